From an optimization exercise on the open Yosys and OpenROAD flow, aimed at small area and few clock cycles; shortcuts taken in it are not production practice.
The RTL was checked by simulation tests, not by an equivalence proof against the original design.
Order is by start time. A run may have started before the one above it ended, and the first run may already hold edits.
Not every run is shown, and edits may drop behaviour that the tests do not exercise.
Power is estimated from default activity; no workload was simulated.

## flow/config.mk

```make
export PLATFORM = sky130hd
export DESIGN_NAME = feature_window_ctrl
export DESIGN_NICKNAME = feature_window_ctrl
export VERILOG_FILES = /design/flow/design.v
export SDC_FILE = /design/flow/constraint.sdc
export NUM_CORES = 4
export LEC_CHECK = 0
export CAP_MARGIN = 20
export CORE_MARGIN = 2
export CORE_UTILIZATION = 40
export SLEW_MARGIN = 20
```

## flow/constraint.sdc

```tcl
create_clock -name core_clock -period 10.0 [get_ports {clk}]
set_input_delay 2.0000 -clock core_clock [delete_from_list [all_inputs] [get_ports {clk}]]
set_output_delay 2.0000 -clock core_clock [all_outputs]
set_load 0.01 [all_outputs]
```

## flow/design.v

```verilog
`timescale 1ns/10ps
`default_nettype none
module feature_mem #(
    parameter int ADDR_WIDTH = 8,
    parameter int PIX_W      = 16
)(
    input  wire                   clk,
    input  wire                   rst_n,
    input  wire                   wb_cyc,
    input  wire                   wb_stb,
    input  wire                   wb_we,
    input  wire [ADDR_WIDTH-1:0]  wb_adr,
    input  wire [PIX_W-1:0]       wb_dat_w,
    output logic [PIX_W-1:0]      wb_dat_r,
    output logic                  wb_ack,
    input  wire                   rd_en,
    input  wire [ADDR_WIDTH-1:0]  rd_addr,
    output logic                  valid,
    output logic [PIX_W-1:0]      pixel
);
    localparam int MEM_DEPTH = 1 << ADDR_WIDTH;
    logic [PIX_W-1:0] mem [MEM_DEPTH];
    logic             wb_req;
    assign wb_req = wb_cyc && wb_stb && !wb_ack;
    always_ff @(posedge clk or negedge rst_n)
    begin
        if (!rst_n)
        begin
            wb_ack <= 1'b0;
            valid  <= 1'b0;
        end
        else
        begin
            wb_ack <= wb_req;
            valid  <= rd_en;
        end
    end
    always_ff @(posedge clk)
    begin
        if (wb_req)
        begin
            if (wb_we)
                mem[wb_adr] <= wb_dat_w;
            wb_dat_r <= mem[wb_adr];     
        end
    end
    always_ff @(posedge clk)
    begin
        if (rd_en)
            pixel <= mem[rd_addr];
    end
endmodule
`default_nettype wire
`timescale 1ns/10ps
`default_nettype none
module scan_counter #(
    parameter int FMAP_WIDTH  = 8,
    parameter int FMAP_HEIGHT = 6
)(
    input  wire  clk,
    input  wire  rst_n,
    input  wire  clear,
    input  wire  step,
    output logic col_last,
    output logic map_last
);
    localparam int COL_W = $clog2(FMAP_WIDTH);
    localparam int ROW_W = $clog2(FMAP_HEIGHT + 1);
    logic [COL_W-1:0] col;
    logic [ROW_W-1:0] row;
    assign col_last = (col == COL_W'(FMAP_WIDTH - 1));
    assign map_last = col_last && (row == ROW_W'(FMAP_HEIGHT - 1));
    always_ff @(posedge clk or negedge rst_n)
    begin
        if (!rst_n)
        begin
            col <= '0;
            row <= '0;
        end
        else if (clear)
        begin
            col <= '0;
            row <= '0;
        end
        else if (step)
        begin
            if (map_last)
            begin
                col <= '0;
                row <= '0;
            end
            else if (col_last)
            begin
                col <= '0;           
                row <= row + 1'b1;
            end
            else
                col <= col + 1'b1;
        end
    end
endmodule
`default_nettype wire
`timescale 1ns/10ps
`default_nettype none
module read_sequencer #(
    parameter int FMAP_WIDTH  = 8,
    parameter int FMAP_HEIGHT = 6,
    parameter int ADDR_WIDTH  = 8
)(
    input  wire                   clk,
    input  wire                   rst_n,
    input  wire                   start,
    input  wire                   kernel_mode,   
    input  wire [ADDR_WIDTH-1:0]  fmap_base,
    output logic                  busy,
    output logic                  mode,
    output logic                  rd_en,
    output logic [ADDR_WIDTH-1:0] rd_addr,
    output logic                  col_last,
    output logic                  map_last
);
    localparam logic [1:0] RD_IDLE  = 2'd0;
    localparam logic [1:0] RD_SCAN  = 2'd1;
    localparam logic [1:0] RD_FLUSH = 2'd2;
    logic [1:0]            state;
    logic [ADDR_WIDTH-1:0] addr;
    logic                  flush_cnt;
    logic                  idle;
    logic                  scanning;
    logic                  cnt_col_last;
    logic                  cnt_map_last;
    assign idle     = (state == RD_IDLE);
    assign scanning = (state == RD_SCAN);
    assign busy     = !idle;
    assign rd_en   = scanning;
    assign rd_addr = addr;
    scan_counter #(
        .FMAP_WIDTH  (FMAP_WIDTH),
        .FMAP_HEIGHT (FMAP_HEIGHT)
    ) u_counter (
        .clk      (clk),
        .rst_n    (rst_n),
        .clear    (idle),
        .step     (scanning),
        .col_last (cnt_col_last),
        .map_last (cnt_map_last)
    );
    always_ff @(posedge clk or negedge rst_n)
    begin
        if (!rst_n)
        begin
            state     <= RD_IDLE;
            mode      <= 1'b0;
            addr      <= '0;
            flush_cnt <= 1'b0;
        end
        else
        begin
            case (state)
                RD_IDLE:
                begin
                    flush_cnt <= 1'b0;
                    if (start)
                    begin
                        state <= RD_SCAN;
                        mode  <= kernel_mode;    
                        addr  <= fmap_base;
                    end
                end
                RD_SCAN:
                begin
                    addr <= addr + 1'b1;
                    if (cnt_map_last)
                        state <= RD_FLUSH;
                end
                RD_FLUSH:
                begin
                    flush_cnt <= 1'b1;
                    if (flush_cnt)
                        state <= RD_IDLE;    
                end
                default: state <= RD_IDLE;
            endcase
        end
    end
    always_ff @(posedge clk or negedge rst_n)
    begin
        if (!rst_n)
        begin
            col_last <= 1'b0;
            map_last <= 1'b0;
        end
        else
        begin
            col_last <= scanning && cnt_col_last;
            map_last <= scanning && cnt_map_last;
        end
    end
endmodule
`default_nettype wire
`timescale 1ns/10ps
`default_nettype none
module line_buffer #(
    parameter int LINE_LENGTH = 8,
    parameter int PIX_W       = 16
)(
    input  wire              clk,
    input  wire              rst_n,
    input  wire              shift,
    input  wire [PIX_W-1:0]  data_in,
    output logic [PIX_W-1:0] data_out
);
    localparam int PTR_W = $clog2(LINE_LENGTH);
    logic [PIX_W-1:0] line_mem [LINE_LENGTH];
    logic [PTR_W-1:0] wr_ptr;
    assign data_out = line_mem[wr_ptr];
    always_ff @(posedge clk or negedge rst_n)
    begin
        if (!rst_n)
            wr_ptr <= '0;
        else if (shift)
        begin
            if (wr_ptr == PTR_W'(LINE_LENGTH - 1))
                wr_ptr <= '0;
            else
                wr_ptr <= wr_ptr + 1'b1;
        end
    end
    always_ff @(posedge clk)
    begin
        if (shift)
            line_mem[wr_ptr] <= data_in;
    end
endmodule
`default_nettype wire
`timescale 1ns/10ps
`default_nettype none
module window_builder #(
    parameter int FMAP_WIDTH = 8,
    parameter int PIX_W      = 16
)(
    input  wire                  clk,
    input  wire                  rst_n,
    input  wire                  mode,           
    input  wire                  valid,
    input  wire [PIX_W-1:0]      pixel,
    input  wire                  col_last,
    input  wire                  map_last,
    output logic                 window_valid,
    output logic [9*PIX_W-1:0]   window_data     
);
    localparam int KERNEL_SIZE = 3;
    localparam int WINDOW_TAPS = KERNEL_SIZE * KERNEL_SIZE;
    localparam int COL_W       = $clog2(FMAP_WIDTH);
    logic [PIX_W-1:0]                   row1_pix;      
    logic [PIX_W-1:0]                   row0_pix;      
    logic [KERNEL_SIZE-1:0][PIX_W-1:0]  row_pix;
    logic [WINDOW_TAPS-1:0][PIX_W-1:0]  win_q;
    logic [WINDOW_TAPS-1:0][PIX_W-1:0]  win_next;
    logic [COL_W-1:0]                   col;
    logic [1:0]                         row;           
    logic                               complete;
    line_buffer #(.LINE_LENGTH(FMAP_WIDTH), .PIX_W(PIX_W)) u_line0 (
        .clk      (clk),
        .rst_n    (rst_n),
        .shift    (valid),
        .data_in  (pixel),
        .data_out (row1_pix)
    );
    line_buffer #(.LINE_LENGTH(FMAP_WIDTH), .PIX_W(PIX_W)) u_line1 (
        .clk      (clk),
        .rst_n    (rst_n),
        .shift    (valid),
        .data_in  (row1_pix),
        .data_out (row0_pix)
    );
    assign row_pix  = {pixel, row1_pix, row0_pix};
    assign complete = (row == 2'd2) && (col >= COL_W'(KERNEL_SIZE - 1));
    always_comb
    begin
        for (int r = 0; r < KERNEL_SIZE; r++)
        begin
            for (int c = 0; c < KERNEL_SIZE - 1; c++)
                win_next[r*KERNEL_SIZE + c] = win_q[r*KERNEL_SIZE + c + 1];
            win_next[r*KERNEL_SIZE + KERNEL_SIZE - 1] = row_pix[r];    
        end
    end
    always_ff @(posedge clk)
    begin
        if (valid)
        begin
            win_q <= win_next;
            if (mode == 1'b0)
                window_data <= {{(WINDOW_TAPS-1)*PIX_W{1'b0}}, pixel};
            else
                window_data <= win_next;
        end
    end
    always_ff @(posedge clk or negedge rst_n)
    begin
        if (!rst_n)
        begin
            col <= '0;
            row <= '0;
        end
        else if (valid)
        begin
            if (map_last)
            begin
                col <= '0;
                row <= '0;
            end
            else if (col_last)
            begin
                col <= '0;
                if (row != 2'd2)
                    row <= row + 2'd1;
            end
            else
                col <= col + 1'b1;
        end
    end
    always_ff @(posedge clk or negedge rst_n)
    begin
        if (!rst_n)
            window_valid <= 1'b0;
        else
            window_valid <= valid && ((mode == 1'b0) || complete);
    end
endmodule
`default_nettype wire
`timescale 1ns/10ps
`default_nettype none
module feature_window_ctrl #(
    parameter int FMAP_WIDTH  = 8,
    parameter int FMAP_HEIGHT = 6
)(
    input  wire          clk,
    input  wire          rst_n,
    input  wire          wb_cyc,
    input  wire          wb_stb,
    input  wire          wb_we,
    input  wire  [7:0]   wb_adr,
    input  wire  [15:0]  wb_dat_w,
    output logic [15:0]  wb_dat_r,
    output logic         wb_ack,
    input  wire          start,
    input  wire          kernel_mode,    
    input  wire  [7:0]   fmap_base,
    output logic         busy,
    output logic         window_valid,
    output logic [143:0] window_data
);
    logic        scan_mode;     
    logic        rd_en;
    logic [7:0]  rd_addr;
    logic        s_valid;
    logic [15:0] s_pixel;
    logic        s_col_last;
    logic        s_map_last;
    feature_mem #(.ADDR_WIDTH(8), .PIX_W(16)) u_mem (
        .clk      (clk),
        .rst_n    (rst_n),
        .wb_cyc   (wb_cyc),
        .wb_stb   (wb_stb),
        .wb_we    (wb_we),
        .wb_adr   (wb_adr),
        .wb_dat_w (wb_dat_w),
        .wb_dat_r (wb_dat_r),
        .wb_ack   (wb_ack),
        .rd_en    (rd_en),
        .rd_addr  (rd_addr),
        .valid    (s_valid),
        .pixel    (s_pixel)
    );
    read_sequencer #(
        .FMAP_WIDTH  (FMAP_WIDTH),
        .FMAP_HEIGHT (FMAP_HEIGHT),
        .ADDR_WIDTH  (8)
    ) u_seq (
        .clk         (clk),
        .rst_n       (rst_n),
        .start       (start),
        .kernel_mode (kernel_mode),
        .fmap_base   (fmap_base),
        .busy        (busy),
        .mode        (scan_mode),
        .rd_en       (rd_en),
        .rd_addr     (rd_addr),
        .col_last    (s_col_last),
        .map_last    (s_map_last)
    );
    window_builder #(
        .FMAP_WIDTH (FMAP_WIDTH),
        .PIX_W      (16)
    ) u_builder (
        .clk          (clk),
        .rst_n        (rst_n),
        .mode         (scan_mode),
        .valid        (s_valid),
        .pixel        (s_pixel),
        .col_last     (s_col_last),
        .map_last     (s_map_last),
        .window_valid (window_valid),
        .window_data  (window_data)
    );
endmodule
`default_nettype wire
```

## flow/run.sh

```bash
#!/bin/bash
# synth_recipe.tcl (not shown) runs the flow's synth.tcl, then flattens the netlist and writes it again
# the make line also repeats each setting of config.mk as NAME=value (left out here)
make -C /OpenROAD-flow-scripts/flow DESIGN_CONFIG=/design/flow/config.mk WORK_HOME=/design/flow/orfs CLKGATE_MAP_FILE= SYNTH_SCRIPT=/design/flow/synth_recipe.tcl finish
```

==> results.txt, run 1 <==
* Top Ports at 202
* Via-per-instance ratio at 6.74
* CP peak stage delay at 830 ps
* First-pass GRT wire length at 1010000 um
* Status: no timing/DRC/antenna violations
* Worst Tran Pin Value at 1360 ps
* Worst Setup End Kind: flip-flop
* Placed wire-length estimate at 489000 um
* Routed WL at 750000 um
* DRT iter0 DRCs at 19970
* Final Hold Fails at 0
* PwrDens at 261 nW/um2
* Fill cell count at 43598
* Slew HR at 9.18%
* Commonest cells after routing, fill and taps aside: edfxtp_1 (4624), mux4_2 (2318), clkbuf_16 (487)
* Max-Cap Viols at 0
* Vias in the first global route at 115583
* Post-CTS sizing at 0
* CP delay by family, top: multiplexers
* Total GRT Usage at 27.8%
* TritonCTS clock tree: done
* Routed wire per std cell at 42.9 um
* Largest net degree at the start of global routing at 146
* Starting Density at 40.1%
* Critical path type: primary input to flip-flop
* Fmax at 167 MHz
* Synthesized Nets at 9909
* DRC viols at 0
* Fin cells at 17497
* Clk sinks at 4658
* Syn avg cell area at 21.3 um2
* Antenna violations before repair at 54
* Clock Latency Late Sink at 1090 ps
* Synth async-reset ratio at 0.730%
* Leading area contributor after synthesis: edfxtp_1
* CP Buf/Inv Count at 4
* Prevailing post-synth register cell: edfxtp_1
* Worst Skew at 103 ps
* Nets at 10144
* # setup viols final at 0
* Slew Viols, Final at 0
* Syn Std Cell Area at 210000 um2
* Core ar. at 524000 um2
* Post-CTS setup buffers at 0
* Slowest-stage cell, CP: mux2i_1
* CTS clk-pin slew, worst paths at 80 ps
* Chip Width at 728 um
* Post-synth top area share at 66.1%
* Gp weighted congestion at 0.978
* Root buf cell: clkbuf_16
* Startpoint types: primary input
* Tot Pwr at 61.8 mW
* M1 WL at 269000 um
* Initial DRT Pass Iterations at 6
* WHS at 435 ps
* Worst Path Required at 10830 ps
* Post-place setup slack at 2990 ps
* TNS Setup at 0 ps
* Final Critical Period at 5990 ps
* Routed vias at 117879
* Post-synth EDFFs at 4624
* RSZ-0062 raised after global routing: false
* Met2 WL at 339000 um
* Peak supply drop at 209 uV
* Max Root-Sink Buffers at 4
* Number of core rows at 266
* Post-route ant nets at 0
* Hold Path Class: flip-flop to flip-flop
* Count of different cell masters after synthesis at 71
* Congestion Overflow GR at 0
* Highest Signal Layer: met5
* CTS Hold Bufs at 0
* CP cell instances: buf_16 > buf_12 > buf_4 > mux4_2 > mux4_2 > mux2i_1 > buf_4 > nor3_1 > or4_1
* CTS H-tree depth at 5
* Final Worst Setup Slack at 4010 ps
* Flop2flop setup slack at 4030 ps
* Leak at 73.4 nW
* Synth area leaders: edfxtp_1 (66%), mux4_2 (25%), mux2i_1 (1.9%)
* Post-synthesis instance total at 9858
* Commonest non-fill, non-tap cell in the layout: edfxtp_1
* Die Height at 728 um
* Die area at 531000 um2
* CP Data Arrival Time at 6820 ps
* CTS buffer count at 478
* YS warnings at 5
* Yosys reg bits at 4658
* Area Growth Syn to Fin at 13.0%
* DR WL met3 at 95100 um
* Placed cell count at 16576
* CP max FO at 67
* Share of cells above drive strength 1 at 36.1%
* Count of input and output buffers at 201
* Tcrit/Tclk final at 59.9%
* Seq/Total Area, Yosys at 66.6%
-- per-stage QoR --
step | area [um2] | utilization (%)
3_3_place_gp | 221000 | 42.2
2_1_floorplan | 210000 | -
6_report | 237000 | 45.3
3_5_place_dp | 221000 | 42.2
5_1_grt | 237000 | 45.3
4_1_cts | 237000 | 45.2
-- state kept, by name, summed over array words and instances, names as in the netlist, 2 cells and up --
name                        cells
u_mem.mem                    4096
u_builder.window_data         144
u_builder.u_line0.line_mem    128
u_builder.u_line1.line_mem    128
u_builder.win_q                96
u_mem.pixel                    16
u_mem.wb_dat_r                 16
u_seq.addr                      8
u_builder.col                   3
u_builder.u_line0.wr_ptr        3
u_builder.u_line1.wr_ptr        3
u_seq.u_counter.col             3
u_seq.u_counter.row             3
u_builder.row                   2
u_seq.state                     2
-- final cells by class --
| class | instances | area (um2) | share of cell area (%) |
|---|---|---|---|
| Antenna cell | 28 | 70.1 | 0.0295 |
| Timing Repair Buffer | 529 | 5170 | 2.18 |
| Inverter | 15 | 66.3 | 0.0280 |
| Clock inverter | 298 | 2960 | 1.25 |
| Clock buffer | 590 | 12600 | 5.31 |
| Tap cell | 6968 | 8720 | 3.68 |
| Sequential cell | 4658 | 140000 | 58.9 |
| Multi-Input combinational cell | 4411 | 67800 | 28.6 |
-- worst register-to-register path, stage by stage, from the launching register on --
cell and delay [ps]:
dfrtp_4 810, buf_4 630, buf_12 400, nor2b_4 640, buf_4 650, a22oi_1 230, a21oi_1 700, o221ai_1 740
a32oi_1 570, o2bb2ai_1 160, buf_4 230
-- cells by family (layout without fill, tap and decap cells) --
group,Yosys count,count (layout),share of synthesized area [%]
buffers and inverters,789,1432,1.81
other,0,28,0
AO/OA/AOI/OAI,733,733,2.45
multiplexers,2800,2800,27.2
AND/OR/NAND/NOR,866,866,1.91
adder cells (fa/ha/maj),12,12,0.0715
flip-flops,4658,4658,66.6
-- synthesized netlist by cell type, types with 4 or more instances --
master and n:
o22a_1 6, inv_1 13, o22ai_1 45, buf_4 105
a211oi_1 30, nand3b_1 4, clkbuf_1 340, o31ai_1 6
a221oi_1 83, buf_1 93, nand2_1 195, ha_1 12
o211ai_1 33, nand2b_1 17, a22o_1 27, buf_2 213
o32ai_1 7, dfrtp_1 34, o21ai_0 77, a21o_1 11
mux4_2 2318, nor4_1 6, or2_2 7, a22oi_1 91
nor2b_1 35, a311oi_1 5, a21oi_1 168, a211o_1 8
nand3_1 57, mux2i_1 404, buf_6 23, nor3b_1 6
nand4_1 24, nor3_1 23, a31oi_1 18, o221ai_1 60
edfxtp_1 4624, and2_1 134, a32oi_1 16, nor2_1 343
mux2_2 78, o2111ai_1 6
-- power breakdown --
| part | internal (mW) | total, mW | switching [mW] |
|---|---|---|---|
| sequential | 22.9 | 23.6 | 0.697 |
| combinational | 7.26 | 20.1 | 12.8 |
| clock | 10.2 | 18.1 | 7.91 |
-- per-layer routing --
layer  GRT usage (%)  vias up
met5           0.626        -
met4            14.6       30
met3            8.70     1487
met2            41.8     8705
met1            36.3    63913
li1                -    43744
-- worst paths after layout --
kind	end	start	cells after the start
worst max-delay path	u_mem.wb_dat_r[15]$_DFFE_PN_	wb_adr[0]	9
worst min-delay path	u_builder.win_q[27]$_DFFE_PP_	u_builder.win_q[43]$_DFFE_PP_	0
worst max register to register	u_mem.pixel[9]$_DFFE_PN_	u_seq.addr[2]$_DFFE_PN0P_	10
worst min register to register	u_builder.win_q[27]$_DFFE_PP_	u_builder.win_q[43]$_DFFE_PP_	0
max in group asynchronous	u_mem.valid$_DFF_PN0_	rst_n	1
min in group asynchronous	u_seq.mode$_DFFE_PN0P_	rst_n	1
Testbench counts, summed over its fixed seeds: cycles 10,864.
==> run 2, diff against run 1 <==
==> flow/design.v (replaced) <==
`timescale 1ns/10ps
`default_nettype none
module feature_mem (
    input  wire              clk,
    input  wire              wr_en,
    input  wire  [4:0]       wr_ring,
    input  wire  [15:0]      wr_data,
    input  wire  [8*5-1:0]   bank_sel,
    output logic [8*16-1:0]  bank_data
);
    genvar k, q;
    logic [7:0][15:0] pos_q [32];
    generate
        for (k = 0; k < 32; k++)
        begin : g_ring
            always_ff @(posedge clk)
            begin
                pos_q[k][7:1] <= pos_q[k][6:0];
                if (wr_en && wr_ring == 5'(k))
                    pos_q[k][0] <= wr_data;
                else
                    pos_q[k][0] <= pos_q[k][7];
            end
        end
        for (q = 0; q < 8; q++)
        begin : g_bank
            logic [15:0] col [32];
            for (k = 0; k < 32; k++)
            begin : g_col
                assign col[k] = pos_q[k][q];
            end
            assign bank_data[q*16 +: 16] = col[bank_sel[q*5 +: 5]];
        end
    endgenerate
endmodule
`default_nettype wire
`timescale 1ns/10ps
`default_nettype none
module feature_window_ctrl #(
    parameter int FMAP_WIDTH  = 8,
    parameter int FMAP_HEIGHT = 6
)(
    input  wire          clk,
    input  wire          rst_n,
    input  wire          wb_cyc,
    input  wire          wb_stb,
    input  wire          wb_we,
    input  wire  [7:0]   wb_adr,
    input  wire  [15:0]  wb_dat_w,
    output logic [15:0]  wb_dat_r,
    output logic         wb_ack,
    input  wire          start,
    input  wire          kernel_mode,    
    input  wire  [7:0]   fmap_base,
    output logic         busy,
    output logic         window_valid,
    output logic [143:0] window_data
);
    localparam int FD = 6;       
    function automatic logic [2:0] jidx(input logic [7:0] a);
        jidx = a[2:0] + a[5:3];
    endfunction
    logic [2:0] ph;
    always_ff @(posedge clk)
        ph <= ph + 3'd1;
    logic [FD-1:0] fv;
    logic [7:0]    fa [FD];
    logic [15:0]   fd [FD];
    logic [FD-1:0] sv;
    logic [7:0]    sa [FD];
    logic [15:0]   sd [FD];
    logic [FD-1:0] fmatch;
    logic [FD-1:0] fgone;
    logic          drain_en;
    logic [4:0]    drain_ring;
    logic [15:0]   drain_data;
    logic          push_ok;
    logic          push;
    logic          wb_req;
    assign wb_req = wb_cyc && wb_stb && !wb_ack;
    always_comb
    begin
        for (int i = 0; i < FD; i++)
            fmatch[i] = fv[i] && ((ph - jidx(fa[i])) == 3'd7);
        drain_en   = 1'b0;
        drain_ring = fa[0][7:3];
        drain_data = fd[0];
        for (int i = FD - 1; i >= 0; i--)
            if (fmatch[i])
            begin
                drain_en   = 1'b1;
                drain_ring = fa[i][7:3];
                drain_data = fd[i];
            end
        for (int i = 0; i < FD; i++)
        begin
            fgone[i] = 1'b0;
            for (int m = 0; m <= i; m++)
                if (drain_en ? fmatch[m] : !fv[m])
                    fgone[i] = 1'b1;
        end
    end
    always_comb
    begin
        for (int i = 0; i < FD; i++)
        begin
            if (fgone[i])
            begin
                if (i < FD - 1)
                begin
                    sv[i] = fv[i+1];
                    sa[i] = fa[i+1];
                    sd[i] = fd[i+1];
                end
                else
                begin
                    sv[i] = 1'b0;
                    sa[i] = fa[i];
                    sd[i] = fd[i];
                end
            end
            else
            begin
                sv[i] = fv[i];
                sa[i] = fa[i];
                sd[i] = fd[i];
            end
        end
    end
    assign push_ok = !sv[FD-1];
    assign push    = wb_req && wb_we && push_ok;
    logic [FD-1:0] ftail;
    always_comb
    begin
        ftail = '0;
        ftail[0] = 1'b1;
        for (int i = 0; i < FD - 1; i++)
            if (sv[i])
            begin
                ftail = '0;
                ftail[i+1] = 1'b1;
            end
    end
    always_ff @(posedge clk)
    begin
        for (int i = 0; i < FD; i++)
        begin
            if (push && ftail[i])
            begin
                fv[i] <= 1'b1;
                fa[i] <= wb_adr;
                fd[i] <= wb_dat_w;
            end
            else
            begin
                fv[i] <= sv[i];
                fa[i] <= sa[i];
                fd[i] <= sd[i];
            end
        end
    end
    function automatic logic [15:0] fwd(input logic [7:0] a, input logic [15:0] raw,
                                        input logic [FD-1:0] v, input logic [FD*8-1:0] qa,
                                        input logic [FD*16-1:0] qd);
        fwd = raw;
        for (int i = 0; i < FD; i++)
            if (v[i] && qa[i*8 +: 8] == a)
                fwd = qd[i*16 +: 16];
    endfunction
    logic [FD*8-1:0]  fa_flat;
    logic [FD*16-1:0] fd_flat;
    always_comb
        for (int i = 0; i < FD; i++)
        begin
            fa_flat[i*8 +: 8]   = fa[i];
            fd_flat[i*16 +: 16] = fd[i];
        end
    logic       mode_q;
    logic [7:0] addr_q;
    logic [5:0] n_q;
    logic       start_ok;
    logic       scan_rd;
    logic [7:0] a0;
    logic       m3;
    logic [5:0] n_cur;
    logic [2:0] p0;
    logic [4:0] k0;
    assign start_ok = start && !busy;
    assign scan_rd  = start_ok || (busy && n_q != (mode_q ? 6'd32 : 6'd48));
    assign a0       = busy ? addr_q : fmap_base;
    assign m3       = busy ? mode_q : kernel_mode;
    assign n_cur    = busy ? n_q : 6'd0;
    assign p0       = ph - jidx(a0);
    assign k0       = a0[7:3];
    always_ff @(posedge clk or negedge rst_n)
    begin
        if (!rst_n)
        begin
            busy   <= 1'b0;
            mode_q <= 1'b0;
            addr_q <= '0;
            n_q    <= '0;
        end
        else if (start_ok)
        begin
            busy   <= 1'b1;
            mode_q <= kernel_mode;
            addr_q <= fmap_base + 8'd1;
            n_q    <= 6'd1;
        end
        else if (busy)
        begin
            if (scan_rd)
            begin
                addr_q <= addr_q + 8'd1;
                n_q    <= n_q + 6'd1;
            end
            else
                busy <= 1'b0;
        end
    end
    always_ff @(posedge clk or negedge rst_n)
    begin
        if (!rst_n)
            window_valid <= 1'b0;
        else
            window_valid <= scan_rd && (!m3 || n_cur[2:0] >= 3'd2);
    end
    logic [2:0]       pw;
    logic [2:0]       dw;
    logic             wb_conf;
    logic [8*5-1:0]   bank_sel;
    logic [8*16-1:0]  bank_data;
    assign pw      = ph - jidx(wb_adr);
    assign dw      = p0 - pw;
    assign wb_conf = scan_rd && (dw == 3'd0 || (m3 && (dw == 3'd1 || dw == 3'd2)));
    always_comb
    begin
        for (int q = 0; q < 8; q++)
        begin
            logic [2:0] d;
            d = p0 - 3'(q);
            if (scan_rd && (d == 3'd0 || (m3 && (d == 3'd1 || d == 3'd2))))
                bank_sel[q*5 +: 5] = k0 + {2'b00, d};
            else
                bank_sel[q*5 +: 5] = wb_adr[7:3];
        end
    end
    feature_mem u_mem (
        .clk       (clk),
        .wr_en     (drain_en),
        .wr_ring   (drain_ring),
        .wr_data   (drain_data),
        .bank_sel  (bank_sel),
        .bank_data (bank_data)
    );
    function automatic logic [15:0] bank_pick(input logic [8*16-1:0] bd, input logic [2:0] q);
        bank_pick = bd[q*16 +: 16];
    endfunction
    logic [15:0] lane0, lane1, lane2, lanew;
    assign lane0 = fwd(a0,          bank_pick(bank_data, p0),        fv, fa_flat, fd_flat);
    assign lane1 = fwd(a0 + 8'd8,   bank_pick(bank_data, p0 - 3'd1), fv, fa_flat, fd_flat);
    assign lane2 = fwd(a0 + 8'd16,  bank_pick(bank_data, p0 - 3'd2), fv, fa_flat, fd_flat);
    assign lanew = fwd(wb_adr,      bank_pick(bank_data, pw),        fv, fa_flat, fd_flat);
    always_ff @(posedge clk or negedge rst_n)
    begin
        if (!rst_n)
            wb_ack <= 1'b0;
        else
            wb_ack <= wb_req && (wb_we ? push_ok : !wb_conf);
    end
    always_ff @(posedge clk)
        wb_dat_r <= lanew;
    always_ff @(posedge clk)
    begin
        if (m3)
        begin
            window_data[0*16 +: 16] <= window_data[1*16 +: 16];
            window_data[1*16 +: 16] <= window_data[2*16 +: 16];
            window_data[2*16 +: 16] <= lane0;
            window_data[3*16 +: 16] <= window_data[4*16 +: 16];
            window_data[4*16 +: 16] <= window_data[5*16 +: 16];
            window_data[5*16 +: 16] <= lane1;
            window_data[6*16 +: 16] <= window_data[7*16 +: 16];
            window_data[7*16 +: 16] <= window_data[8*16 +: 16];
            window_data[8*16 +: 16] <= lane2;
        end
        else
            window_data <= {128'd0, lane0};
    end
endmodule
`default_nettype wire
==> run 2 against run 1 <==
The run now fails in 5_1_grt. Synthesized cell count is 40% higher. Synthesized area down 27%.
==> results.txt, run 2 <==
* Status: stopped before the end
* Exit stage: 5_1_grt
* Tool error: [ERROR GRT-0116] Global routing finished with congestion. Check the congestion regions in the DRC Viewer.
* Die Height at 623 um (-14%)
* CTS buffer count at 440 (-7.9%)
* Largest family of logic cells by synthesized area: compound AO/OA/AOI/OAI gates
* Top Ports at 202 (unchanged)
* Synthesized Nets at 13942 (+41%)
* Largest net degree at the start of global routing at 84
* Placed wire-length estimate at 1250000 um (+150%)
* Chip Width at 623 um (-14%)
* Prevailing post-synth register cell: dfxtp_1
* Vias in the first global route at 192077
* Post-CTS sizing at 0 (unchanged)
* CTS Hold Bufs at 0 (unchanged)
* Yosys reg bits at 4427 (-5.0%)
* Syn Std Cell Area at 153000 um2 (-27%)
* Mux share of post-synthesis cell area at 7.40% (-20 points)
* Seq/Total Area, Yosys at 58.7% (-7.8 points)
* Post-synthesis compound-gate area fraction at 19.4% (+17 points)
* Count of different cell masters after synthesis at 117 (+65%)
* Root buf cell: clkbuf_16
* Max Root-Sink Buffers at 4 (unchanged)
* Clk sinks at 4427 (-5.0%)
* Count of input and output buffers at 201 (unchanged)
* XOR/XNOR share of the synthesized area at 1.35% (+1.4 points)
* Number of core rows at 227 (-15%)
* Starting Density at 40.2% (+0.078 points)
* Post-synthesis instance total at 13833 (+40%)
* Synth area leaders: dfxtp_1 (56%), a22oi_1 (5.0%), mux2_2 (5.0%)
* Simple-gate area share of the yosys netlist at 9.83% (+7.9 points)
* Synth async-reset ratio at 0.407% (-0.32 points)
* Leading area contributor after synthesis: dfxtp_1
* Post-synth top area share at 55.6% (-11 points)
* Post-synth EDFFs at 144 (-97%)
* Post-CTS setup buffers at 0 (unchanged)
* Synth top cells by count: dfxtp_1 (4265), a22oi_1 (1022), nand2_1 (908)
* Syn avg cell area at 11.1 um2 (-48%)
* Gp weighted congestion at 1.59 (+62%)
* CTS H-tree depth at 5 (unchanged)
* Congestion Overflow GR at 6708
* Adder-Cell Fraction of Synth Area at 0.664% (+0.59 points)
* YS warnings at 15 (+10)
* Total GRT Usage at 90.7%
* First-pass GRT wire length at 2390000 um
* Most frequent cell after synthesis: dfxtp_1
-- run 2: cell count changes after synthesis, sizes merged, moves of 234 or more --
cell	change
edfxtp	-4480
dfxtp	+4265
mux4	-2298
a22oi	+931
nand2	+713
mux2	+601
o21ai	+348
clkbuf	+344
nor2	+328
nand3	+311
a22o	+257
a21oi	+248
nand4	+246
buf	-234
-- run 2: worst max path at each step --
stage	slack (ps)	to	from	cells after the start
2_1_floorplan	70	window_data[142]$_SDFF_PN0_	fmap_base[4]	36
3_5_place_dp	-850	window_data[14]$_DFF_P_	fmap_base[3]	29
3_3_place_gp	-1390	wb_dat_r[3]$_DFF_P_	fmap_base[4]	29
4_1_cts	200	window_data[14]$_DFF_P_	fmap_base[3]	29
-- run 2: through the flow --
step	worst slack (ps)	utilization, %	instance area (um2)	std cells
3_5_place_dp	-847	48.3	185000	20411
4_1_cts	200	52.3	200000	21223
2_1_floorplan	66.1	-	154000	13833
3_3_place_gp	-1390	48.1	184000	20384
-- run 2: kinds of logic after synthesis --
kind of cell / Yosys count
AO/OA/AOI/OAI: 3979
XOR/XNOR: 223
adder cells (fa/ha/maj): 70
buffers and inverters: 1008
flip-flops: 4427
multiplexers: 1020
AND/OR/NAND/NOR: 3106
-- run 2: metal layers --
| layer | overflow | GRT usage, % |
|---|---|---|
| met5 | 94 | 70.0 |
| met4 | 1794 | 86.8 |
| met3 | 947 | 85.7 |
| met2 | 3048 | 97.6 |
| met1 | 825 | 91.4 |
Testbench counts for the RTL of run 2, summed over its fixed seeds: cycles 9,155.
==> run 3, diff against run 2 <==
==> flow/design.v (replaced) <==
`timescale 1ns/10ps
`default_nettype none
module feature_mem (
    input  wire              clk,
    input  wire              wr_en,
    input  wire  [6:0]       wr_pair,
    input  wire  [15:0]      wr_data,
    input  wire  [8*5-1:0]   bank_sel,
    output logic [8*16-1:0]  bank_data
);
    genvar p, q, i;
    logic [15:0] slot0 [128];
    logic [15:0] slot1 [128];
    generate
        for (p = 0; p < 128; p++)
        begin : g_pair
            always_ff @(posedge clk)
            begin
                slot1[p] <= slot0[p];
                if (wr_en && wr_pair == 7'(p))
                    slot0[p] <= wr_data;
                else
                    slot0[p] <= slot1[p];
            end
        end
        for (q = 0; q < 8; q++)
        begin : g_bank
            logic [15:0] word [32];
            for (i = 0; i < 16; i++)
            begin : g_entry
                localparam int P = i * 8 + ((q - (i % 8) + 8) % 8);
                assign word[2*i]     = slot0[P];
                assign word[2*i + 1] = slot1[P];
            end
            assign bank_data[q*16 +: 16] = word[bank_sel[q*5 +: 5]];
        end
    endgenerate
endmodule
`default_nettype wire
`timescale 1ns/10ps
`default_nettype none
module feature_window_ctrl #(
    parameter int FMAP_WIDTH  = 8,
    parameter int FMAP_HEIGHT = 6
)(
    input  wire          clk,
    input  wire          rst_n,
    input  wire          wb_cyc,
    input  wire          wb_stb,
    input  wire          wb_we,
    input  wire  [7:0]   wb_adr,
    input  wire  [15:0]  wb_dat_w,
    output logic [15:0]  wb_dat_r,
    output logic         wb_ack,
    input  wire          start,
    input  wire          kernel_mode,    
    input  wire  [7:0]   fmap_base,
    output logic         busy,
    output logic         window_valid,
    output logic [143:0] window_data
);
    function automatic logic [2:0] bank_of(input logic [7:0] a);
        bank_of = a[3:1] + a[6:4];
    endfunction
    logic ph;
    always_ff @(posedge clk)
        ph <= !ph;
    logic        wb_req;
    logic        wr_now;
    logic        buf_v;
    logic [7:0]  buf_a;
    logic [15:0] buf_d;
    logic        buf_go;
    logic        wr_en;
    logic [6:0]  wr_pair;
    logic [15:0] wr_data;
    assign wb_req = wb_cyc && wb_stb && !wb_ack;
    assign wr_now = wb_req && wb_we && (ph ^ wb_adr[0]);
    assign buf_go = buf_v && (ph ^ buf_a[0]);
    assign wr_en   = buf_go || wr_now;
    assign wr_pair = buf_go ? buf_a[7:1] : wb_adr[7:1];
    assign wr_data = buf_go ? buf_d : wb_dat_w;
    always_ff @(posedge clk)
    begin
        if (wb_req && wb_we && !wr_now)
        begin
            buf_v <= 1'b1;
            buf_a <= wb_adr;
            buf_d <= wb_dat_w;
        end
        else if (buf_go)
            buf_v <= 1'b0;
    end
    logic       mode_q;
    logic [7:0] addr_q;
    logic [5:0] n_q;
    logic       start_ok;
    logic       scan_rd;
    logic [7:0] a0;
    logic       m3;
    logic [5:0] n_cur;
    assign start_ok = start && !busy;
    assign scan_rd  = start_ok || (busy && n_q != (mode_q ? 6'd32 : 6'd48));
    assign a0       = busy ? addr_q : fmap_base;
    assign m3       = busy ? mode_q : kernel_mode;
    assign n_cur    = busy ? n_q : 6'd0;
    always_ff @(posedge clk or negedge rst_n)
    begin
        if (!rst_n)
        begin
            busy   <= 1'b0;
            mode_q <= 1'b0;
            addr_q <= '0;
            n_q    <= '0;
        end
        else if (start_ok)
        begin
            busy   <= 1'b1;
            mode_q <= kernel_mode;
            addr_q <= fmap_base + 8'd1;
            n_q    <= 6'd1;
        end
        else if (busy)
        begin
            if (scan_rd)
            begin
                addr_q <= addr_q + 8'd1;
                n_q    <= n_q + 6'd1;
            end
            else
                busy <= 1'b0;
        end
    end
    always_ff @(posedge clk or negedge rst_n)
    begin
        if (!rst_n)
            window_valid <= 1'b0;
        else
            window_valid <= scan_rd && (!m3 || n_cur[2:0] >= 3'd2);
    end
    logic [7:0]      a1;
    logic [7:0]      a2;
    logic [2:0]      b0;
    logic [2:0]      b1;
    logic [2:0]      b2;
    logic [2:0]      bw;
    logic            wb_conf;
    logic [8*5-1:0]  bank_sel;
    logic [8*16-1:0] bank_data;
    assign a1 = a0 + 8'd8;
    assign a2 = a0 + 8'd16;
    assign b0 = bank_of(a0);
    assign b1 = bank_of(a1);
    assign b2 = bank_of(a2);
    assign bw = bank_of(wb_adr);
    assign wb_conf = scan_rd && (bw == b0 || (m3 && (bw == b1 || bw == b2)));
    function automatic logic [4:0] sel_of(input logic [7:0] a, input logic p);
        sel_of = {a[7:4], p ^ a[0]};
    endfunction
    always_comb
    begin
        for (int q = 0; q < 8; q++)
        begin
            if (scan_rd && b0 == 3'(q))
                bank_sel[q*5 +: 5] = sel_of(a0, ph);
            else if (scan_rd && m3 && b1 == 3'(q))
                bank_sel[q*5 +: 5] = sel_of(a1, ph);
            else if (scan_rd && m3 && b2 == 3'(q))
                bank_sel[q*5 +: 5] = sel_of(a2, ph);
            else
                bank_sel[q*5 +: 5] = sel_of(wb_adr, ph);
        end
    end
    feature_mem u_mem (
        .clk       (clk),
        .wr_en     (wr_en),
        .wr_pair   (wr_pair),
        .wr_data   (wr_data),
        .bank_sel  (bank_sel),
        .bank_data (bank_data)
    );
    function automatic logic [15:0] bank_pick(input logic [8*16-1:0] bd, input logic [2:0] q);
        bank_pick = bd[q*16 +: 16];
    endfunction
    logic [15:0] lane0, lane1, lane2, lanew;
    assign lane0 = bank_pick(bank_data, b0);
    assign lane1 = bank_pick(bank_data, b1);
    assign lane2 = bank_pick(bank_data, b2);
    assign lanew = bank_pick(bank_data, bw);
    always_ff @(posedge clk or negedge rst_n)
    begin
        if (!rst_n)
            wb_ack <= 1'b0;
        else
            wb_ack <= wb_req && (wb_we || !wb_conf);
    end
    always_ff @(posedge clk)
        wb_dat_r <= lanew;
    always_ff @(posedge clk)
    begin
        if (m3)
        begin
            window_data[0*16 +: 16] <= window_data[1*16 +: 16];
            window_data[1*16 +: 16] <= window_data[2*16 +: 16];
            window_data[2*16 +: 16] <= lane0;
            window_data[3*16 +: 16] <= window_data[4*16 +: 16];
            window_data[4*16 +: 16] <= window_data[5*16 +: 16];
            window_data[5*16 +: 16] <= lane1;
            window_data[6*16 +: 16] <= window_data[7*16 +: 16];
            window_data[7*16 +: 16] <= window_data[8*16 +: 16];
            window_data[8*16 +: 16] <= lane2;
        end
        else
            window_data <= {128'd0, lane0};
    end
endmodule
`default_nettype wire
==> run 3 against run 2 <==
Synthesized cell count grew 19%. Synthesized area grew 0.67%. The run now finishes clean.
==> results.txt, run 3 <==
* Startpoint types: primary input
* Hold Crit Start: u_mem.slot0[5][14]$_DFF_P_
* Nets at 16812
* Share of cells above drive strength 1 at 13.9%
* Final Critical Period at 9620 ps
* Commonest non-fill, non-tap cell in the layout: dfxtp_1
* CP Data Arrival Time at 10600 ps
* Congestion Overflow GR at 0
* Post-synthesis instance total at 16484 (+19%)
* Chip Width at 626 um (+0.33%)
* CP cell instances: clkdlybuf4s50_1 > mux2i_4 > clkinv_1 > ha_1 > inv_1 > fa_1 > buf_4 > nand2_1 > nor2_1 > nand2_1 > o2111ai_2 > nand2_2 > buf_4 > nor2_1 > a32oi_1 > o22ai_1 > nor4_1 > buf_4 > a31oi_1 > buf_4 > o22ai_1 > nor4bb_2 > buf_4 > mux2_2
* Placed wire-length estimate at 488000 um (-61%)
* Synth top cells by count: dfxtp_1 (4258), nand2_1 (2152), o21ai_0 (1673)
* Worst Tran Pin Value at 1370 ps
* Post-synth top area share at 55.2% (-0.46 points)
* Post-synth EDFFs at 24 (-83%)
* Die area at 391000 um2
* TNS Setup at 0 ps
* Yosys reg bits at 4300 (-2.9%)
* Slew Viols, Final at 0
* First-pass GRT wire length at 1000000 um
* Clk sinks at 4300 (-2.9%)
* Clock Latency Late Sink at 1080 ps
* Post-route ant nets at 0
* Synth area leaders: dfxtp_1 (55%), o21ai_0 (5.4%), nand2_1 (5.2%)
* Worst Reg-to-Reg Cells at 22
* Total GRT Usage at 35.3%
* Slowest-stage cell, CP: nor4bb_2
* Hold Path Class: flip-flop to flip-flop
* Area Growth Syn to Fin at 18.2%
* Routed wire per std cell at 32.4 um
* Worst Hold Depth at 0
* CTS clk-pin slew, worst paths at 70 ps
* WHS at 284 ps
* CP peak stage delay at 1050 ps
* # setup viols final at 0
* Critical path type: primary input to flip-flop
* Slew HR at 8.89%
* Die Height at 626 um (+0.33%)
* Largest registers: u_mem.slot0 x2048, u_mem.slot1 x2048, window_data x144
* Prevailing post-synth register cell: dfxtp_1
* Count of different cell masters after synthesis at 131 (+12%)
* Core ar. at 385000 um2
* TritonCTS clock tree: done
* Routed WL at 720000 um
* Max-Cap Viols at 0
* Status: no timing/DRC/antenna violations
* Tcrit/Tclk final at 96.2%
* Post-CTS sizing at 0 (unchanged)
* Syn Std Cell Area at 155000 um2 (+0.67%)
* Leading area contributor after synthesis: dfxtp_1
* CTS buffer count at 439 (-0.23%)
* Synthesized Nets at 16536 (+19%)
* Initial DRT Pass Iterations at 10
* Post-CTS setup buffers at 0 (unchanged)
* Via-per-instance ratio at 6.25
* Commonest cells after routing, fill and taps aside: dfxtp_1 (4257), nand2_1 (2100), o21ai_0 (1671)
* Root buf cell: clkbuf_16
* CP max FO at 23
* RSZ-0062 raised after global routing: false
* Max Root-Sink Buffers at 4 (unchanged)
* Largest net degree at the start of global routing at 129
* Reg2reg start: busy$_DFF_PN0_
* Number of core rows at 228 (+0.44%)
* CTS Hold Bufs at 0 (unchanged)
* Gp weighted congestion at 1.05 (-34%)
* Worst Skew at 97.3 ps
* Worst Path Required at 10970 ps
* Seq/Total Area, Yosys at 55.9% (-2.8 points)
* CTS H-tree depth at 5 (unchanged)
* Most frequent cell after synthesis: dfxtp_1
* Starting Density at 40.1% (about the same)
* Fmax at 104 MHz
* Critical path startpoint: fmap_base[4]
* Worst Setup End Kind: flip-flop
* DRT iter0 DRCs at 20604
* Antenna violations before repair at 56
* Vias in the first global route at 130346
* Count of input and output buffers at 201 (unchanged)
* Routed vias at 138959
* Top Ports at 202 (unchanged)
* CP dominant cell by count: buf_4
* YS warnings at 12 (-3)
* Synth async-reset ratio at 0.419% (+0.012 points)
* Final Hold Fails at 0
* Syn avg cell area at 9.37 um2 (-16%)
* DRC viols at 0
==> run 3: cell types whose count changed after synthesis, sizes merged, moves of 206 or more <==
cell	change
o21ai	+1267
nand3	+206
clkbuf	+279
nor2	+623
mux2	-534
a22oi	-556
nand2	+1254
a21oi	+836
buf	+222
==> run 3: final timing paths <==
path	to	slack (ps)
min in group asynchronous	addr_q[7]$_DFFE_PN0P_	970
worst min-delay path	u_mem.slot1[5][14]$_DFF_P_	280
worst max-delay path	window_data[9]$_DFF_P_	380
worst max register to register	window_data[9]$_DFF_P_	1240
worst min register to register	u_mem.slot1[5][14]$_DFF_P_	280
max in group asynchronous	window_valid$_DFF_PN0_	8630
==> run 3: through the flow <==
step / setup slack (ps) / instance area, um2 / util, % / cells
global route: 430 / 183000 / 47.4 / 22212
floorplan: 2080 / 155000 / - / 16484
detailed placement: -255 / 167000 / 43.3 / 21369
CTS: 812 / 182000 / 47.4 / 22190
finish: 377 / 183000 / 47.4 / 22226
global placement: -543 / 167000 / 43.3 / 21360
==> run 3: critical path: cells and delay by family <==
| family | cells | cell delay, ps |
|---|---|---|
| compound gates | 5 | 1340 |
| buf+inv | 8 | 2400 |
| fa+ha+maj | 2 | 1090 |
| mux | 2 | 340 |
| simple gates | 7 | 3330 |
==> run 3: layout make-up <==
class                   count  area [um2]
clock buffers             595       12500
diodes                     26        65.1
multi-input cells       10759       63800
clock inverters           226        3020
well taps                5060        6330
inverters                  40         150
fillers                 36227      202000
flip-flops and latches   4300       86400
repair buffers           1220       10300
==> run 3: cells by family (layout without fill, tap and decap cells) <==
logic type | count (synthesis) | after routing | share of synthesized area (%)
muxes | 537 | 537 | 3.95
DFF | 4300 | 4300 | 55.9
and+or+nand+nor | 4921 | 4921 | 14.0
buffers and inverters | 1425 | 2081 | 3.82
adders and majority gates | 13 | 13 | 0.125
AOI/OAI and AO/OA | 5247 | 5247 | 21.9
other | 0 | 26 | 0
xor gates and xnor gates | 41 | 41 | 0.254
==> run 3: layer usage <==
| layer | share of wire, % | vias up | track usage (%) |
|---|---|---|---|
| met5 | 0.061 | - | 0 |
| met4 | 7.1 | 40 | 21.4 |
| met3 | 12 | 1912 | 9.24 |
| met2 | 41 | 9194 | 51.0 |
| met1 | 40 | 67631 | 47.1 |
| li1 | - | 60182 | - |
Testbench counts for the RTL of run 3, summed over its fixed seeds: cycles 9,166.
Power of run 3 is left out: the tool's default activity adds up to more than one toggle a clock period on the data nets, which glitch-free logic cannot reach.
==> run 4, diff against run 3 <==
--- a/flow/design.v
+++ b/flow/design.v
@@ -3,34 +3,34 @@
 module feature_mem (
     input  wire              clk,
     input  wire              wr_en,
-    input  wire  [6:0]       wr_pair,
+    input  wire  [5:0]       wr_ring,
     input  wire  [15:0]      wr_data,
     input  wire  [8*5-1:0]   bank_sel,
     output logic [8*16-1:0]  bank_data
 );
-    genvar p, q, i;
-    logic [15:0] slot0 [128];
-    logic [15:0] slot1 [128];
+    genvar r, q, i, s;
+    logic [3:0][15:0] slot_q [64];
     generate
-        for (p = 0; p < 128; p++)
-        begin : g_pair
+        for (r = 0; r < 64; r++)
+        begin : g_ring
             always_ff @(posedge clk)
             begin
-                slot1[p] <= slot0[p];
-                if (wr_en && wr_pair == 7'(p))
-                    slot0[p] <= wr_data;
+                slot_q[r][3:1] <= slot_q[r][2:0];
+                if (wr_en && wr_ring == 6'(r))
+                    slot_q[r][0] <= wr_data;
                 else
-                    slot0[p] <= slot1[p];
+                    slot_q[r][0] <= slot_q[r][3];
             end
         end
         for (q = 0; q < 8; q++)
         begin : g_bank
             logic [15:0] word [32];
-            for (i = 0; i < 16; i++)
+            for (i = 0; i < 8; i++)
             begin : g_entry
-                localparam int P = i * 8 + ((q - (i % 8) + 8) % 8);
-                assign word[2*i]     = slot0[P];
-                assign word[2*i + 1] = slot1[P];
+                for (s = 0; s < 4; s++)
+                begin : g_slot
+                    assign word[4*i + s] = slot_q[i*8 + q][s];
+                end
             end
             assign bank_data[q*16 +: 16] = word[bank_sel[q*5 +: 5]];
         end
@@ -59,38 +59,125 @@
     output logic         window_valid,
     output logic [143:0] window_data
 );
+    localparam int FD = 4;       
     function automatic logic [2:0] bank_of(input logic [7:0] a);
-        bank_of = a[3:1] + a[6:4];
+        bank_of = a[4:2];
     endfunction
-    logic ph;
+    logic [1:0] ph;
     always_ff @(posedge clk)
-        ph <= !ph;
-    logic        wb_req;
-    logic        wr_now;
-    logic        buf_v;
-    logic [7:0]  buf_a;
-    logic [15:0] buf_d;
-    logic        buf_go;
-    logic        wr_en;
-    logic [6:0]  wr_pair;
-    logic [15:0] wr_data;
+        ph <= ph + 2'd1;
+    logic [FD-1:0] fv;
+    logic [7:0]    fa [FD];
+    logic [15:0]   fd [FD];
+    logic [FD-1:0] sv;
+    logic [7:0]    sa [FD];
+    logic [15:0]   sd [FD];
+    logic [FD-1:0] fmatch;
+    logic [FD-1:0] fgone;
+    logic          drain_en;
+    logic [5:0]    drain_ring;
+    logic [15:0]   drain_data;
+    logic          push_ok;
+    logic          push;
+    logic          wb_req;
     assign wb_req = wb_cyc && wb_stb && !wb_ack;
-    assign wr_now = wb_req && wb_we && (ph ^ wb_adr[0]);
-    assign buf_go = buf_v && (ph ^ buf_a[0]);
-    assign wr_en   = buf_go || wr_now;
-    assign wr_pair = buf_go ? buf_a[7:1] : wb_adr[7:1];
-    assign wr_data = buf_go ? buf_d : wb_dat_w;
+    always_comb
+    begin
+        for (int i = 0; i < FD; i++)
+            fmatch[i] = fv[i] && ((ph - fa[i][1:0]) == 2'd3);
+        drain_en   = 1'b0;
+        drain_ring = fa[0][7:2];
+        drain_data = fd[0];
+        for (int i = FD - 1; i >= 0; i--)
+            if (fmatch[i])
+            begin
+                drain_en   = 1'b1;
+                drain_ring = fa[i][7:2];
+                drain_data = fd[i];
+            end
+        for (int i = 0; i < FD; i++)
+        begin
+            fgone[i] = 1'b0;
+            for (int m = 0; m <= i; m++)
+                if (drain_en ? fmatch[m] : !fv[m])
+                    fgone[i] = 1'b1;
+        end
+    end
+    always_comb
+    begin
+        for (int i = 0; i < FD; i++)
+        begin
+            if (fgone[i])
+            begin
+                if (i < FD - 1)
+                begin
+                    sv[i] = fv[i+1];
+                    sa[i] = fa[i+1];
+                    sd[i] = fd[i+1];
+                end
+                else
+                begin
+                    sv[i] = 1'b0;
+                    sa[i] = fa[i];
+                    sd[i] = fd[i];
+                end
+            end
+            else
+            begin
+                sv[i] = fv[i];
+                sa[i] = fa[i];
+                sd[i] = fd[i];
+            end
+        end
+    end
+    assign push_ok = !sv[FD-1];
+    assign push    = wb_req && wb_we && push_ok;
+    logic [FD-1:0] ftail;
+    always_comb
+    begin
+        ftail = '0;
+        ftail[0] = 1'b1;
+        for (int i = 0; i < FD - 1; i++)
+            if (sv[i])
+            begin
+                ftail = '0;
+                ftail[i+1] = 1'b1;
+            end
+    end
     always_ff @(posedge clk)
     begin
-        if (wb_req && wb_we && !wr_now)
-        begin
-            buf_v <= 1'b1;
-            buf_a <= wb_adr;
-            buf_d <= wb_dat_w;
-        end
-        else if (buf_go)
-            buf_v <= 1'b0;
-    end
+        for (int i = 0; i < FD; i++)
+        begin
+            if (push && ftail[i])
+            begin
+                fv[i] <= 1'b1;
+                fa[i] <= wb_adr;
+                fd[i] <= wb_dat_w;
+            end
+            else
+            begin
+                fv[i] <= sv[i];
+                fa[i] <= sa[i];
+                fd[i] <= sd[i];
+            end
+        end
+    end
+    function automatic logic [15:0] fwd(input logic [7:0] a, input logic [15:0] raw,
+                                        input logic [FD-1:0] v, input logic [FD*8-1:0] qa,
+                                        input logic [FD*16-1:0] qd);
+        fwd = raw;
+        for (int i = 0; i < FD; i++)
+            if (v[i] && qa[i*8 +: 8] == a)
+                fwd = qd[i*16 +: 16];
+    endfunction
+    logic [FD*8-1:0]  fa_flat;
+    logic [FD*16-1:0] fd_flat;
+    always_comb
+        for (int i = 0; i < FD; i++)
+        begin
+            fa_flat[i*8 +: 8]   = fa[i];
+            fd_flat[i*16 +: 16] = fd[i];
+        end
     logic       mode_q;
     logic [7:0] addr_q;
     logic [5:0] n_q;
@@ -154,8 +241,8 @@
     assign b2 = bank_of(a2);
     assign bw = bank_of(wb_adr);
     assign wb_conf = scan_rd && (bw == b0 || (m3 && (bw == b1 || bw == b2)));
-    function automatic logic [4:0] sel_of(input logic [7:0] a, input logic p);
-        sel_of = {a[7:4], p ^ a[0]};
+    function automatic logic [4:0] sel_of(input logic [7:0] a, input logic [1:0] p);
+        sel_of = {a[7:5], 2'(p - a[1:0])};
     endfunction
     always_comb
     begin
@@ -173,9 +260,9 @@
     end
     feature_mem u_mem (
         .clk       (clk),
-        .wr_en     (wr_en),
-        .wr_pair   (wr_pair),
-        .wr_data   (wr_data),
+        .wr_en     (drain_en),
+        .wr_ring   (drain_ring),
+        .wr_data   (drain_data),
         .bank_sel  (bank_sel),
         .bank_data (bank_data)
     );
@@ -183,16 +270,16 @@
         bank_pick = bd[q*16 +: 16];
     endfunction
     logic [15:0] lane0, lane1, lane2, lanew;
-    assign lane0 = bank_pick(bank_data, b0);
-    assign lane1 = bank_pick(bank_data, b1);
-    assign lane2 = bank_pick(bank_data, b2);
-    assign lanew = bank_pick(bank_data, bw);
+    assign lane0 = fwd(a0,     bank_pick(bank_data, b0), fv, fa_flat, fd_flat);
+    assign lane1 = fwd(a1,     bank_pick(bank_data, b1), fv, fa_flat, fd_flat);
+    assign lane2 = fwd(a2,     bank_pick(bank_data, b2), fv, fa_flat, fd_flat);
+    assign lanew = fwd(wb_adr, bank_pick(bank_data, bw), fv, fa_flat, fd_flat);
     always_ff @(posedge clk or negedge rst_n)
     begin
         if (!rst_n)
             wb_ack <= 1'b0;
         else
-            wb_ack <= wb_req && (wb_we || !wb_conf);
+            wb_ack <= wb_req && (wb_we ? push_ok : !wb_conf);
     end
     always_ff @(posedge clk)
         wb_dat_r <= lanew;
==> run 4 against run 3 <==
Non-clock buffer count shrank 215. Synthesized area shrank 4.1%. Synthesized cell count shrank 13%. Die area shrank 4.0%. Hold slack lost 12 ps. Utilization shrank 0.082 points. Global-route usage shrank 0.62 points. Final cell count shrank 9.8%. Design area shrank 4.4%. Critical path type unchanged. Largest cell class unchanged.
==> results.txt, run 4 <==
* Nets at 14750 (-12%)
* CP Data Arrival Time at 10660 ps (+60 ps)
* RSZ-0062 raised after global routing: false
* Congestion Overflow GR at 0 (unchanged)
* Routed wire per std cell at 33.8 um (+4.3%)
* Share of cells above drive strength 1 at 13.6% (-0.24 points)
* Post-route ant nets at 0 (unchanged)
* TNS Setup at 0 ps (unchanged)
* Die Height at 613 um (-2.0%)
* XOR/XNOR share of the synthesized area at 0.766% (+0.51 points)
* Simple-gate area share of the yosys netlist at 11.2% (-2.8 points)
* Max Root-Sink Buffers at 4 (unchanged)
* Commonest cells after routing, fill and taps aside: dfxtp_1 (4262), o21ai_0 (1639), nand2_1 (1622)
* TritonCTS clock tree: done
* CP max FO at 30 (+30%)
* DRC viols at 0 (unchanged)
* Startpoint types: primary input
* Post-synth EDFFs at 96 (+300%)
* Hold EP: u_mem.slot_q[47][33]$_DFF_P_
* Worst Reg-to-Reg Cells at 21 (-4.5%)
* Core ar. at 369000 um2 (-4.2%)
* Post-place setup slack at -437 ps (-182 ps)
* Register area at 88700 um2 (+2.6%)
* Routed vias at 127410 (-8.3%)
* Tot Pwr at 69.0 mW
* YS warnings at 15 (+3)
* Adder-Cell Fraction of Synth Area at 0.0929% (-0.032 points)
* Largest family of logic cells by synthesized area: compound AO/OA/AOI/OAI gates
* Peak supply drop at 251 uV
* Post-synth top area share at 57.6% (+2.4 points)
* Via-per-instance ratio at 6.36 (+1.7%)
* Area of the multi-input gates at 56300 um2 (-12%)
* Slew HR at 10.4% (+1.5 points)
* Worst Hold Depth at 0 (unchanged)
* Area of placed instances at 160000 um2 (-4.4%)
* Status: no timing/DRC/antenna violations
* Worst Setup End Kind: flip-flop
* DRT iter0 DRCs at 18434 (-11%)
* Fin cells at 20045 (-9.8%)
* Largest registers: u_mem.slot_q x4096, window_data x144, fd x64
* Reg2reg start: busy$_DFF_PN0_
* Worst Tran Pin Value at 1340 ps (-28.3 ps)
* Slew Viols, Final at 0 (unchanged)
* Syn avg cell area at 10.3 um2 (+10%)
* Syn Std Cell Area at 148000 um2 (-4.1%)
* Antenna violations before repair at 56 (unchanged)
* Mux share of post-synthesis cell area at 2.74% (-1.2 points)
* Synthesized Nets at 14422 (-13%)
* Leak at 62.8 nW
* Synth top cells by count: dfxtp_1 (4262), nand2_1 (1665), o21ai_0 (1644)
* Fill cell count at 34289 (-5.3%)
* Seq/Total Area, Yosys at 59.8% (+3.9 points)
* CTS Hold Bufs at 0 (unchanged)
* Worst Skew at 132 ps (+34.9 ps)
* Top Ports at 202 (unchanged)
* Critical path type: primary input to flip-flop
* Post-CTS setup buffers at 0 (unchanged)
* Biggest register: u_mem.slot_q
* Total GRT Usage at 34.7% (-0.62 points)
* Fmax at 103 MHz (-0.45%)
* First-pass GRT wire length at 939000 um (-6.5%)
* PwrDens at 395 nW/um2
* WHS at 272 ps (-11.8 ps)
* Post-synthesis instance total at 14372 (-13%)
* Final Hold Fails at 0 (unchanged)
* Clk sinks at 4376 (+1.8%)
* Area Growth Syn to Fin at 17.8%
* Count of different cell masters after synthesis at 134 (+2.3%)
* Number of core rows at 223 (-2.2%)
* # setup viols final at 0 (unchanged)
* Commonest non-fill, non-tap cell in the layout: dfxtp_1
* Root buf cell: clkbuf_16
* Worst Path Required at 10990 ps (+20 ps)
* Hold Crit Start: u_mem.slot_q[47][17]$_DFF_P_
* Synth area leaders: dfxtp_1 (58%), o21ai_0 (5.6%), nand2_1 (4.2%)
* Prevailing post-synth register cell: dfxtp_1
* Reg-to-Reg End: window_data[12]$_DFF_P_
* Starting Density at 40.2% (+0.062 points)
* Synth async-reset ratio at 0.411% (-0.0073 points)
* Core Util, Final at 47.3% (-0.082 points)
* Routed WL at 677000 um (-6.0%)
* CTS buffer count at 435 (-0.91%)
* Initial DRT Pass Iterations at 7 (-3)
* Vias in the first global route at 119895 (-8.0%)
* Leading area contributor after synthesis: dfxtp_1
* Max reg flops at 4096
* Final Critical Period at 9670 ps (+43.6 ps)
* Yosys reg bits at 4376 (+1.8%)
* Flop2flop setup slack at 750 ps (-490 ps)
* Tcrit/Tclk final at 96.7% (+0.44 points)
* Placed cell count at 19212 (-10%)
* Count of input and output buffers at 201 (unchanged)
* CTS H-tree depth at 5 (unchanged)
* Design area at 175000 um2 (-4.4%)
* Placed wire-length estimate at 467000 um (-4.3%)
* Max-Cap Viols at 0 (unchanged)
* Die area at 375000 um2 (-4.0%)
* Chip Width at 613 um (-2.0%)
* Final Worst Setup Slack at 333 ps (-43.6 ps)
* Hold Path Class: flip-flop to flip-flop
* CTS clk-pin slew, worst paths at 60 ps (about the same)
* Post-CTS sizing at 0 (unchanged)
* Largest net degree at the start of global routing at 79 (-39%)
* Clock Latency Late Sink at 1050 ps (-30 ps)
* Gp weighted congestion at 1.05 (-0.48%)
* Post-synthesis compound-gate area fraction at 22.1% (+0.18 points)
* Most frequent cell after synthesis: dfxtp_1
run 4: cell count changes after synthesis, sizes merged, moves of 75 or more:
cell / previous run / this run
nand3: 574 / 456
a32oi: 104 / 179
a21oi: 1252 / 439
a222oi: 57 / 138
nand2: 2162 / 1672
and2: 125 / 27
nor2: 1294 / 475
clkbuf: 963 / 760
nor2b: 5 / 91
mux2i: 350 / 186
run 4: critical path, stage by stage:
cell and delay (ps):
clkdlybuf4s50_1 660, mux2i_1 240, buf_4 250, inv_1 70, ha_1 190, xnor2_1 300, xor2_2 770, nand2_1 800
nor3_1 400, buf_4 290, or2_4 480, o32ai_1 190, a2111oi_2 410, and3_1 720, nor4_2 250, o32ai_1 1080
buf_4 260, mux2i_1 260, a32o_1 400, a2111oi_2 440, a21o_1 170
run 4: kinds of logic after synthesis:
group | count (synthesis)
adder cells (fa/ha/maj) | 11
XOR/XNOR | 122
buffers and inverters | 1161
flip-flops | 4376
AO/OA/AOI/OAI | 4756
multiplexers | 356
AND/OR/NAND/NOR | 3590
run 4: per-layer routing:
layer	up-vias	part of all wire (%)	wire length, um	global-route usage, %
met5	-	0.033	224	0
met4	30	7.2	48600	21.5
met3	1949	11	76400	9.12
met2	8363	42	281000	50.4
met1	62829	40	271000	45.8
li1	54239	-	-	-
run 4: how the worst max path moves through the flow:
stage / end / cells after the start / startpoint
detailed placement: window_data[12]$_DFF_P_ / 21 / fmap_base[0]
finish: window_data[12]$_DFF_P_ / 21 / fmap_base[0]
floorplan: window_data[9]$_DFF_P_ / 22 / fmap_base[3]
global route: window_data[12]$_DFF_P_ / 21 / fmap_base[0]
global placement: window_data[10]$_DFF_P_ / 21 / fmap_base[0]
CTS: window_data[12]$_DFF_P_ / 21 / fmap_base[0]
run 4: cell type report:
class                   instances  area share (%)
flip-flops and latches       4376            50.8
clock inverters               178            1.39
clock buffers                 608            7.15
multi-input cells            8835            32.3
well taps                    4950            3.55
diodes                         46          0.0659
repair buffers               1005            4.71
inverters                      47           0.102
run 4: power by group:
part | total (mW) | leakage, nW | switching, mW | internal (mW)
clock network | 17.1 | 7.29 | 7.29 | 9.80
logic | 28.4 | 19.9 | 21.4 | 6.98
registers | 23.5 | 35.6 | 2.44 | 21.1
Testbench counts for the RTL of run 4, summed over its fixed seeds: cycles 9,190.
==> run 5, diff against run 4 <==
--- a/flow/design.v
+++ b/flow/design.v
@@ -187,10 +187,10 @@
     logic       m3;
     logic [5:0] n_cur;
     assign start_ok = start && !busy;
-    assign scan_rd  = start_ok || (busy && n_q != (mode_q ? 6'd32 : 6'd48));
-    assign a0       = busy ? addr_q : fmap_base;
-    assign m3       = busy ? mode_q : kernel_mode;
-    assign n_cur    = busy ? n_q : 6'd0;
+    assign scan_rd  = busy && n_q != (mode_q ? 6'd32 : 6'd48);
+    assign a0       = addr_q;
+    assign m3       = mode_q;
+    assign n_cur    = n_q;
     always_ff @(posedge clk or negedge rst_n)
     begin
         if (!rst_n)
@@ -204,8 +204,8 @@
         begin
             busy   <= 1'b1;
             mode_q <= kernel_mode;
-            addr_q <= fmap_base + 8'd1;
-            n_q    <= 6'd1;
+            addr_q <= fmap_base;
+            n_q    <= 6'd0;
         end
         else if (busy)
         begin
--- a/flow/config.mk
+++ b/flow/config.mk
@@ -8,4 +8,6 @@
 export CAP_MARGIN = 20
 export CORE_MARGIN = 2
 export CORE_UTILIZATION = 40
+export CTS_CLUSTER_DIAMETER = 60
+export CTS_CLUSTER_SIZE = 30
 export SLEW_MARGIN = 20
==> run 5 against run 4 <==
Synthesized cell count hardly changed. Critical endpoint is now window_data[0]$_DFF_P_. Count of clock-buffer cells in the layout is 304 lower. Wire length is 6.8% lower.
==> results.txt, run 5 <==
* Max-Cap Viols at 0 (unchanged)
* TritonCTS clock tree: done
* Congestion Overflow GR at 0 (unchanged)
* CP peak stage delay at 1050 ps (-30 ps)
* CP cell instances: ha_2 > nand2_1 > o21ai_1 > nand2_1 > a21oi_4 > buf_4 > nor2_2 > buf_4 > a221oi_1 > nor4_1 > or3_1 > o32ai_2 > buf_4 > mux4_2 > a21oi_1 > a221oi_1 > buf_4 > o31ai_1
* Slew HR at 10.2% (-0.14 points)
* Syn Std Cell Area at 148000 um2 (about the same)
* DRC viols at 0 (unchanged)
* Post-CTS sizing at 0 (unchanged)
* Antenna violations before repair at 46 (-18%)
* Via-per-instance ratio at 6.35 (about the same)
* Slowest-stage cell, CP: o21ai_1
* Seq/Total Area, Yosys at 59.8% (about the same)
* Worst Path Required at 10810 ps (-180 ps)
* Status: no timing/DRC/antenna violations
* Max reg flops at 4096 (unchanged)
* CTS buffer count at 271 (-38%)
* Syn avg cell area at 10.3 um2 (about the same)
* Root buf cell: clkbuf_16
* Post-synth top area share at 57.5% (about the same)
* DRT iter0 DRCs at 18588 (+0.84%)
* Starting Density at 40.2% (about the same)
* Fill cell count at 34766 (+1.4%)
* Fmax at 117 MHz (+13%)
* Synth area leaders: dfxtp_1 (58%), o21ai_0 (5.0%), nand2_1 (4.5%)
* Number of core rows at 223 (unchanged)
* GR Util met3 at 8.36% (-0.76 points)
* PwrDens at 379 nW/um2 (-4.0%)
* Largest registers: u_mem.slot_q x4096, window_data x144, fd x64
* Post-synthesis instance total at 14375 (+0.021%)
* Initial DRT Pass Iterations at 7 (unchanged)
* Biggest register: u_mem.slot_q
* GRT busiest layer: met2
* Nets at 14303 (-3.0%)
* Leak at 59.5 nW (-5.3%)
* Critical path type: flip-flop to flip-flop
* Post-place setup slack at 1180 ps (+1620 ps)
* Final Hold Fails at 0 (unchanged)
* Final Critical Period at 8570 ps (-1100 ps)
* Post-synth EDFFs at 96 (unchanged)
* Hold Path Class: flip-flop to flip-flop
* Synthesized Nets at 14425 (+0.021%)
* CP Data Arrival Time at 9380 ps (-1280 ps)
* Clock Latency Late Sink at 980 ps (-70 ps)
* Die Height at 613 um (about the same)
* Vias in the first global route at 116106 (-3.2%)
* Count of input and output buffers at 201 (unchanged)
* Synth async-reset ratio at 0.411% (unchanged)
* Yosys reg bits at 4376 (unchanged)
* Worst Skew at 70.7 ps (-61.6 ps)
* Max Root-Sink Buffers at 4 (unchanged)
* Startpoint types: flip-flop
* CTS Hold Bufs at 0 (unchanged)
* Tcrit/Tclk final at 85.7% (-11 points)
* Fin cells at 19466 (-2.9%)
* Top Ports at 202 (unchanged)
* Gp weighted congestion at 1.05 (-0.31%)
* Worst Setup End Kind: flip-flop
* Clk sinks at 4376 (unchanged)
* Synth top cells by count: dfxtp_1 (4262), nand2_1 (1780), o21ai_0 (1483)
* Routed wire per std cell at 32.4 um (-4.0%)
* YS warnings at 15 (unchanged)
* Prevailing post-synth register cell: dfxtp_1
* Peak supply drop at 248 uV (-0.90%)
* Slew Viols, Final at 0 (unchanged)
* CP dominant cell by count: buf_4
* First-pass GRT wire length at 882000 um (-6.0%)
* CTS clk-pin slew, worst paths at 100 ps (+40 ps)
* Placed cell count at 18928 (-1.5%)
* Commonest cells after routing, fill and taps aside: dfxtp_1 (4262), nand2_1 (1729), o21ai_0 (1479)
* CTS H-tree depth at 5 (unchanged)
* Die area at 376000 um2 (about the same)
* Area Growth Syn to Fin at 12.8%
* Met2 Track Usage GR at 46.5% (-3.9 points)
* Routed vias at 123650 (-3.0%)
* TNS Setup at 0 ps (unchanged)
* Routed WL at 631000 um (-6.8%)
* Worst Tran Pin Value at 1340 ps (+1.04 ps)
* Core ar. at 369000 um2 (unchanged)
* Met1 GRT Util at 42.8% (-3.1 points)
* Most frequent cell after synthesis: dfxtp_1
* CP max FO at 31 (+3.3%)
* Post-CTS setup buffers at 0 (unchanged)
* Share of cells above drive strength 1 at 11.1% (-2.6 points)
* RSZ-0062 raised after global routing: false
* Count of different cell masters after synthesis at 133 (-0.75%)
* Placed wire-length estimate at 421000 um (-10%)
* Final Worst Setup Slack at 1430 ps (+1100 ps)
* Commonest non-fill, non-tap cell in the layout: dfxtp_1
* Chip Width at 613 um (about the same)
* Leading area contributor after synthesis: dfxtp_1
* Total GRT Usage at 32.3% (-2.5 points)
* Post-route ant nets at 0 (unchanged)
* Largest net degree at the start of global routing at 93 (+18%)
* # setup viols final at 0 (unchanged)
run 5: metrics by stage:
| step | util (%) | hold slack, ps | power, mW | cell area (um2) |
|---|---|---|---|---|
| 6_report | 45.3 | 303 | 63.5 | 167000 |
| 5_1_grt | 45.3 | 322 | 64.7 | 167000 |
| 4_1_cts | 45.3 | 309 | 62.1 | 167000 |
| 3_5_place_dp | 42.6 | 328 | 49.1 | 157000 |
| 3_3_place_gp | 42.5 | 326 | 49.1 | 157000 |
| 2_1_floorplan | - | 323 | 36.2 | 148000 |
run 5: where the power goes:
group	internal (mW)	switching (mW)	total (mW)	leakage (nW)
clock	6.17	7.03	13.2	4.90
combinational	6.41	19.2	25.6	18.9
sequential	21.8	2.83	24.6	35.7
total	34.4	29.1	63.5	59.5
run 5: logic make-up after synthesis:
group | share of synthesized area [%]
simple gates | 11.2
fa+ha+maj | 0.0928
xor+xnor | 0.800
flops | 59.8
buf+inv | 3.52
mux | 3.19
compound gates | 21.4
run 5: area by class of cell:
type                       instances  area [um2]  area share, %
sequential                      4376       88700           53.0
antenna                           39        97.6         0.0584
clock inverter                   193        2880           1.72
timing repair buffer             751        6270           3.75
clock buffer                     304        7250           4.33
inverter                          42         164         0.0980
tap                             4950        6190           3.70
multi-input combinational       8811       55700           33.3
run 5: path summary, 6_finish.rpt:
check                                             startpoint                           end  slack [ps]  cells after the start
worst min-delay path            u_mem.slot_q[47][39]$_DFF_P_  u_mem.slot_q[47][55]$_DFF_P_         300                      0
min in group asynchronous                              rst_n        window_valid$_DFF_PN0_        1370                      2
worst min register to register  u_mem.slot_q[47][39]$_DFF_P_  u_mem.slot_q[47][55]$_DFF_P_         300                      0
max in group asynchronous                              rst_n         addr_q[3]$_DFFE_PN0P_        8260                      2
worst max register to register         addr_q[3]$_DFFE_PN0P_        window_data[0]$_DFF_P_        1430                     18
worst max-delay path                   addr_q[3]$_DFFE_PN0P_        window_data[0]$_DFF_P_        1430                     18
run 5: per-layer routing:
layer,wire (um),share of wire (%)
met1,252000,40
met4,45800,7.3
met3,71500,11
met5,20,0.0032
met2,262000,41
run 5: critical path, delay by kind of cell (launching register included):
family | cells | cell delay [ps]
AOI/OAI and AO/OA | 7 | 3560
adders and majority gates | 1 | 1010
buffers and inverters | 4 | 1230
DFF | 1 | 690
muxes | 1 | 280
and+or+nand+nor | 5 | 1570
Testbench counts for the RTL of run 5, summed over its fixed seeds: cycles 9,341.

## port drivers added, routing unchanged
How much do the figures lean on ideal ports? The routed layouts below were timed once more, with nothing changed but the port constraints.
Step 1: set_driving_cell puts a clkbuf_16 on clk and a buf_2 on each other input, an assumption about the parent block.
Step 2 adds t to the input delays and takes it off the output delays; t is the mean of the earliest and latest rising clock arrival at the registers after step 1. Input paths then give back, and output paths get back, about the clock's delay inside the block.
Three values: no drivers, after step 1, after step 2; two values: the first two.
run | t (ns) | setup slack, ns | clock arrival spread, ns | worst slew at a driven data input, ns
run 1 | 1.168 | 4.012 / 4.028 / 2.872 | 0.124 / 0.124 | 0.21
run 3 | 1.133 | 0.377 / 0.360 / -0.773 | 0.105 / 0.105 | 0.31
run 4 | 1.093 | 0.333 / 0.398 / -0.695 | 0.134 / 0.134 | 0.30
run 5 | 1.044 | 1.435 / 1.435 / 0.594 | 0.081 / 0.080 | 0.35
Met with ideal ports but missed after step 2: setup timing in run 3 and run 4. For run 3, which loses most, drivers alone change the setup slack by -0.017 ns; drivers and shift together by -1.150 ns.
